Source: an optimization exercise on an open RTL-to-GDS flow (aim: small area). Production flows keep margins and buffers that such runs may drop.
In this exercise RTL edits were held to simulation tests only and were not proved equivalent to the original.
Runs are listed by start time; runs that overlapped did not see each other's results, and the first one shown may already differ from the original design.
Not every run is shown, and edits may drop behaviour that the tests do not exercise.
Power and IR drop assume default switching activity.

==> design/flow/design.v <==
module regfile_mp_merge #(
  parameter int NUM_WR = 2,
  parameter int BITS   = 32,
  parameter int ADDR_W = 5,
  parameter int LANES  = BITS / 8
) (
  input  logic [ADDR_W-1:0]        addr_i,
  input  logic [NUM_WR-1:0]        wr_en_i,
  input  logic [NUM_WR*ADDR_W-1:0] wr_addr_i,
  input  logic [NUM_WR*BITS-1:0]   wr_data_i,
  input  logic [NUM_WR*LANES-1:0]  wr_be_i,
  output logic [BITS-1:0]          data_o,
  output logic [LANES-1:0]         mask_o,
  output logic                     hit_o
);
  always_comb begin
    data_o = '0;
    mask_o = '0;
    hit_o  = 1'b0;
    for (int k = 0; k < NUM_WR; k++) begin
      if (wr_en_i[k] && (wr_addr_i[k*ADDR_W +: ADDR_W] == addr_i)) begin
        hit_o = 1'b1;
        for (int b = 0; b < LANES; b++) begin
          if (wr_be_i[k*LANES + b]) begin
            data_o[b*8 +: 8] = wr_data_i[k*BITS + b*8 +: 8];
            mask_o[b]        = 1'b1;
          end
        end
      end
    end
  end
endmodule
module regfile_mp #(
  parameter int WORDS    = 32,
  parameter int BITS     = 32,
  parameter int NUM_RD   = 2,
  parameter int NUM_WR   = 2,
  parameter int BYPASS   = 1,
  parameter int ZERO_REG = 1,
  parameter int ADDR_W   = $clog2(WORDS),
  parameter int LANES    = BITS / 8
) (
  input  logic                     clk,
  input  logic                     rst,
  input  logic [NUM_WR-1:0]        wr_en,
  input  logic [NUM_WR*ADDR_W-1:0] wr_addr,
  input  logic [NUM_WR*BITS-1:0]   wr_data,
  input  logic [NUM_WR*LANES-1:0]  wr_be,
  input  logic [NUM_RD*ADDR_W-1:0] rd_addr,
  output logic [NUM_RD*BITS-1:0]   rd_data,
  output logic [NUM_RD-1:0]        rd_busy,
  input  logic                     sb_set_en,
  input  logic [ADDR_W-1:0]        sb_set_addr,
  output logic [WORDS-1:0]         busy_vec
);
  logic [WORDS-1:0][BITS-1:0] mem_q, mem_d;
  logic [WORDS-1:0]           busy_q, busy_d;
  for (genvar r = 0; r < WORDS; r++) begin : g_reg
    localparam logic [ADDR_W-1:0] RA = ADDR_W'(r);
    if (ZERO_REG != 0 && r == 0) begin : g_zero
      assign mem_d[r]  = '0;
      assign busy_d[r] = 1'b0;
    end else begin : g_live
      logic [BITS-1:0]  m_data;
      logic [LANES-1:0] m_mask;
      logic             m_hit;
      logic             set;
      regfile_mp_merge #(
        .NUM_WR (NUM_WR),
        .BITS   (BITS),
        .ADDR_W (ADDR_W),
        .LANES  (LANES)
      ) u_wmerge (
        .addr_i    (RA),
        .wr_en_i   (wr_en),
        .wr_addr_i (wr_addr),
        .wr_data_i (wr_data),
        .wr_be_i   (wr_be),
        .data_o    (m_data),
        .mask_o    (m_mask),
        .hit_o     (m_hit)
      );
      always_comb begin
        mem_d[r] = mem_q[r];
        for (int b = 0; b < LANES; b++) begin
          if (m_mask[b]) mem_d[r][b*8 +: 8] = m_data[b*8 +: 8];
        end
      end
      assign set       = sb_set_en && (sb_set_addr == RA);
      assign busy_d[r] = set ? 1'b1 : (m_hit ? 1'b0 : busy_q[r]);
    end
  end
  always_ff @(posedge clk or posedge rst) begin
    if (rst) begin
      mem_q  <= '0;
      busy_q <= '0;
    end else begin
      mem_q  <= mem_d;
      busy_q <= busy_d;
    end
  end
  assign busy_vec = busy_q;
  for (genvar p = 0; p < NUM_RD; p++) begin : g_rd
    logic [ADDR_W-1:0] ra;
    logic              in_range;
    logic              is_zero;
    logic [BITS-1:0]   stored;
    logic [BITS-1:0]   merged;
    logic [BITS-1:0]   byp_data;
    logic [LANES-1:0]  byp_mask;
    logic              byp_hit;
    assign ra       = rd_addr[p*ADDR_W +: ADDR_W];
    assign in_range = (32'(ra) < 32'(WORDS));
    assign is_zero  = (ZERO_REG != 0) && (ra == '0);
    assign stored   = in_range ? mem_q[ra] : '0;
    if (BYPASS != 0) begin : g_byp
      regfile_mp_merge #(
        .NUM_WR (NUM_WR),
        .BITS   (BITS),
        .ADDR_W (ADDR_W),
        .LANES  (LANES)
      ) u_bmerge (
        .addr_i    (ra),
        .wr_en_i   (wr_en),
        .wr_addr_i (wr_addr),
        .wr_data_i (wr_data),
        .wr_be_i   (wr_be),
        .data_o    (byp_data),
        .mask_o    (byp_mask),
        .hit_o     (byp_hit)
      );
    end else begin : g_nobyp
      assign byp_data = '0;
      assign byp_mask = '0;
      assign byp_hit  = 1'b0;
    end
    always_comb begin
      merged = stored;
      for (int b = 0; b < LANES; b++) begin
        if (byp_mask[b]) merged[b*8 +: 8] = byp_data[b*8 +: 8];
      end
    end
    assign rd_data[p*BITS +: BITS] = (rst || is_zero || !in_range) ? '0 : merged;
    assign rd_busy[p] = !rst && in_range && busy_q[ra] && !byp_hit;
  end
endmodule
==> design/flow/run.sh <==
#!/bin/bash
# synth_recipe.tcl (not shown) runs the flow's synth.tcl, then flattens the netlist and writes it again
# the make line also repeats each setting of config.mk as NAME=value (left out here)
make -C /OpenROAD-flow-scripts/flow DESIGN_CONFIG=/design/flow/config.mk WORK_HOME=/design/flow/orfs CLKGATE_MAP_FILE= SYNTH_SCRIPT=/design/flow/synth_recipe.tcl finish
==> design/flow/config.mk <==
export PLATFORM = sky130hd
export DESIGN_NAME = regfile_mp
export DESIGN_NICKNAME = regfile_mp
export VERILOG_FILES = /design/flow/design.v
export SDC_FILE = /design/flow/constraint.sdc
export NUM_CORES = 4
export LEC_CHECK = 0
export CAP_MARGIN = 20
export CORE_MARGIN = 2
export CORE_UTILIZATION = 40
export SLEW_MARGIN = 20
==> design/flow/constraint.sdc <==
create_clock -name core_clock -period 8.0 [get_ports {clk}]
set_input_delay 1.6000 -clock core_clock [delete_from_list [all_inputs] [get_ports {clk}]]
set_output_delay 1.6000 -clock core_clock [all_outputs]
set_load 0.01 [all_outputs]
==> results of run 1 <==
==> layer usage <==
metal,wire length (um),up-vias
met2,114000,3639
met3,34300,764
met5,251,-
met4,17200,22
li1,-,23320
met1,104000,27701
==> synthesized netlist by cell type, drive strengths merged, types with 20 or more instances <==
cell / n / area [um2]
nor2: 1089 / 4090
o21ai: 81 / 405
o22ai: 67 / 419
nor2b: 48 / 300
clkbuf: 447 / 1680
a211oi: 47 / 358
a21oi: 1059 / 5300
buf: 195 / 1130
a221oi: 20 / 175
nand3: 56 / 280
nor3: 55 / 295
mux2i: 1047 / 10500
nand2: 337 / 1270
mux2: 74 / 833
dfrtp: 1023 / 25600
a22o: 71 / 622
mux4: 504 / 11400
==> cell families after synthesis <==
group	share of synthesized area (%)
XOR/XNOR	0.265
multiplexers	34.3
buffers and inverters	4.32
other	0.00567
AO/OA/AOI/OAI	12.1
AND/OR/NAND/NOR	10.4
flip-flops	38.7
==> cell usage in the layout, fill, tap and decap left out, types with 7 or more instances in the layout <==
master / n
nor2_1: 1077
a21oi_1: 1058
mux2i_1: 1047
dfrtp_1: 1023
mux4_2: 504
nand2_1: 336
clkdlybuf4s50_1: 185
buf_4: 180
clkbuf_16: 117
a22o_1: 71
o22ai_1: 67
nand3_1: 56
mux2_2: 50
nor3_1: 49
a211oi_1: 46
nor2b_1: 45
o21ai_0: 42
o21ai_1: 38
clkbuf_8: 33
clkinv_2: 28
mux2_1: 24
a221oi_1: 20
clkbuf_1: 20
nand2b_1: 19
and2_1: 16
xor2_1: 16
diode_2: 14
o221ai_1: 14
a32oi_1: 13
a22oi_1: 12
nor2_2: 12
and3_1: 12
buf_12: 12
inv_1: 8
o211ai_1: 8
nor4_2: 7
or3_1: 7
bufinv_16: 7
==> critical path, delay by kind of cell <==
kind / cells / cell delay [ns]
compound gates: 2 / 0.83
simple gates: 3 / 1.74
buf+inv: 2 / 1.41
xor+xnor: 1 / 0.31
==> sequential cells by signal, indices dropped and copies added, names as in the netlist <==
signal and cells:
mem_q 992, busy_q 31
==> power breakdown <==
part	switching, W	internal [W]	total [W]
Combinational	0.00238	0.00267	0.00505
Clock	0.00241	0.00320	0.00560
Sequential	0.00112	0.00653	0.00765
==> final cells by class <==
type / instances / area, um2 / area share [%]
Antenna cell: 14 / 35.0 / 0.0475
Clock buffer: 168 / 3430 / 4.65
Clock inverter: 47 / 489 / 0.663
Inverter: 12 / 48.8 / 0.0661
Multi-Input combinational cell: 4747 / 37800 / 51.2
Sequential cell: 1023 / 25600 / 34.7
Tap cell: 2189 / 2740 / 3.71
Timing Repair Buffer: 393 / 3640 / 4.93
==> through the flow <==
step / power, W / TNS [ns] / hold slack, ns
after CTS: 0.0182 / 0 / 0.501
after global routing: 0.0190 / 0 / 0.526
after global placement: 0.0125 / 0 / 0.481
final: 0.0183 / 0 / 0.504
after detailed placement: 0.0126 / 0 / 0.487
after floorplan: 0.0110 / -8431.62 / 0.451
==> final timing paths <==
| check | from | endpoint | slack [ns] | cells past startpoint |
|---|---|---|---|---|
| setup / recovery | wr_addr[5] | rd_data[21] | 0.50 | 8 |
| hold / removal | mem_q[164] | mem_q[164] | 0.50 | 2 |
| setup reg to reg | busy_q[24] | busy_q[24] | 7.07 | 2 |
| hold reg to reg | mem_q[164] | mem_q[164] | 0.50 | 2 |
| max in group asynchronous | rst | mem_q[98] | 3.21 | 6 |
| min in group asynchronous | rst | mem_q[697] | 1.88 | 3 |
==> impl_metrics.tcl, run 1 <==
set metrics [dict create \
    status "no timing/DRC/antenna violations" \
    start_util_pct 40.2 \
    cpMaxStageDelayCell "nor4_2" \
    synthFlopType "dfrtp_1" \
    worst_pin_slew_ns 1.26 \
    drc_errors 0 \
    initialDrtViolationCount 7996 \
    synth-edff-count 0 \
    fin_crit_sh_pct 93.7 \
    cts_buffers 117 \
    path_class "input port to output pin" \
    fin_nets 6396 \
    cp.arrival_ns 5.90 \
    syn-instance-count 6424 \
    maxSlewViolCount 0 \
    fmax_mhz 133 \
    insertion_delay_ns 0.76 \
    fp.dieH_um 411 \
    clockBufferDepth 3 \
    numPlacedInstances 8363 \
    avgSynthCellArea_um2 10.3 \
    slowest_delay_ns 1.03 \
    grtUsageMet1_pct 41.8 \
    path_cells "clkdlybuf4s50_1 -> xor2_1 -> nor4_2 -> nand3_1 -> nand2_1 -> o22ai_1 -> a211oi_1 -> clkdlybuf4s50_1" \
    ys_async_sr_fraction_pct 100 \
    grt.total_usage_pct 31.2 \
    crit_required_ns 6.40 \
    maxCapViolations 0 \
    synth_area_mm2 0.0662 \
    antenna_left 0 \
    setup_viol 0 \
    cts_root_buffer "clkbuf_16" \
    routabilityCongestion 0.999 \
    vias_per_cell 6.45 \
    placed_area_mm2 0.0698 \
    htree_levels 3 \
    hold_path_class "register to register" \
    num-fill-cells 15406 \
    ir_drop_v 0.000174 \
    ys_warn_count 2 \
    fin_ws_ns 0.503 \
    fp.dieArea_mm2 0.169 \
    min_period_ns 7.50 \
    dp_hpwl_um 179000 \
    grt_start_max_net_pins 180 \
    hold_viol 0 \
    slew_headroom_pct 15.3 \
    io_pins 200 \
    worstSetupStartpointType "input port" \
    placementRows 149 \
    clkTransAtPathRegs_ns 0.06 \
    synth.distinct_cells 67 \
    p_leak_nw 36.0 \
    cts_resized 0 \
    synth_nets 6526 \
    ys_seq_area_share_pct 38.7 \
    finalNonFillerCells 8593 \
    die_w_um 411 \
    port_buffers 198 \
    via_count 55446 \
    place_ws_ns 0.804 \
    fin_util_pct 44.8 \
    finalClockSkew_ns 0 \
    grt_overflow 0 \
    grt-busiest-layer "met2" \
    end_kind "output pin" \
    wl_per_cell_um 31.3 \
    first_global_vias 51844 \
    gr-usage-met3_pct 10.4 \
    crit_top_cell "clkdlybuf4s50_1" \
    first_pass_iters 8 \
    grt_pass1_wl_um 385000 \
    drive_gt1_share_pct 15.6 \
    wl_um 269000 \
    final_area_mm2 0.0738 \
    antenna_found_initial 18 \
    post_cts_buffers 0 \
    cts_tree "built" \
    cp_max_fo 6 \
    area_delta_synth_final_pct 11.5 \
    grt_use_met2_pct 44.3 \
    cts_hold_buf 0 \
    p_per_area_mw_per_mm2 248 \
    rsz0062_at_grt "false" \
    synth_seq_cells 1023 \
    core_area_mm2 0.165 \
    clock-sinks 1023 \
]
==> run 2: changes to the inputs <==
==> design/flow/design.v (replaced) <==
module regfile_mp_dec #(
  parameter int WORDS  = 32,
  parameter int ADDR_W = 5
) (
  input  logic              en_i,
  input  logic [ADDR_W-1:0] addr_i,
  output logic [WORDS-1:0]  dec_o
);
  for (genvar r = 0; r < WORDS; r++) begin : g_dec
    assign dec_o[r] = en_i && (addr_i == ADDR_W'(r));
  end
endmodule
module regfile_mp_bsel (
  input  logic w1_i,
  input  logic be1_i,
  input  logic w0_i,
  input  logic be0_i,
  input  logic v_i,
  output logic s1_o,
  output logic s0_o,
  output logic h_o
);
  assign s1_o = w1_i & be1_i;
  assign s0_o = w0_i & be0_i;
  assign h_o  = v_i & ~s1_o & ~s0_o;
endmodule
module regfile_mp_wbit (
  input  logic s1_i,
  input  logic d1_i,
  input  logic s0_i,
  input  logic d0_i,
  input  logic h_i,
  input  logic q_i,
  output logic d_o
);
  assign d_o = (s1_i & d1_i) | (s0_i & d0_i) | (h_i & q_i);
endmodule
module regfile_mp_aoi3 #(
  parameter int N = 3
) (
  input  logic [N-1:0] sel_i,
  input  logic [N-1:0] d_i,
  output logic         y_n_o
);
  assign y_n_o = ~|(sel_i & d_i);
endmodule
module regfile_mp_aor #(
  parameter int N = 31
) (
  input  logic [N-1:0] sel_i,
  input  logic [N-1:0] d_i,
  output logic         y_o
);
  localparam int G = (N + 2) / 3;
  logic [G-1:0] grp_n;
  for (genvar g = 0; g < G; g++) begin : g_grp
    localparam int LO = 3 * g;
    localparam int NN = (N - LO < 3) ? N - LO : 3;
    regfile_mp_aoi3 #(.N(NN)) u_aoi (
      .sel_i(sel_i[LO +: NN]), .d_i(d_i[LO +: NN]), .y_n_o(grp_n[g]));
  end
  assign y_o = ~&grp_n;
endmodule
module regfile_mp #(
  parameter int WORDS    = 32,
  parameter int BITS     = 32,
  parameter int NUM_RD   = 2,
  parameter int NUM_WR   = 2,
  parameter int BYPASS   = 1,
  parameter int ZERO_REG = 1,
  parameter int ADDR_W   = $clog2(WORDS),
  parameter int LANES    = BITS / 8
) (
  input  logic                     clk,
  input  logic                     rst,
  input  logic [NUM_WR-1:0]        wr_en,
  input  logic [NUM_WR*ADDR_W-1:0] wr_addr,
  input  logic [NUM_WR*BITS-1:0]   wr_data,
  input  logic [NUM_WR*LANES-1:0]  wr_be,
  input  logic [NUM_RD*ADDR_W-1:0] rd_addr,
  output logic [NUM_RD*BITS-1:0]   rd_data,
  output logic [NUM_RD-1:0]        rd_busy,
  input  logic                     sb_set_en,
  input  logic [ADDR_W-1:0]        sb_set_addr,
  output logic [WORDS-1:0]         busy_vec
);
  logic [WORDS-1:0] wdec0, wdec1, sdec;
  regfile_mp_dec #(.WORDS(WORDS), .ADDR_W(ADDR_W)) u_wdec0 (
    .en_i(wr_en[0]), .addr_i(wr_addr[0 +: ADDR_W]), .dec_o(wdec0));
  regfile_mp_dec #(.WORDS(WORDS), .ADDR_W(ADDR_W)) u_wdec1 (
    .en_i(wr_en[1]), .addr_i(wr_addr[ADDR_W +: ADDR_W]), .dec_o(wdec1));
  regfile_mp_dec #(.WORDS(WORDS), .ADDR_W(ADDR_W)) u_sdec (
    .en_i(sb_set_en), .addr_i(sb_set_addr), .dec_o(sdec));
  logic [BITS-1:0] wd0, wd1;
  assign wd0 = wr_data[0 +: BITS];
  assign wd1 = wr_data[BITS +: BITS];
  logic             same_addr;
  logic [LANES-1:0] be0_eff;
  assign same_addr = wr_en[1] && (wr_addr[0 +: ADDR_W] == wr_addr[ADDR_W +: ADDR_W]);
  assign be0_eff   = wr_be[0 +: LANES] & ~({LANES{same_addr}} & wr_be[LANES +: LANES]);
  logic [BITS-1:0]  mem_q [1:WORDS-1];
  logic [BITS-1:0]  mem_d [1:WORDS-1];
  logic [WORDS-1:1] vld_q, hit;
  logic [WORDS-1:1] busy_q;
  for (genvar r = 1; r < WORDS; r++) begin : g_reg
    assign hit[r] = wdec0[r] | wdec1[r];
    for (genvar b = 0; b < LANES; b++) begin : g_lane
      logic s1, s0, hold;
      regfile_mp_bsel u_bsel (
        .w1_i(wdec1[r]), .be1_i(wr_be[LANES + b]),
        .w0_i(wdec0[r]), .be0_i(be0_eff[b]),
        .v_i(vld_q[r]),
        .s1_o(s1), .s0_o(s0), .h_o(hold));
      for (genvar i = b*8; i < b*8 + 8; i++) begin : g_bit
        regfile_mp_wbit u_wbit (
          .s1_i(s1), .d1_i(wd1[i]),
          .s0_i(s0), .d0_i(wd0[i]),
          .h_i(hold), .q_i(mem_q[r][i]),
          .d_o(mem_d[r][i]));
      end
    end
    always_ff @(posedge clk) begin
      mem_q[r] <= mem_d[r];
    end
    always_ff @(posedge clk or posedge rst) begin
      if (rst) begin
        vld_q[r]  <= 1'b0;
        busy_q[r] <= 1'b0;
      end else begin
        vld_q[r]  <= vld_q[r] | hit[r];
        busy_q[r] <= sdec[r] | (busy_q[r] & ~hit[r]);
      end
    end
  end
  assign busy_vec = {busy_q, 1'b0};
  for (genvar p = 0; p < NUM_RD; p++) begin : g_rd
    logic [WORDS-1:0] rdec;
    logic [WORDS-1:1] bsy;
    regfile_mp_dec #(.WORDS(WORDS), .ADDR_W(ADDR_W)) u_rdec (
      .en_i(~rst), .addr_i(rd_addr[p*ADDR_W +: ADDR_W]), .dec_o(rdec));
    for (genvar i = 0; i < BITS; i++) begin : g_bit
      logic [WORDS-1:1] col;
      for (genvar r = 1; r < WORDS; r++) begin : g_col
        assign col[r] = mem_d[r][i];
      end
      regfile_mp_aor #(.N(WORDS-1)) u_aor (
        .sel_i(rdec[WORDS-1:1]), .d_i(col), .y_o(rd_data[p*BITS + i]));
    end
    assign bsy = busy_q & ~hit;
    regfile_mp_aor #(.N(WORDS-1)) u_baor (
      .sel_i(rdec[WORDS-1:1]), .d_i(bsy), .y_o(rd_busy[p]));
  end
endmodule
--- a/design/flow/config.mk
+++ b/design/flow/config.mk
@@ -10,2 +10,4 @@
 export CORE_UTILIZATION = 40
 export SLEW_MARGIN = 20
+export SYNTH_HIERARCHICAL = 1
+export SYNTH_MINIMUM_KEEP_SIZE = 0
==> impl_metrics.tcl, run 2 <==
set metrics [dict create \
    insertion_delay_ns 0.76 \
    finalNonFillerCells 7227 \
    routabilityCongestion 1.08 \
    power_frac_comb_pct 13.3 \
    slowest_delay_ns 0.70 \
    io_pins 200 \
    grt.total_usage_pct 41.5 \
    antenna_found_initial 26 \
    finalClockSkew_ns 0.0302 \
    avgSynthCellArea_um2 10.4 \
    worstSetupStartpointType "input port" \
    clockBufferDepth 3 \
    p_switching_w 0.00398 \
    maxSlewViolCount 0 \
    p_per_area_mw_per_mm2 223 \
    numPlacedInstances 6967 \
    num-fill-cells 11106 \
    status "failed layout checks" \
    slew_headroom_pct 15.8 \
    ys_warn_count 10 \
    violations "setup timing" \
    reg.largest.list "mem_q: 992 flops, busy_q: 31 flops, vld_q: 31 flops" \
    p_leak_nw 29.5 \
    clkTransAtPathRegs_ns 0.06 \
    crit_required_ns 6.40 \
    syn-instance-count 4745 \
    first_pass_iters 15 \
    initialDrtViolationCount 18508 \
    fp.dieArea_mm2 0.126 \
    fin_ws_ns -0.0230 \
    hold-worst-slack_ns 0.494 \
    core_area_mm2 0.122 \
    via_count 56094 \
    first_global_vias 51171 \
    worst_pin_slew_ns 1.26 \
    largest-register "mem_q" \
    grt_start_max_net_pins 55 \
    cts_buffers 112 \
    vias_per_cell 7.76 \
    synth_area_mm2 0.0491 \
    path_class "input port to output pin" \
    seq_power_share_pct 43.3 \
    drive_gt1_share_pct 19.7 \
    placementRows 128 \
    mostFrequentLayoutCells "a222oi_1 (1653), inv_1 (999), dfxtp_1 (992), buf_4 (393), and2_4 (248)" \
    area_delta_synth_final_pct 24.8 \
    clock-sinks 1054 \
    grt_overflow 0 \
    min_period_ns 8.02 \
    rsz0062_at_grt "false" \
    drc_errors 0 \
    fp.dieH_um 354 \
    cts_root_buffer "clkbuf_16" \
    swShare_pct 29.1 \
    port_buffers 198 \
    cts_tree "built" \
    hold_path_class "register to register" \
    cp.arrival_ns 6.42 \
    htree_levels 3 \
    synth_nets 4847 \
    fin_nets 5560 \
    maxCapViolations 0 \
    start_util_pct 40.3 \
    path_cells "clkdlybuf4s50_1 -> or2_1 -> nor2_1 -> and2_4 -> nor3b_2 -> a222oi_1 -> inv_1 -> a222oi_1 -> buf_4 -> nand4_1 -> or3_1 -> clkdlybuf4s50_1" \
    largest_reg_flops 992 \
    clkPwrFrac_pct 43.4 \
    ir_drop_v 0.000204 \
    end_kind "output pin" \
    die_w_um 354 \
    hold_viol 0 \
    fin_crit_sh_pct 100 \
    fmax_mhz 125 \
    grt_pass1_wl_um 382000 \
    p_int_w 0.00969 \
    dp_hpwl_um 187000 \
    wl_um 276000 \
    wl_per_cell_um 38.2 \
    cp_max_fo 9 \
    cpMaxStageDelayCell "clkdlybuf4s50_1" \
    setup_viol 2 \
    post_cts_buffers 0 \
    antenna_left 0 \
    layout_commonest_cell "a222oi_1" \
    cts_hold_buf 0 \
]
-- run 2: cell count changes in the layout (fill, tap and decap cells not counted), sizes merged, moves of 133 or more --
cell    previous run  this run
inv               15      1001
and2              16       248
dfxtp              0       992
dfrtp           1023        62
nand2            337        71
a21oi           1059         0
buf              206       420
nor2            1089       155
nor3b              1       155
mux2i           1047         0
a222oi             0      1653
nand4              4       137
mux4             504         0
-- run 2: per-layer routing --
metal  routed length (um)  GRT usage (%)
met2               111000           58.2
met3                45300           15.9
met4                21700           28.5
met5                  391           1.70
met1                98000           52.0
-- run 2: cell type report --
type	count	area, um2	share of cell area (%)
Clock buffer	168	3500	5.72
Sequential cell	1054	21400	34.9
Antenna cell	48	120	0.196
Timing Repair Buffer	615	5400	8.81
Inverter	1000	3750	6.13
Multi-Input combinational cell	2675	24400	39.8
Clock inverter	42	648	1.06
Tap cell	1625	2030	3.32
-- run 2: critical path: cells and delay by family --
family | cells | cell delay [ns]
AOI/OAI and AO/OA | 2 | 0.82
buffers and inverters | 4 | 1.55
and+or+nand+nor | 6 | 2.43
-- run 2: final timing paths --
check / start / to / slack [ns] / cells after the start
max: wr_addr[5] / rd_data[50] / -0.02 / 12
min: mem_q[7][10] / mem_q[7][10] / 0.49 / 2
max reg2reg: vld_q[11] / mem_q[11][5] / 5.82 / 3
min reg2reg: mem_q[7][10] / mem_q[7][10] / 0.49 / 2
max in group asynchronous: rst / vld_q[5] / 5.53 / 3
min in group asynchronous: rst / vld_q[4] / 1.31 / 2
-- run 2: stage by stage --
step | area (um2) | worst slack (ns) | setup TNS (ns) | power (W) | util [%]
after floorplan | 49100 | 1.08 | 0 | 0.00664 | -
after global routing | 61200 | 0.0180 | 0 | 0.0139 | 50.2
after CTS | 61100 | 0.0248 | 0 | 0.0135 | 50.1
after detailed placement | 57000 | -0.235 | -0.548 | 0.00769 | 46.7
after global placement | 57000 | -0.265 | -1.22 | 0.00767 | 46.7
final | 61300 | -0.0230 | -0.0404 | 0.0137 | 50.3
-- run 2: power groups by stage --
| stage | Clock, W | Sequential [W] | Combinational (W) |
|---|---|---|---|
| global placement | 0 | 0.00597 | 0.00171 |
| finish | 0.00593 | 0.00591 | 0.00182 |
| global route | 0.00610 | 0.00590 | 0.00188 |
| detailed placement | 0 | 0.00597 | 0.00172 |
| CTS | 0.00589 | 0.00586 | 0.00173 |
| floorplan | 0 | 0.00577 | 0.000875 |
-- run 2: what timing repair did --
item                       in CTS  in global routing
resized for setup               1                  7
setup endpoints to repair      16                 12
pin swaps                       0                  0
==> run 3: changes to the inputs <==
--- a/design/flow/design.v
+++ b/design/flow/design.v
@@ -11,17 +11,23 @@
   end
 endmodule
-module regfile_mp_bsel (
-  input  logic w1_i,
-  input  logic be1_i,
-  input  logic w0_i,
-  input  logic be0_i,
-  input  logic v_i,
-  output logic s1_o,
-  output logic s0_o,
-  output logic h_o
+module regfile_mp_dec_n #(
+  parameter int WORDS  = 32,
+  parameter int ADDR_W = 5
+) (
+  input  logic              en_i,
+  input  logic [ADDR_W-1:0] addr_i,
+  output logic [WORDS-1:0]  dec_n_o
 );
-  assign s1_o = w1_i & be1_i;
-  assign s0_o = w0_i & be0_i;
-  assign h_o  = v_i & ~s1_o & ~s0_o;
+  for (genvar r = 0; r < WORDS; r++) begin : g_dec
+    assign dec_n_o[r] = !(en_i && (addr_i == ADDR_W'(r)));
+  end
+endmodule
+module regfile_mp_nor #(
+  parameter int N = 2
+) (
+  input  logic [N-1:0] a_i,
+  output logic         y_o
+);
+  assign y_o = ~|a_i;
 endmodule
 module regfile_mp_wbit (
@@ -85,11 +91,11 @@
   output logic [WORDS-1:0]         busy_vec
 );
-  logic [WORDS-1:0] wdec0, wdec1, sdec;
-  regfile_mp_dec #(.WORDS(WORDS), .ADDR_W(ADDR_W)) u_wdec0 (
-    .en_i(wr_en[0]), .addr_i(wr_addr[0 +: ADDR_W]), .dec_o(wdec0));
-  regfile_mp_dec #(.WORDS(WORDS), .ADDR_W(ADDR_W)) u_wdec1 (
-    .en_i(wr_en[1]), .addr_i(wr_addr[ADDR_W +: ADDR_W]), .dec_o(wdec1));
-  regfile_mp_dec #(.WORDS(WORDS), .ADDR_W(ADDR_W)) u_sdec (
-    .en_i(sb_set_en), .addr_i(sb_set_addr), .dec_o(sdec));
+  logic [WORDS-1:0] wdec0_n, wdec1_n, sdec_n;
+  regfile_mp_dec_n #(.WORDS(WORDS), .ADDR_W(ADDR_W)) u_wdec0 (
+    .en_i(wr_en[0]), .addr_i(wr_addr[0 +: ADDR_W]), .dec_n_o(wdec0_n));
+  regfile_mp_dec_n #(.WORDS(WORDS), .ADDR_W(ADDR_W)) u_wdec1 (
+    .en_i(wr_en[1]), .addr_i(wr_addr[ADDR_W +: ADDR_W]), .dec_n_o(wdec1_n));
+  regfile_mp_dec_n #(.WORDS(WORDS), .ADDR_W(ADDR_W)) u_sdec (
+    .en_i(sb_set_en), .addr_i(sb_set_addr), .dec_n_o(sdec_n));
   logic [BITS-1:0] wd0, wd1;
   assign wd0 = wr_data[0 +: BITS];
@@ -99,4 +105,7 @@
   assign same_addr = wr_en[1] && (wr_addr[0 +: ADDR_W] == wr_addr[ADDR_W +: ADDR_W]);
   assign be0_eff   = wr_be[0 +: LANES] & ~({LANES{same_addr}} & wr_be[LANES +: LANES]);
+  logic [LANES-1:0] be1_n, be0_n;
+  assign be1_n = ~wr_be[LANES +: LANES];
+  assign be0_n = ~be0_eff;
   logic [BITS-1:0]  mem_q [1:WORDS-1];
   logic [BITS-1:0]  mem_d [1:WORDS-1];
@@ -104,12 +113,12 @@
   logic [WORDS-1:1] busy_q;
   for (genvar r = 1; r < WORDS; r++) begin : g_reg
-    assign hit[r] = wdec0[r] | wdec1[r];
+    logic vld_n;
+    assign hit[r] = ~(wdec0_n[r] & wdec1_n[r]);
+    assign vld_n  = ~vld_q[r];
     for (genvar b = 0; b < LANES; b++) begin : g_lane
       logic s1, s0, hold;
-      regfile_mp_bsel u_bsel (
-        .w1_i(wdec1[r]), .be1_i(wr_be[LANES + b]),
-        .w0_i(wdec0[r]), .be0_i(be0_eff[b]),
-        .v_i(vld_q[r]),
-        .s1_o(s1), .s0_o(s0), .h_o(hold));
+      regfile_mp_nor #(.N(2)) u_s1 (.a_i({wdec1_n[r], be1_n[b]}), .y_o(s1));
+      regfile_mp_nor #(.N(2)) u_s0 (.a_i({wdec0_n[r], be0_n[b]}), .y_o(s0));
+      regfile_mp_nor #(.N(3)) u_h  (.a_i({s1, s0, vld_n}), .y_o(hold));
       for (genvar i = b*8; i < b*8 + 8; i++) begin : g_bit
         regfile_mp_wbit u_wbit (
@@ -129,5 +138,5 @@
       end else begin
         vld_q[r]  <= vld_q[r] | hit[r];
-        busy_q[r] <= sdec[r] | (busy_q[r] & ~hit[r]);
+        busy_q[r] <= ~sdec_n[r] | (busy_q[r] & ~hit[r]);
       end
     end
==> design/flow/flow/run.sh (new file) <==
#!/bin/bash
# Own layout flow: the standard ORFS flow, with these changes:
#  - ports buffered with the smallest buffer (buf_1) instead of clkdlybuf4s50_1;
#  - clock tree built from clkbuf_8 (clusters of up to 24 sinks) without dummy loads.
# Everything else (synthesis, floorplan, power grid, placement, routing) is the
# standard flow. Each tool's output stays in its ORFS log under orfs/logs; the
# make output goes to flow_make.log.
set -euo pipefail
bash standard.sh \
  "BUFFER_PORTS_ARGS=-buffer_cell sky130_fd_sc_hd__buf_1" \
  "CTS_ARGS=-sink_clustering_enable -repair_clock_nets -dont_use_dummy_load -buf_list sky130_fd_sc_hd__clkbuf_8 -sink_clustering_size 24" \
  finish > flow_make.log 2>&1
==> design/flow/standard.sh (new file) <==
#!/bin/bash
# synth_recipe.tcl (not shown) runs the flow's synth.tcl, then flattens the netlist and writes it again
# the make line also repeats each setting of config.mk as NAME=value (left out here)
make -C /OpenROAD-flow-scripts/flow DESIGN_CONFIG=/design/flow/config.mk WORK_HOME=/design/flow/orfs CLKGATE_MAP_FILE= SYNTH_SCRIPT=/design/flow/synth_recipe.tcl "${@:-finish}"
--- a/design/flow/config.mk
+++ b/design/flow/config.mk
@@ -7,6 +7,9 @@
 export LEC_CHECK = 0
 export CAP_MARGIN = 20
+export CELL_PAD_IN_SITES_DETAIL_PLACEMENT = 1
+export CELL_PAD_IN_SITES_GLOBAL_PLACEMENT = 1
 export CORE_MARGIN = 2
-export CORE_UTILIZATION = 40
+export CORE_UTILIZATION = 30
+export PLACE_DENSITY = 0.5
 export SLEW_MARGIN = 20
 export SYNTH_HIERARCHICAL = 1
removed: design/flow/run.sh
==> impl_metrics.tcl, run 3 <==
set metrics [dict create \
    synth_nets 4878 \
    clkTransAtPathRegs_ns 0.05 \
    worstSetupStartpointType "input port" \
    cp.arrival_ns 6.41 \
    largest-register "mem_q" \
    crit_required_ns 6.40 \
    register_area_mm2 0.0214 \
    path_cells "buf_1 -> nor2_1 -> nand2_1 -> nor2_1 -> nor3_2 -> a222oi_1 -> inv_1 -> a222oi_1 -> nand4_1 -> or3_1 -> buf_1" \
    hold_path_class "register to register" \
    vias_per_cell 7.31 \
    cp_max_fo 9 \
    num-fill-cells 17962 \
    area_delta_synth_final_pct 19.4 \
    slew_headroom_pct 19.5 \
    grt_start_max_net_pins 45 \
    cts_buffers 200 \
    fin_util_pct 36.0 \
    numPlacedInstances 7355 \
    hp-start "mem_q[25][25]" \
    holdPathEnd "mem_q[25][25]" \
    mostFrequentLayoutCells "a222oi_1 (1652), inv_1 (1027), dfxtp_1 (992), buf_4 (312), nor2_1 (250)" \
    end_kind "output pin" \
    grt.total_usage_pct 37.4 \
    place_ws_ns 0.205 \
    maxCapViolations 0 \
    ys_warn_count 10 \
    p_per_area_mw_per_mm2 251 \
    rsz0062_at_grt "false" \
    placementRows 146 \
    clockBufferDepth 3 \
    htree_levels 4 \
    grt_overflow 0 \
    min_period_ns 8.01 \
    finalNonFillerCells 7570 \
    syn-instance-count 4776 \
    r2r-end "mem_q[23][21]" \
    antenna_left 0 \
    die_w_um 403 \
    first_global_vias 52301 \
    fp.dieArea_mm2 0.162 \
    slowest_delay_ns 0.91 \
    initialDrtViolationCount 14515 \
    first_pass_iters 11 \
    hold_viol 0 \
    drive_gt1_share_pct 14.8 \
    wl_per_cell_um 42.1 \
    worst_pin_slew_ns 1.20 \
    status "failed layout checks" \
    post_cts_buffers 0 \
    hold-worst-slack_ns 0.491 \
    port_buffers 198 \
    drc_errors 0 \
    insertion_delay_ns 0.98 \
    fin_ws_ns -0.00659 \
    antenna_found_initial 26 \
    cts_tree "built" \
    holdPathStages 2 \
    reg2reg_depth 4 \
    finalPower_w 0.0143 \
    r2r_slack_ns 5.81 \
    fin_nets 5587 \
    synth_area_mm2 0.0477 \
    setup_viol 1 \
    io_pins 200 \
    fmax_mhz 125 \
    grt_pass1_wl_um 428000 \
    dp_hpwl_um 217000 \
    fp.dieH_um 403 \
    via_count 55334 \
    wl_um 319000 \
    routabilityCongestion 0.989 \
    avgSynthCellArea_um2 9.99 \
    cts_root_buffer "clkbuf_8" \
    violations "setup timing" \
    maxSlewViolCount 0 \
    start_util_pct 30.1 \
    fin_crit_sh_pct 100 \
    path_class "input port to output pin" \
    largest_reg_flops 992 \
    core_area_mm2 0.158 \
    r2r-start "vld_q[23]" \
    clock-sinks 1054 \
    layout_commonest_cell "a222oi_1" \
    reg.largest.list "mem_q: 992 flops, busy_q: 31 flops, vld_q: 31 flops" \
    finalClockSkew_ns 0.0637 \
    multi_input_area_mm2 0.0228 \
    ir_drop_v 0.000132 \
    cpMaxStageDelayCell "nor2_1" \
    p_leak_nw 26.0 \
]
run 3: how the worst max path moves through the flow:
stage / startpoint / end
after floorplan: wr_addr[6] / rd_data[0]
after global routing: wr_addr[5] / rd_data[3]
after global placement: wr_addr[5] / rd_data[20]
after CTS: wr_addr[5] / rd_data[52]
final: wr_addr[5] / rd_data[35]
after detailed placement: wr_addr[5] / rd_data[52]
run 3: area by class of cell:
class	instances	share of cell area [%]
Antenna cell	15	0.0659
Clock buffer	200	4.83
Inverter	1030	6.79
Multi-Input combinational cell	2676	40.1
Sequential cell	1054	37.6
Tap cell	2072	4.55
Timing Repair Buffer	523	6.02
run 3: repair_timing:
item                       in CTS  in global routing
setup endpoints to repair       0                  5
hold buffers                    0                  0
resized for setup               0                  1
hold endpoints to repair        0                  0
run 3: metrics by stage:
stage	cell area, um2	TNS (ns)
after global routing	56900	0
after detailed placement	54100	0
after CTS	56900	0
after global placement	54100	0
after floorplan	47700	-1.10
final	56900	-0.00659
run 3: worst max-delay path, delay by kind of cell:
kind	cells	cell delay [ns]
simple gates	6	3.40
compound gates	2	0.91
buf+inv	3	0.47
run 3: per-layer routing:
layer / global-route usage (%) / share of wire [%]
met3: 12.2 / 13
met5: 2.14 / 0.17
met4: 19.4 / 5.6
met2: 54.7 / 42
met1: 48.7 / 39
run 3: power by group:
group | leakage, nW | total [W] | switching (W) | internal (W)
registers | 8.92 | 0.00678 | 0.000370 | 0.00641
clock network | 1.44 | 0.00449 | 0.00231 | 0.00218
logic | 15.6 | 0.00302 | 0.00197 | 0.00104
==> run 4: changes to the inputs <==
--- a/design/flow/config.mk
+++ b/design/flow/config.mk
@@ -12,4 +12,5 @@
 export CORE_UTILIZATION = 30
 export PLACE_DENSITY = 0.5
+export SETUP_SLACK_MARGIN = 0.3
 export SLEW_MARGIN = 20
 export SYNTH_HIERARCHICAL = 1
==> impl_metrics.tcl, run 4 <==
set metrics [dict create \
    hold_path_class "register to register" \
    initialDrtViolationCount 14428 \
    cts_buffers 200 \
    end_kind "output pin" \
    reg.largest.list "mem_q: 992 flops, busy_q: 31 flops, vld_q: 31 flops" \
    hold_viol 0 \
    setup_viol 0 \
    mostFrequentLayoutCells "a222oi_1 (1652), inv_1 (1027), dfxtp_1 (992), buf_4 (312), nor2_1 (229)" \
    finalPower_w 0.0143 \
    area_delta_synth_final_pct 19.5 \
    wl_per_cell_um 42.1 \
    numPlacedInstances 7355 \
    clock-sinks 1054 \
    maxCapViolations 0 \
    routabilityCongestion 0.989 \
    grt.total_usage_pct 37.4 \
    fmax_mhz 129 \
    synth_nets 4878 \
    insertion_delay_ns 0.97 \
    slew_headroom_pct 17.0 \
    die_w_um 403 \
    worst_pin_slew_ns 1.24 \
    via_count 55181 \
    placed_area_mm2 0.0541 \
    synth_area_mm2 0.0477 \
    fin_nets 5587 \
    cp.arrival_ns 6.17 \
    path_class "input port to output pin" \
    rsz0062_at_grt "true" \
    core_area_mm2 0.158 \
    io_pins 200 \
    grt_start_max_net_pins 45 \
    status "no timing/DRC/antenna violations" \
    min_period_ns 7.77 \
    cts_root_buffer "clkbuf_8" \
    crit_required_ns 6.40 \
    first_global_vias 52301 \
    ir_drop_v 0.000132 \
    clockBufferDepth 3 \
    p_per_area_mw_per_mm2 251 \
    port_buffers 198 \
    cp_max_fo 9 \
    clkTransAtPathRegs_ns 0.05 \
    cts_tree "built" \
    dp_hpwl_um 217000 \
    ys_warn_count 10 \
    antenna_found_initial 26 \
    antenna_left 0 \
    layout_commonest_cell "a222oi_1" \
    num-fill-cells 17970 \
    worstSetupStartpointType "input port" \
    drc_errors 0 \
    fp.dieH_um 403 \
    avgSynthCellArea_um2 9.99 \
    placementRows 146 \
    fin_crit_sh_pct 97.1 \
    final_area_mm2 0.0570 \
    largest_reg_flops 992 \
    maxSlewViolCount 0 \
    p_leak_nw 26.0 \
    finalClockSkew_ns 0.0600 \
    fp.dieArea_mm2 0.162 \
    grt_overflow 0 \
    drive_gt1_share_pct 15.2 \
    first_pass_iters 14 \
    htree_levels 4 \
    grt_pass1_wl_um 428000 \
    largest-register "mem_q" \
    wl_um 319000 \
    start_util_pct 30.1 \
    syn-instance-count 4776 \
    finalNonFillerCells 7564 \
    vias_per_cell 7.30 \
]
## run 4: final timing paths
kind	end	from	depth (start not counted)	slack, ns
worst max-delay path	rd_data[34]	wr_addr[5]	11	0.23
worst min-delay path	mem_q[20][16]	mem_q[20][16]	2	0.49
worst max register to register	mem_q[23][21]	vld_q[23]	4	5.83
worst min register to register	mem_q[20][16]	mem_q[20][16]	2	0.49
max in group asynchronous	vld_q[6]	rst	3	6.32
min in group asynchronous	busy_q[19]	rst	3	0.97
## run 4: stage by stage
step                      worst slack [ns]  utilization, %  hold WS, ns  setup TNS [ns]
after floorplan                    -0.0172               -        0.457           -1.10
after global placement               0.247            34.2        0.467               0
after detailed placement             0.205            34.2        0.480               0
after CTS                            0.354            36.0        0.492               0
after global routing                 0.280            36.0        0.512               0
final                                0.231            36.0        0.492               0
## run 4: repair_timing
action / in CTS / in global routing
setup buffers: 0 / 0
setup endpoints to repair: 5 / 44
pin swaps: 0 / 0
hold buffers: 0 / 0
resized for setup: 1 / 24
## run 4: worst max-delay path, stage by stage
cell and delay (ns):
buf_1 0.29, and2_1 0.44, nand2_1 0.69, nor2_2 0.64, nor3_2 0.21, a222oi_1 0.40, inv_1 0.16, a222oi_1 0.59
nand4_1 0.40, or3_1 0.56, buf_1 0.17
## run 4: final cells by class
| class | count | area (um2) | share of cell area, % |
|---|---|---|---|
| clock buffers | 200 | 2750 | 4.83 |
| well taps | 2072 | 2590 | 4.55 |
| inverters | 1030 | 3870 | 6.79 |
| repair buffers | 523 | 3430 | 6.01 |
| flip-flops and latches | 1054 | 21400 | 37.6 |
| diodes | 9 | 22.5 | 0.0395 |
| multi-input cells | 2676 | 22900 | 40.2 |
## run 4: layer usage
| layer | up-vias | wire length [um] | track usage, % |
|---|---|---|---|
| met5 | - | 618 | 2.14 |
| met4 | 12 | 18000 | 19.4 |
| met3 | 695 | 42100 | 12.2 |
| met2 | 4278 | 133000 | 54.7 |
| met1 | 28104 | 125000 | 48.7 |
| li1 | 22092 | - | - |
## run 4: report_power, final
part	internal [W]	switching (W)
Sequential	0.00641	0.000369
Combinational	0.00105	0.00197
Clock	0.00218	0.00231
Total	0.00964	0.00465
==> run 5: changes to the inputs <==
--- a/design/flow/design.v
+++ b/design/flow/design.v
@@ -144,15 +144,38 @@
   assign busy_vec = {busy_q, 1'b0};
   for (genvar p = 0; p < NUM_RD; p++) begin : g_rd
-    logic [WORDS-1:0] rdec;
-    logic [WORDS-1:1] bsy;
+    logic [ADDR_W-1:0] ra;
+    logic [WORDS-1:0]  rdec;
+    logic [WORDS-1:1]  sel, bsy;
+    logic [BITS-1:0]   stored;
+    logic              bh0, bh1, ok;
+    assign ra = rd_addr[p*ADDR_W +: ADDR_W];
     regfile_mp_dec #(.WORDS(WORDS), .ADDR_W(ADDR_W)) u_rdec (
-      .en_i(~rst), .addr_i(rd_addr[p*ADDR_W +: ADDR_W]), .dec_o(rdec));
+      .en_i(~rst), .addr_i(ra), .dec_o(rdec));
+    assign sel = rdec[WORDS-1:1] & vld_q;
     for (genvar i = 0; i < BITS; i++) begin : g_bit
       logic [WORDS-1:1] col;
       for (genvar r = 1; r < WORDS; r++) begin : g_col
-        assign col[r] = mem_d[r][i];
+        assign col[r] = mem_q[r][i];
       end
       regfile_mp_aor #(.N(WORDS-1)) u_aor (
-        .sel_i(rdec[WORDS-1:1]), .d_i(col), .y_o(rd_data[p*BITS + i]));
+        .sel_i(sel), .d_i(col), .y_o(stored[i]));
+    end
+    assign bh0 = wr_en[0] && (wr_addr[0 +: ADDR_W] == ra);
+    assign bh1 = wr_en[1] && (wr_addr[ADDR_W +: ADDR_W] == ra);
+    assign ok  = !rst && (ra != '0);
+    for (genvar b = 0; b < LANES; b++) begin : g_lane
+      logic m1, m0, bs1, bs0, keep;
+      assign m1   = bh1 & wr_be[LANES + b];
+      assign m0   = bh0 & be0_eff[b];
+      assign bs1  = ok & m1;
+      assign bs0  = ok & m0;
+      assign keep = ~m1 & ~m0;
+      for (genvar i = b*8; i < b*8 + 8; i++) begin : g_bit
+        regfile_mp_wbit u_rbit (
+          .s1_i(bs1), .d1_i(wd1[i]),
+          .s0_i(bs0), .d0_i(wd0[i]),
+          .h_i(keep), .q_i(stored[i]),
+          .d_o(rd_data[p*BITS + i]));
+      end
     end
     assign bsy = busy_q & ~hit;
==> impl_metrics.tcl, run 5 <==
set metrics [dict create \
    cts_buffers 199 \
    fin_ws_ns 0.344 \
    post_cts_buffers 0 \
    slowest_delay_ns 0.71 \
    hold_viol 0 \
    grt.total_usage_pct 39.2 \
    min_period_ns 7.66 \
    start_util_pct 30.3 \
    cp.arrival_ns 6.06 \
    fin_nets 5762 \
    syn-instance-count 5033 \
    grt_pass1_wl_um 462000 \
    cpMaxStageDelayCell "a222oi_1" \
    mostFrequentLayoutCells "a222oi_1 (1716), inv_1 (1091), dfxtp_1 (992), nor2_1 (330), buf_4 (243)" \
    grt_start_max_net_pins 34 \
    port_buffers 198 \
    end_kind "output pin" \
    htree_levels 4 \
    hold_path_class "register to register" \
    initialDrtViolationCount 17257 \
    ir_drop_v 0.000198 \
    insertion_delay_ns 1.00 \
    place_ws_ns 0.472 \
    synth_area_mm2 0.0494 \
    fp.dieArea_mm2 0.168 \
    cts_hold_buf 0 \
    layout_commonest_cell "a222oi_1" \
    num-fill-cells 18574 \
    worstSetupStartpointType "input port" \
    p_leak_nw 26.6 \
    register_area_mm2 0.0214 \
    antenna_left 0 \
    worst_pin_slew_ns 1.28 \
    fmax_mhz 131 \
    avgSynthCellArea_um2 9.81 \
    routabilityCongestion 1.02 \
    synth_nets 5135 \
    p_per_area_mw_per_mm2 254 \
    vias_per_cell 7.47 \
    first_global_vias 54343 \
    crit_required_ns 6.40 \
    r2r_slack_ns 5.79 \
    via_count 58683 \
    largest_reg_flops 992 \
    status "no timing/DRC/antenna violations" \
    largest-register "mem_q" \
    path_class "input port to output pin" \
    grt_overflow 0 \
    fin_tns_setup_ns 0 \
    clock-sinks 1054 \
    wl_um 346000 \
    drive_gt1_share_pct 12.8 \
    finalClockSkew_ns 0.0676 \
    first_pass_iters 15 \
    cp_max_fo 32 \
    cts_root_buffer "clkbuf_8" \
    fp.dieH_um 410 \
    clockBufferDepth 3 \
    hold-worst-slack_ns 0.509 \
    maxSlewViolCount 0 \
    placementRows 148 \
    path_cells "buf_1 -> nand2b_1 -> nor2_1 -> and2_2 -> a222oi_1 -> nand4_1 -> or3_1 -> a222oi_1 -> inv_1 -> buf_1" \
    area_delta_synth_final_pct 16.6 \
    crit_family "simple AND/OR/NAND/NOR gates" \
    setup_viol 0 \
    wl_per_cell_um 44.1 \
    antenna_found_initial 45 \
    clkTransAtPathRegs_ns 0.05 \
    reg.largest.list "mem_q: 992 flops, busy_q: 31 flops, vld_q: 31 flops" \
    drc_errors 0 \
    fin_crit_sh_pct 95.7 \
    crit_buf_inv 3 \
    maxCapViolations 0 \
    io_pins 200 \
    rsz0062_at_grt "false" \
    cts_tree "built" \
    die_w_um 410 \
    ys_warn_count 10 \
    multi_input_area_mm2 0.0239 \
    dp_hpwl_um 226000 \
    core_area_mm2 0.163 \
    slew_headroom_pct 14.6 \
]
## run 5: worst paths after layout
path	startpoint	to	cells after the start
setup / recovery	rd_addr[6]	rd_data[45]	10
hold / removal	mem_q[25][1]	mem_q[25][1]	2
setup reg to reg	vld_q[23]	mem_q[23][13]	4
hold reg to reg	mem_q[25][1]	mem_q[25][1]	2
max in group asynchronous	rst	vld_q[12]	4
min in group asynchronous	rst	vld_q[15]	3
## run 5: layer usage
| metal | vias up | wire [um] | global-route usage, % |
|---|---|---|---|
| met1 | 30012 | 135000 | 51.2 |
| met2 | 4719 | 136000 | 53.3 |
| met5 | - | 952 | 1.47 |
| met3 | 898 | 51100 | 16.0 |
| li1 | 22998 | - | - |
| met4 | 56 | 22600 | 23.4 |
## run 5: area by class of cell
type                    count  share of cell area, %
multi-input cells        2866                   41.5
flip-flops and latches   1054                   37.2
inverters                1096                   7.15
clock buffers             199                   4.76
well taps                2175                   4.73
repair buffers            443                   4.64
diodes                     22                 0.0956
## run 5: what timing repair did
| action | 4_1_cts | 5_1_grt |
|---|---|---|
| endpoints found under the setup margin | 0 | 1 |
| resized for setup | 0 | 1 |
| hold endpoints to repair | 0 | 0 |
## run 5: metrics by stage
| stage | power (W) | util (%) | cell area, um2 | std cells |
|---|---|---|---|---|
| 2_1_floorplan | 0.00868 | - | 49400 | 5033 |
| 3_3_place_gp | 0.00998 | 33.6 | 54800 | 7632 |
| 3_5_place_dp | 0.0101 | 33.6 | 54800 | 7634 |
| 4_1_cts | 0.0145 | 35.3 | 57500 | 7833 |
| 5_1_grt | 0.0152 | 35.3 | 57500 | 7835 |
| 6_report | 0.0146 | 35.3 | 57600 | 7855 |
## run 5: worst reg2reg max path: cells and delay by family (launching register included)
kind | cells | cell delay (ns)
AND/OR/NAND/NOR | 1 | 0.27
AO/OA/AOI/OAI | 1 | 0.39
buffers and inverters | 2 | 1.00
flip-flops | 1 | 0.40
## run 5: report_power, final
| part | switching [W] | total (W) | leakage, nW | internal [W] |
|---|---|---|---|---|
| Combinational | 0.00141 | 0.00249 | 16.2 | 0.00108 |
| Sequential | 0.00123 | 0.00766 | 8.92 | 0.00643 |
| Clock | 0.00231 | 0.00447 | 1.43 | 0.00217 |
| Total | 0.00494 | 0.0146 | 26.6 | 0.00968 |
==> run 6: changes to the inputs <==
--- a/design/flow/design.v
+++ b/design/flow/design.v
@@ -144,38 +144,15 @@
   assign busy_vec = {busy_q, 1'b0};
   for (genvar p = 0; p < NUM_RD; p++) begin : g_rd
-    logic [ADDR_W-1:0] ra;
-    logic [WORDS-1:0]  rdec;
-    logic [WORDS-1:1]  sel, bsy;
-    logic [BITS-1:0]   stored;
-    logic              bh0, bh1, ok;
-    assign ra = rd_addr[p*ADDR_W +: ADDR_W];
+    logic [WORDS-1:0] rdec;
+    logic [WORDS-1:1] bsy;
     regfile_mp_dec #(.WORDS(WORDS), .ADDR_W(ADDR_W)) u_rdec (
-      .en_i(~rst), .addr_i(ra), .dec_o(rdec));
-    assign sel = rdec[WORDS-1:1] & vld_q;
+      .en_i(~rst), .addr_i(rd_addr[p*ADDR_W +: ADDR_W]), .dec_o(rdec));
     for (genvar i = 0; i < BITS; i++) begin : g_bit
       logic [WORDS-1:1] col;
       for (genvar r = 1; r < WORDS; r++) begin : g_col
-        assign col[r] = mem_q[r][i];
+        assign col[r] = mem_d[r][i];
       end
       regfile_mp_aor #(.N(WORDS-1)) u_aor (
-        .sel_i(sel), .d_i(col), .y_o(stored[i]));
-    end
-    assign bh0 = wr_en[0] && (wr_addr[0 +: ADDR_W] == ra);
-    assign bh1 = wr_en[1] && (wr_addr[ADDR_W +: ADDR_W] == ra);
-    assign ok  = !rst && (ra != '0);
-    for (genvar b = 0; b < LANES; b++) begin : g_lane
-      logic m1, m0, bs1, bs0, keep;
-      assign m1   = bh1 & wr_be[LANES + b];
-      assign m0   = bh0 & be0_eff[b];
-      assign bs1  = ok & m1;
-      assign bs0  = ok & m0;
-      assign keep = ~m1 & ~m0;
-      for (genvar i = b*8; i < b*8 + 8; i++) begin : g_bit
-        regfile_mp_wbit u_rbit (
-          .s1_i(bs1), .d1_i(wd1[i]),
-          .s0_i(bs0), .d0_i(wd0[i]),
-          .h_i(keep), .q_i(stored[i]),
-          .d_o(rd_data[p*BITS + i]));
-      end
+        .sel_i(rdec[WORDS-1:1]), .d_i(col), .y_o(rd_data[p*BITS + i]));
     end
     assign bsy = busy_q & ~hit;
==> design/flow/flow/run.sh (replaced) <==
#!/bin/bash
# Own layout flow: the standard ORFS flow, with these changes:
#  - ports buffered with the smallest buffer (buf_1) instead of clkdlybuf4s50_1;
#  - clock tree built from clkbuf_16 (clusters of up to 24 sinks, 100 um across) without dummy loads.
# Everything else (synthesis, floorplan, power grid, placement, routing) is the
# standard flow. Each tool's output stays in its ORFS log under orfs/logs; the
# make output goes to flow_make.log.
set -euo pipefail
bash standard.sh \
  "BUFFER_PORTS_ARGS=-buffer_cell sky130_fd_sc_hd__buf_1" \
  "CTS_ARGS=-sink_clustering_enable -repair_clock_nets -dont_use_dummy_load -buf_list sky130_fd_sc_hd__clkbuf_16 -sink_clustering_size 24 -sink_clustering_max_diameter 100" \
  finish > flow_make.log 2>&1
==> impl_metrics.tcl, run 6 <==
set metrics [dict create \
    status "no timing/DRC/antenna violations" \
    placementRows 146 \
    end_kind "output pin" \
    antenna_found_initial 25 \
    routabilityCongestion 0.989 \
    wl_um 316000 \
    p_per_area_mw_per_mm2 232 \
    min_period_ns 7.76 \
    ys_warn_count 10 \
    layout_commonest_cell "a222oi_1" \
    reg2reg_depth 5 \
    maxCapViolations 0 \
    grt_pass1_wl_um 425000 \
    largest-register "mem_q" \
    die_w_um 403 \
    clock-sinks 1054 \
    dp_hpwl_um 217000 \
    p_leak_nw 25.2 \
    avgSynthCellArea_um2 9.99 \
    largest_reg_flops 992 \
    post_cts_buffers 0 \
    drive_gt1_share_pct 12.9 \
    insertion_delay_ns 0.73 \
    drc_errors 0 \
    fin_tns_setup_ns 0 \
    core_area_mm2 0.158 \
    ir_drop_v 0.000169 \
    holdPathStages 2 \
    reg.largest.list "mem_q: 992 flops, busy_q: 31 flops, vld_q: 31 flops" \
    fin_nets 5441 \
    maxSlewViolCount 0 \
    first_global_vias 51123 \
    numPlacedInstances 7355 \
    hold_viol 0 \
    synth_area_mm2 0.0477 \
    grt.total_usage_pct 37.0 \
    path_class "input port to output pin" \
    htree_levels 2 \
    cp_max_fo 9 \
    cp.arrival_ns 6.16 \
    area_delta_synth_final_pct 16.6 \
    cts_root_buffer "clkbuf_16" \
    holdPathEnd "mem_q[7][4]" \
    final_area_mm2 0.0556 \
    num-fill-cells 17953 \
    fp.dieArea_mm2 0.162 \
    start_util_pct 30.1 \
    clockBufferDepth 3 \
    r2r_slack_ns 5.77 \
    port_buffers 198 \
    fp.dieH_um 403 \
    first_pass_iters 11 \
    hp-start "mem_q[7][4]" \
    antenna_left 0 \
    r2r-end "mem_q[11][26]" \
    slew_headroom_pct 14.4 \
    fin_crit_sh_pct 97.0 \
    syn-instance-count 4776 \
    hold_path_class "register to register" \
    clkTransAtPathRegs_ns 0.08 \
    via_count 54253 \
    r2r-start "vld_q[11]" \
    crit_required_ns 6.40 \
    worstSetupStartpointType "input port" \
    finalNonFillerCells 7422 \
    crit_path_start "wr_addr[1]" \
    io_pins 200 \
    rsz0062_at_grt "true" \
    setup_viol 0 \
    initialDrtViolationCount 14184 \
    cts_tree "built" \
    vias_per_cell 7.31 \
    grt_start_max_net_pins 45 \
    grt_overflow 0 \
    fmax_mhz 129 \
    finalClockSkew_ns 0.0528 \
    mostFrequentLayoutCells "a222oi_1 (1652), inv_1 (1026), dfxtp_1 (992), buf_4 (312), nor2_1 (227)" \
    placed_area_mm2 0.0541 \
    fin_util_pct 35.1 \
    worst_pin_slew_ns 1.28 \
    wl_per_cell_um 42.6 \
    synth_nets 4878 \
    cts_buffers 53 \
]
run 6: worst max-delay path, cell delays in order:
cell,delay [ns]
buf_1,0.19
nor2b_1,0.36
buf_4,0.24
nand2_1,0.61
nor2_1,0.90
nor3_2,0.28
a222oi_1,0.37
inv_1,0.13
a222oi_1,0.41
nand4_1,0.35
or3_1,0.54
buf_1,0.16
run 6: how the worst max path moves through the flow:
| stage | endpoint | slack (ns) | depth (start not counted) |
|---|---|---|---|
| after floorplan | rd_data[0] | -0.02 | 9 |
| after global placement | rd_data[20] | 0.25 | 11 |
| after detailed placement | rd_data[52] | 0.20 | 11 |
| after CTS | rd_data[16] | 0.35 | 11 |
| after global routing | rd_data[3] | 0.29 | 14 |
| final | rd_data[43] | 0.24 | 12 |
run 6: cell type report:
cell class,count,area (um2),share of cell area [%]
well taps,2072,2590,4.66
clock buffers,53,1330,2.39
repair buffers,524,3450,6.21
diodes,13,32.5,0.0585
multi-input cells,2676,22900,41.2
inverters,1030,3870,6.96
flip-flops and latches,1054,21400,38.5
run 6: metrics by stage:
step	hold WS (ns)	setup WS [ns]	total power, W
6_report	0.504	0.244	0.0129
5_1_grt	0.522	0.286	0.0134
4_1_cts	0.505	0.354	0.0128
3_5_place_dp	0.480	0.205	0.00977
3_3_place_gp	0.467	0.247	0.00965
2_1_floorplan	0.457	-0.0172	0.00859
run 6: repair_timing:
item                                    in CTS  in global routing
hold endpoints to repair                     0                  0
endpoints found under the setup margin       5                 45
resized for setup                            1                 24
hold buffers                                 0                  0
run 6: metal layers:
metal	track usage, %	up-vias	part of all wire [%]
met3	10.7	603	12
met5	0.862	-	0.080
met4	18.8	10	5.7
met2	54.3	3928	42
met1	49.2	27890	40
li1	-	21822	-
run 6: where the power goes:
part | switching (W) | internal (W)
Sequential | 0.000369 | 0.00639
Combinational | 0.00197 | 0.00105
Clock | 0.00195 | 0.00118
==> run 7: changes to the inputs <==
==> design/flow/flow/run.sh (replaced) <==
#!/bin/bash
# Own layout flow: the standard ORFS flow, with these changes:
#  - ports buffered with the smallest buffer (buf_1) instead of clkdlybuf4s50_1;
#  - clock tree built from clkbuf_16 (clusters of up to 20 sinks, 90 um across) without dummy loads.
# Everything else (synthesis, floorplan, power grid, placement, routing) is the
# standard flow. Each tool's output stays in its ORFS log under orfs/logs; the
# make output goes to flow_make.log.
set -euo pipefail
bash standard.sh \
  "BUFFER_PORTS_ARGS=-buffer_cell sky130_fd_sc_hd__buf_1" \
  "CTS_ARGS=-sink_clustering_enable -repair_clock_nets -dont_use_dummy_load -buf_list sky130_fd_sc_hd__clkbuf_16 -sink_clustering_size 20 -sink_clustering_max_diameter 90" \
  finish > flow_make.log 2>&1
--- a/design/flow/config.mk
+++ b/design/flow/config.mk
@@ -6,12 +6,12 @@
 export NUM_CORES = 4
 export LEC_CHECK = 0
-export CAP_MARGIN = 20
+export CAP_MARGIN = 5
 export CELL_PAD_IN_SITES_DETAIL_PLACEMENT = 1
 export CELL_PAD_IN_SITES_GLOBAL_PLACEMENT = 1
 export CORE_MARGIN = 2
 export CORE_UTILIZATION = 30
-export PLACE_DENSITY = 0.5
+export PLACE_DENSITY = 0.6
 export SETUP_SLACK_MARGIN = 0.3
-export SLEW_MARGIN = 20
+export SLEW_MARGIN = 5
 export SYNTH_HIERARCHICAL = 1
 export SYNTH_MINIMUM_KEEP_SIZE = 0
==> impl_metrics.tcl, run 7 <==
set metrics [dict create \
    finalClockSkew_ns 0.0370 \
    cts_root_buffer "clkbuf_16" \
    grt.total_usage_pct 36.2 \
    insertion_delay_ns 0.74 \
    die_w_um 403 \
    slew_headroom_pct -0.0126 \
    ys_warn_count 10 \
    fp.dieH_um 403 \
    drc_errors 0 \
    antenna_left 0 \
    core_area_mm2 0.158 \
    antenna_found_initial 43 \
    first_global_vias 52537 \
    worstSetupStartpointType "input port" \
    ir_drop_v 0.000174 \
    avgSynthCellArea_um2 9.99 \
    via_count 55528 \
    vias_per_cell 7.52 \
    hold-worst-slack_ns 0.497 \
    post_cts_buffers 0 \
    numPlacedInstances 7302 \
    fin_nets 5394 \
    wl_um 311000 \
    final_area_mm2 0.0553 \
    violations "capacitance limit" \
    placed_area_mm2 0.0536 \
    wl_per_cell_um 42.1 \
    reg.largest.list "mem_q: 992 flops, busy_q: 31 flops, vld_q: 31 flops" \
    htree_levels 2 \
    mostFrequentLayoutCells "a222oi_1 (1652), inv_1 (1028), dfxtp_1 (992), buf_4 (268), nor2_1 (212)" \
    first_pass_iters 13 \
    largest_reg_flops 992 \
    finalNonFillerCells 7383 \
    fin_crit_sh_pct 97.9 \
    synth_nets 4878 \
    clockBufferDepth 3 \
    status "failed layout checks" \
    hold_viol 0 \
    dp_hpwl_um 205000 \
    p_leak_nw 25.0 \
    area_delta_synth_final_pct 16.0 \
    start_util_pct 30.1 \
    syn-instance-count 4776 \
    fin_ws_ns 0.170 \
    fin_util_pct 35.0 \
    rsz0062_at_grt "true" \
    hold_path_class "register to register" \
    crit_required_ns 6.40 \
    maxCapViolations 1 \
    layout_commonest_cell "a222oi_1" \
    maxSlewViolCount 1 \
    cts_hold_buf 0 \
    cts_buffers 60 \
    fp.dieArea_mm2 0.162 \
    io_pins 200 \
    path_class "input port to output pin" \
    clkTransAtPathRegs_ns 0.06 \
    p_per_area_mw_per_mm2 237 \
    fmax_mhz 128 \
    setup_viol 0 \
    grt_start_max_net_pins 63 \
    placementRows 146 \
    cts_tree "built" \
    worst_pin_slew_ns 1.50 \
    cp.arrival_ns 6.23 \
    clock-sinks 1054 \
    routabilityCongestion 1.02 \
    largest-register "mem_q" \
    place_ws_ns 0.158 \
    synth_area_mm2 0.0477 \
    port_buffers 198 \
    end_kind "output pin" \
    cp_max_fo 9 \
    initialDrtViolationCount 15882 \
    min_period_ns 7.83 \
    grt_pass1_wl_um 420000 \
    grt_overflow 0 \
    drive_gt1_share_pct 12.4 \
]
[run 7: per-stage QoR]
step / total power, W / setup TNS (ns)
6_report: 0.0131 / 0
5_1_grt: 0.0136 / 0
4_1_cts: 0.0130 / 0
3_5_place_dp: 0.00981 / 0
3_3_place_gp: 0.00965 / 0
2_1_floorplan: 0.00859 / -1.10
[run 7: report_power, final]
group,switching (W),internal (W),total (W),leakage (nW)
Sequential,0.000375,0.00640,0.00677,8.92
Clock,0.00195,0.00133,0.00327,0.740
Combinational,0.00204,0.00104,0.00308,15.3
Total,0.00436,0.00876,0.0131,25.0
[run 7: final timing paths]
| path | startpoint | depth (start not counted) | slack [ns] | to |
|---|---|---|---|---|
| worst max-delay path | wr_addr[1] | 12 | 0.17 | rd_data[51] |
| worst min-delay path | mem_q[2][8] | 2 | 0.50 | mem_q[2][8] |
| worst max register to register | vld_q[16] | 4 | 5.83 | mem_q[16][20] |
| worst min register to register | mem_q[2][8] | 2 | 0.50 | mem_q[2][8] |
| max in group asynchronous | rst | 3 | 5.94 | busy_q[18] |
| min in group asynchronous | rst | 3 | 1.37 | vld_q[21] |
[run 7: metal layers]
layer / wire length [um] / part of all wire, % / global-route usage (%) / vias to the layer above
met5: 342 / 0.11 / 1.46 / -
met4: 24100 / 7.8 / 23.9 / 24
met3: 47000 / 15 / 13.7 / 988
met2: 126000 / 41 / 51.6 / 4819
met1: 113000 / 36 / 45.1 / 27966
li1: - / - / - / 21731
[run 7: layout make-up]
class / count / area [um2]
multi-input cells: 2676 / 23000
well taps: 2072 / 2590
clock buffers: 60 / 1500
diodes: 21 / 52.6
flip-flops and latches: 1054 / 21400
inverters: 1030 / 3870
fillers: 17927 / 103000
repair buffers: 470 / 2920
[run 7: critical path: stages]
cell      delay [ns]
buf_1           0.49
nor2b_1         0.22
buf_4           0.17
nand2_1         0.51
nor2_1          0.90
nor3_2          0.25
a222oi_1        0.38
inv_1           0.12
a222oi_1        0.53
nand4_1         0.38
or3_1           0.51
buf_1           0.15
[run 7: what timing repair did]
action,4_1_cts,5_1_grt
gates cloned,0,0
endpoints found under the setup margin,13,53
pin swaps,0,1
gates resized for setup,3,40
==> run 8: changes to the inputs <==
==> design/flow/flow/run.sh (replaced) <==
#!/bin/bash
# Own layout flow: the standard ORFS flow, with these changes:
#  - after the standard synthesis (run unchanged), the 3-input NORs that ABC
#    upsized to nor3_2 are put back to nor3_1 (same function and pins; the
#    placement-aware resizer upsizes again wherever timing needs it);
#  - ports buffered with the smallest buffer (buf_1) instead of clkdlybuf4s50_1;
#  - clock tree built from clkbuf_16 (clusters of up to 20 sinks, 90 um across)
#    without dummy loads.
# Everything else (floorplan, power grid, placement, routing) is the standard
# flow. Each tool's output stays in its ORFS log under orfs/logs; the make
# output goes to flow_make_synth.log and flow_make.log.
set -euo pipefail
ARGS=(
  "BUFFER_PORTS_ARGS=-buffer_cell sky130_fd_sc_hd__buf_1"
  "CTS_ARGS=-sink_clustering_enable -repair_clock_nets -dont_use_dummy_load -buf_list sky130_fd_sc_hd__clkbuf_16 -sink_clustering_size 20 -sink_clustering_max_diameter 90"
)
bash standard.sh "${ARGS[@]}" synth > flow_make_synth.log 2>&1
RES=orfs/results/${FLOW_PLATFORM}/regfile_mp/base
sed -i 's/\bsky130_fd_sc_hd__nor3_2\b/sky130_fd_sc_hd__nor3_1/g' $RES/1_2_yosys.v
rm -f $RES/1_synth.odb $RES/1_synth.sdc
bash standard.sh "${ARGS[@]}" finish > flow_make.log 2>&1
--- a/design/flow/config.mk
+++ b/design/flow/config.mk
@@ -6,12 +6,12 @@
 export NUM_CORES = 4
 export LEC_CHECK = 0
-export CAP_MARGIN = 5
+export CAP_MARGIN = 20
 export CELL_PAD_IN_SITES_DETAIL_PLACEMENT = 1
 export CELL_PAD_IN_SITES_GLOBAL_PLACEMENT = 1
 export CORE_MARGIN = 2
 export CORE_UTILIZATION = 30
-export PLACE_DENSITY = 0.6
+export PLACE_DENSITY = 0.5
 export SETUP_SLACK_MARGIN = 0.3
-export SLEW_MARGIN = 5
+export SLEW_MARGIN = 20
 export SYNTH_HIERARCHICAL = 1
 export SYNTH_MINIMUM_KEEP_SIZE = 0
==> impl_metrics.tcl, run 8 <==
set metrics [dict create \
    status "no timing/DRC/antenna violations" \
    gr-usage-met3_pct 10.4 \
    cts_root_buffer "clkbuf_16" \
    finalPower_w 0.0135 \
    htree_levels 3 \
    min_period_ns 7.86 \
    multi_input_area_mm2 0.0225 \
    hold_path_class "register to register" \
    finalNonFillerCells 7548 \
    vias_per_cell 7.40 \
    numPlacedInstances 7458 \
    hold_viol 0 \
    initialDrtViolationCount 14889 \
    p_leak_nw 25.8 \
    grt.total_usage_pct 38.9 \
    end_kind "output pin" \
    mostFrequentLayoutCells "a222oi_1 (1652), inv_1 (1028), dfxtp_1 (992), buf_4 (438), nor2_1 (201)" \
    port_buffers 198 \
    io_pins 200 \
    hp-start "mem_q[19][2]" \
    holdPathStages 2 \
    core_area_mm2 0.156 \
    ys_warn_count 10 \
    avgSynthCellArea_um2 9.86 \
    largest_reg_flops 992 \
    grt_use_met2_pct 58.6 \
    area_delta_synth_final_pct 19.8 \
    antenna_found_initial 27 \
    wl_um 326000 \
    fp.dieH_um 400 \
    fin_nets 5576 \
    r2r-end "mem_q[2][5]" \
    placementRows 145 \
    reg.largest.list "mem_q: 992 flops, busy_q: 31 flops, vld_q: 31 flops" \
    cts_tree "built" \
    die_w_um 400 \
    fin_crit_sh_pct 98.2 \
    final_area_mm2 0.0564 \
    fp.dieArea_mm2 0.160 \
    grt_pass1_wl_um 438000 \
    grt-busiest-layer "met2" \
    clockBufferDepth 3 \
    grt_start_max_net_pins 63 \
    drive_gt1_share_pct 13.8 \
    grt_overflow 0 \
    maxCapViolations 0 \
    layout_commonest_cell "a222oi_1" \
    grtUsageMet1_pct 49.3 \
    largest-register "mem_q" \
    crit_required_ns 6.40 \
    synth_area_mm2 0.0471 \
    syn-instance-count 4776 \
    cts_hold_buf 0 \
    path_class "input port to output pin" \
    worstSetupStartpointType "input port" \
    start_util_pct 30.2 \
    cts_buffers 69 \
    fin_tns_setup_ns 0 \
    placed_area_mm2 0.0543 \
    p_per_area_mw_per_mm2 239 \
    routabilityCongestion 0.980 \
    maxSlewViolCount 0 \
    post_cts_buffers 0 \
    slew_headroom_pct 16.2 \
    insertion_delay_ns 0.72 \
    num-fill-cells 17774 \
    setup_viol 0 \
    reg2reg_depth 4 \
    antenna_left 0 \
    fin_util_pct 36.1 \
    synth_nets 4878 \
    worst_pin_slew_ns 1.25 \
    register_area_mm2 0.0214 \
    fmax_mhz 127 \
    drc_errors 0 \
    clock-sinks 1054 \
    via_count 55851 \
    dp_hpwl_um 221000 \
    ir_drop_v 0.000133 \
    cp_max_fo 10 \
    clkTransAtPathRegs_ns 0.06 \
    first_pass_iters 13 \
    holdPathEnd "mem_q[19][2]" \
    r2r-start "vld_q[2]" \
    cp.arrival_ns 6.26 \
    r2r_slack_ns 5.55 \
    finalClockSkew_ns 0.0418 \
    wl_per_cell_um 43.2 \
    rsz0062_at_grt "true" \
    first_global_vias 52025 \
]
## run 8: per-layer routing
| layer | wire length, um | up-vias |
|---|---|---|
| met4 | 23300 | 26 |
| met5 | 177 | - |
| li1 | - | 22104 |
| met1 | 123000 | 28669 |
| met2 | 140000 | 4225 |
| met3 | 39700 | 827 |
## run 8: through the flow
| stage | hold slack [ns] | worst slack [ns] |
|---|---|---|
| 6_report | 0.500 | 0.141 |
| 5_1_grt | 0.518 | 0.165 |
| 4_1_cts | 0.496 | 0.265 |
| 3_5_place_dp | 0.478 | 0.0557 |
| 3_3_place_gp | 0.468 | 0.102 |
| 2_1_floorplan | 0.457 | 0.0196 |
## run 8: power by group
| part | total (W) | leakage, nW | switching [W] | internal (W) |
|---|---|---|---|---|
| logic | 0.00309 | 16.0 | 0.00204 | 0.00106 |
| clock network | 0.00361 | 0.850 | 0.00207 | 0.00154 |
| registers | 0.00677 | 8.92 | 0.000375 | 0.00640 |
| total | 0.0135 | 25.8 | 0.00448 | 0.00899 |
## run 8: final cells by class
type / instances / share of cell area, %
Multi-Input combinational cell: 2676 / 39.9
Sequential cell: 1054 / 38.0
Timing Repair Buffer: 643 / 7.53
Inverter: 1030 / 6.86
Tap cell: 2058 / 4.57
Clock buffer: 69 / 3.06
Antenna cell: 18 / 0.0799
## run 8: worst max-delay path by stage
stage          startpoint           to  cells after the start
2_1_floorplan  wr_addr[6]   rd_data[0]                      9
3_3_place_gp   wr_addr[7]  rd_data[36]                     14
3_5_place_dp   wr_addr[7]   rd_data[4]                     14
4_1_cts        wr_addr[0]  rd_data[56]                     12
5_1_grt        wr_addr[5]   rd_data[9]                     11
6_report       wr_addr[8]   rd_data[3]                     12
## run 8: what timing repair did
item	in CTS	in global routing
setup endpoints to repair	15	64
resized for setup	6	49
pin swaps	0	1
## run 8: critical path, cell delays in order
cell	delay (ns)
buf_1	0.48
and4bb_2	0.41
nand2_1	0.60
nor2_1	0.85
nor3_1	0.09
buf_4	0.21
a222oi_1	0.30
inv_1	0.12
a222oi_1	0.70
nand3_1	0.29
or3_1	0.43
buf_1	0.15
==> run 9: changes to the inputs <==
--- a/design/flow/config.mk
+++ b/design/flow/config.mk
@@ -6,5 +6,5 @@
 export NUM_CORES = 4
 export LEC_CHECK = 0
-export CAP_MARGIN = 20
+export CAP_MARGIN = 12
 export CELL_PAD_IN_SITES_DETAIL_PLACEMENT = 1
 export CELL_PAD_IN_SITES_GLOBAL_PLACEMENT = 1
@@ -13,5 +13,5 @@
 export PLACE_DENSITY = 0.5
 export SETUP_SLACK_MARGIN = 0.3
-export SLEW_MARGIN = 20
+export SLEW_MARGIN = 12
 export SYNTH_HIERARCHICAL = 1
 export SYNTH_MINIMUM_KEEP_SIZE = 0
==> impl_metrics.tcl, run 9 <==
set metrics [dict create \
    clkTransAtPathRegs_ns 0.08 \
    largest_reg_flops 992 \
    largest-register "mem_q" \
    io_pins 200 \
    core_area_mm2 0.156 \
    setup_viol 0 \
    vias_per_cell 7.37 \
    worst_pin_slew_ns 1.31 \
    cts_root_buffer "clkbuf_16" \
    grt_pass1_wl_um 438000 \
    post_cts_buffers 0 \
    routabilityCongestion 0.980 \
    avgSynthCellArea_um2 9.86 \
    cts_buffers 68 \
    ir_drop_v 0.000163 \
    crit_required_ns 6.40 \
    hold_path_class "register to register" \
    crit_family "simple AND/OR/NAND/NOR gates" \
    fp.dieArea_mm2 0.160 \
    fmax_mhz 128 \
    path_cells "buf_1 -> nor2b_1 -> nand2_1 -> nor2_1 -> nor3_2 -> a222oi_1 -> inv_1 -> a222oi_1 -> buf_4 -> nand4_1 -> or3_1 -> buf_1" \
    finalClockSkew_ns 0.0537 \
    grt_start_max_net_pins 63 \
    mostFrequentLayoutCells "a222oi_1 (1652), inv_1 (1028), dfxtp_1 (992), buf_4 (437), nor2_1 (202)" \
    via_count 55560 \
    fin_nets 5572 \
    wl_per_cell_um 43.2 \
    finalPower_w 0.0134 \
    layout_commonest_cell "a222oi_1" \
    reg2reg_depth 4 \
    clock-sinks 1054 \
    grt.total_usage_pct 38.8 \
    end_kind "output pin" \
    path_class "input port to output pin" \
    clockBufferDepth 3 \
    cp_max_fo 9 \
    num-fill-cells 17874 \
    slowest_delay_ns 0.89 \
    port_buffers 198 \
    synth_area_mm2 0.0471 \
    initialDrtViolationCount 14618 \
    placed_area_mm2 0.0543 \
    slew_headroom_pct 12.1 \
    hold_viol 0 \
    antenna_left 0 \
    synth_nets 4878 \
    insertion_delay_ns 0.72 \
    maxSlewViolCount 0 \
    cp.arrival_ns 6.22 \
    cts_tree "built" \
    fin_crit_sh_pct 97.7 \
    maxCapViolations 0 \
    min_period_ns 7.82 \
    drc_errors 0 \
    antenna_found_initial 29 \
    p_per_area_mw_per_mm2 239 \
    fp.dieH_um 400 \
    ys_warn_count 10 \
    final_area_mm2 0.0562 \
    status "no timing/DRC/antenna violations" \
    cpMaxStageDelayCell "nor2_1" \
    reg.largest.list "mem_q: 992 flops, busy_q: 31 flops, vld_q: 31 flops" \
    placementRows 145 \
    cts_hold_buf 0 \
    area_delta_synth_final_pct 19.3 \
    p_leak_nw 25.7 \
    crit_buf_inv 4 \
    first_pass_iters 13 \
    worstSetupStartpointType "input port" \
    htree_levels 3 \
    holdPathStages 2 \
    grt_overflow 0 \
    rsz0062_at_grt "true" \
    fin_ws_ns 0.180 \
    start_util_pct 30.2 \
    drive_gt1_share_pct 13.3 \
    syn-instance-count 4776 \
    dp_hpwl_um 220000 \
    first_global_vias 52155 \
    die_w_um 400 \
    place_ws_ns -0.0744 \
    cp_num_cells 12 \
    wl_um 325000 \
]
-- run 9: final timing paths --
| check | start | end | slack, ns |
|---|---|---|---|
| max | wr_addr[5] | rd_data[12] | 0.18 |
| min in group asynchronous | rst | vld_q[20] | 1.41 |
| max reg2reg | vld_q[2] | mem_q[2][4] | 5.49 |
| min reg2reg | mem_q[5][1] | mem_q[5][1] | 0.50 |
| max in group asynchronous | rst | busy_q[16] | 5.89 |
| min | mem_q[5][1] | mem_q[5][1] | 0.50 |
-- run 9: worst min-delay path, delay by kind of cell, from the launching register on --
kind                   cells  cell delay [ns]
buffers and inverters      1             0.08
AO/OA/AOI/OAI              1             0.07
flip-flops                 1             0.32
-- run 9: what timing repair did --
action	4_1_cts	5_1_grt
setup endpoints to repair	18	64
pin swaps	0	1
gates resized for setup	8	46
-- run 9: layout make-up --
type	instances	area (um2)	area share [%]
diodes	12	30.0	0.0535
clock buffers	68	1700	3.03
inverters	1030	3870	6.89
multi-input cells	2676	22400	39.9
flip-flops and latches	1054	21400	38.1
well taps	2058	2570	4.58
repair buffers	640	4190	7.46
-- run 9: report_power, final --
part | total, W | internal [W] | switching [W]
logic | 0.00309 | 0.00106 | 0.00203
clock network | 0.00355 | 0.00152 | 0.00203
registers | 0.00677 | 0.00640 | 0.000374
-- run 9: through the flow --
step	hold WS, ns	std cells	utilization [%]	TNS (ns)
6_report	0.502	7538	36.0	0
5_1_grt	0.513	7529	36.0	0
4_1_cts	0.498	7525	35.9	0
3_5_place_dp	0.480	7457	34.8	-0.183
3_3_place_gp	0.468	7457	34.8	0
2_1_floorplan	0.457	4776	-	0
-- run 9: layer usage --
metal / wire length [um] / vias up / track usage (%)
li1: - / 22076 / -
met1: 123000 / 28552 / 49.0
met2: 140000 / 4151 / 58.5
met3: 38400 / 757 / 10.2
met4: 23500 / 24 / 25.0
met5: 322 / - / 0
==> run 10: changes to the inputs <==
==> design/flow/flow/run.sh (replaced) <==
#!/bin/bash
# Own layout flow: the standard ORFS flow, with these changes:
#  - ports buffered with the smallest buffer (buf_1) instead of clkdlybuf4s50_1;
#  - clock tree built from clkbuf_16 (clusters of up to 24 sinks, 100 um across) without dummy loads.
# Everything else (synthesis, floorplan, power grid, placement, routing) is the
# standard flow. Each tool's output stays in its ORFS log under orfs/logs; the
# make output goes to flow_make.log.
set -euo pipefail
bash standard.sh \
  "BUFFER_PORTS_ARGS=-buffer_cell sky130_fd_sc_hd__buf_1" \
  "CTS_ARGS=-sink_clustering_enable -repair_clock_nets -dont_use_dummy_load -buf_list sky130_fd_sc_hd__clkbuf_16 -sink_clustering_size 24 -sink_clustering_max_diameter 100" \
  finish > flow_make.log 2>&1
==> design/flow/config.mk (replaced) <==
export PLATFORM = sky130hd
export DESIGN_NAME = regfile_mp
export DESIGN_NICKNAME = regfile_mp
export VERILOG_FILES = /design/flow/design.v
export SDC_FILE = /design/flow/constraint.sdc
export NUM_CORES = 4
export LEC_CHECK = 0
export CAP_MARGIN = 20
export CELL_PAD_IN_SITES_DETAIL_PLACEMENT = 1
export CELL_PAD_IN_SITES_GLOBAL_PLACEMENT = 1
export CORE_MARGIN = 2
export CORE_UTILIZATION = 40
export PLACE_DENSITY = 0.55
export SETUP_SLACK_MARGIN = 0.3
export SLEW_MARGIN = 20
export SYNTH_HIERARCHICAL = 1
export SYNTH_MINIMUM_KEEP_SIZE = 0
==> impl_metrics.tcl, run 10 <==
set metrics [dict create \
    status "no timing/DRC/antenna violations" \
    r2r-start "vld_q[31]" \
    rsz0062_at_grt "true" \
    routabilityCongestion 1.04 \
    swShare_pct 32.9 \
    cp.arrival_ns 6.19 \
    mostFrequentLayoutCells "a222oi_1 (1652), inv_1 (1028), dfxtp_1 (992), buf_4 (296), nor2_1 (233)" \
    antenna_left 0 \
    first_global_vias 51898 \
    end_kind "output pin" \
    io_pins 200 \
    drive_gt1_share_pct 12.4 \
    area_delta_synth_final_pct 14.5 \
    p_leak_nw 25.0 \
    fp.dieH_um 349 \
    fmax_mhz 128 \
    maxCapViolations 0 \
    cp_max_fo 9 \
    hold-worst-slack_ns 0.501 \
    p_int_w 0.00858 \
    ys_warn_count 10 \
    insertion_delay_ns 0.74 \
    drc_errors 0 \
    holdPathStages 2 \
    reg.largest.list "mem_q: 992 flops, busy_q: 31 flops, vld_q: 31 flops" \
    seq_power_share_pct 52.8 \
    power_frac_comb_pct 23.4 \
    cts_buffers 51 \
    num-fill-cells 13380 \
    syn-instance-count 4776 \
    finalNonFillerCells 6876 \
    hold_path_class "register to register" \
    start_util_pct 40.4 \
    post_cts_buffers 0 \
    hp-start "mem_q[10][29]" \
    grt_pass1_wl_um 406000 \
    die_w_um 349 \
    worst_pin_slew_ns 1.30 \
    maxSlewViolCount 0 \
    place_ws_ns 0.356 \
    r2r_slack_ns 5.84 \
    via_count 55458 \
    clockBufferDepth 3 \
    clkTransAtPathRegs_ns 0.08 \
    synth_nets 4878 \
    port_buffers 198 \
    clock-sinks 1054 \
    r2r-end "mem_q[31][26]" \
    final_area_mm2 0.0546 \
    numPlacedInstances 6793 \
    slew_headroom_pct 12.9 \
    fin_crit_sh_pct 97.4 \
    crit_required_ns 6.40 \
    reg2reg_depth 4 \
    clkPwrFrac_pct 23.8 \
    wl_um 297000 \
    holdPathEnd "mem_q[10][29]" \
    cts_tree "built" \
    vias_per_cell 8.07 \
    dp_hpwl_um 199000 \
    layout_commonest_cell "a222oi_1" \
    placementRows 126 \
    htree_levels 2 \
    fin_nets 5413 \
    slowest_delay_ns 0.90 \
    first_pass_iters 12 \
    fin_ws_ns 0.206 \
    p_switching_w 0.00420 \
    fp.dieArea_mm2 0.122 \
    path_cells "clkbuf_2 -> nor2_1 -> nand2_1 -> nor2_1 -> nor3_2 -> a222oi_1 -> inv_1 -> a222oi_1 -> nand4_1 -> or3_1 -> buf_1" \
    avgSynthCellArea_um2 9.99 \
    p_per_area_mw_per_mm2 234 \
    core_area_mm2 0.118 \
    finalClockSkew_ns 0.0446 \
    worstSetupStartpointType "input port" \
    cts_root_buffer "clkbuf_16" \
    setup_viol 0 \
    ir_drop_v 0.000178 \
    cpMaxStageDelayCell "nor2_1" \
    largest-register "mem_q" \
    antenna_found_initial 40 \
    wl_per_cell_um 43.2 \
    grt_start_max_net_pins 63 \
    path_class "input port to output pin" \
    largest_reg_flops 992 \
    initialDrtViolationCount 16344 \
    placed_area_mm2 0.0532 \
    synth_area_mm2 0.0477 \
    grt_overflow 0 \
    grt.total_usage_pct 46.4 \
    min_period_ns 7.79 \
    hold_viol 0 \
]
## run 10: cell type report
cell class,instances,area [um2],share of cell area (%)
multi-input cells,2676,22900,42.0
flip-flops and latches,1054,21400,39.2
inverters,1030,3870,7.08
repair buffers,498,3130,5.73
well taps,1536,1920,3.52
clock buffers,51,1280,2.34
diodes,31,77.6,0.142
## run 10: worst max-delay path: cells and delay by family
family	cells	cell delay [ns]
AOI/OAI and AO/OA	2	0.86
buffers and inverters	3	0.48
and+or+nand+nor	6	3.23
## run 10: metal layers
metal,vias to the layer above,share of wire [%],GRT usage [%]
li1,21771,-,-
met1,27774,36,57.8
met2,4919,41,65.9
met3,973,15,16.7
met4,21,8.0,32.5
met5,-,0.15,3.52
## run 10: power groups by stage
stage / logic [W] / clock network (W) / registers (W)
after detailed placement: 0.00287 / 0 / 0.00685
after global routing: 0.00322 / 0.00320 / 0.00684
after CTS: 0.00288 / 0.00303 / 0.00673
after global placement: 0.00277 / 0 / 0.00680
final: 0.00299 / 0.00304 / 0.00675
after floorplan: 0.00186 / 0 / 0.00673
## run 10: through the flow
stage / TNS, ns / utilization [%] / total power, W
after floorplan: -1.10 / - / 0.00859
after global placement: 0 / 45.0 / 0.00957
after detailed placement: 0 / 45.0 / 0.00972
after CTS: 0 / 46.1 / 0.0126
after global routing: 0 / 46.2 / 0.0133
final: 0 / 46.2 / 0.0128
## run 10: timing repair
item                                    4_1_cts  5_1_grt
hold buffers                                  0        0
endpoints found under the setup margin        0       59
gates resized for setup                       0       24
## run 10: worst max path at each step
| stage | start | end | depth (start not counted) |
|---|---|---|---|
| final | wr_addr[0] | rd_data[4] | 11 |
| after global routing | wr_addr[5] | rd_data[21] | 12 |
| after CTS | wr_addr[0] | rd_data[53] | 11 |
| after detailed placement | wr_addr[0] | rd_data[53] | 11 |
| after global placement | wr_addr[0] | rd_data[21] | 11 |
| after floorplan | wr_addr[6] | rd_data[0] | 9 |
==> run 11: changes to the inputs <==
--- a/design/flow/config.mk
+++ b/design/flow/config.mk
@@ -6,5 +6,5 @@
 export NUM_CORES = 4
 export LEC_CHECK = 0
-export CAP_MARGIN = 20
+export CAP_MARGIN = 12
 export CELL_PAD_IN_SITES_DETAIL_PLACEMENT = 1
 export CELL_PAD_IN_SITES_GLOBAL_PLACEMENT = 1
@@ -13,5 +13,5 @@
 export PLACE_DENSITY = 0.55
 export SETUP_SLACK_MARGIN = 0.3
-export SLEW_MARGIN = 20
+export SLEW_MARGIN = 12
 export SYNTH_HIERARCHICAL = 1
 export SYNTH_MINIMUM_KEEP_SIZE = 0
==> impl_metrics.tcl, run 11 <==
set metrics [dict create \
    status "no timing/DRC/antenna violations" \
    initialDrtViolationCount 16112 \
    cp.arrival_ns 6.24 \
    maxSlewViolCount 0 \
    wl_per_cell_um 43.3 \
    port_buffers 198 \
    largest_reg_flops 992 \
    finalNonFillerCells 6862 \
    drc_errors 0 \
    fin_crit_sh_pct 98.0 \
    drive_gt1_share_pct 12.8 \
    first_pass_iters 14 \
    fin_util_pct 46.2 \
    insertion_delay_ns 0.74 \
    layout_commonest_cell "a222oi_1" \
    fp.dieArea_mm2 0.122 \
    reg.largest.list "mem_q: 992 flops, busy_q: 31 flops, vld_q: 31 flops" \
    slowest_delay_ns 0.82 \
    cts_buffers 51 \
    area_delta_synth_final_pct 14.5 \
    htree_levels 2 \
    clockBufferDepth 3 \
    grt_pass1_wl_um 406000 \
    min_period_ns 7.84 \
    cp_max_fo 9 \
    p_leak_nw 25.0 \
    antenna_found_initial 26 \
    placementRows 126 \
    rsz0062_at_grt "true" \
    dp_hpwl_um 199000 \
    cts_root_buffer "clkbuf_16" \
    worstSetupStartpointType "input port" \
    r2r_slack_ns 5.82 \
    end_kind "output pin" \
    clkTransAtPathRegs_ns 0.10 \
    avgSynthCellArea_um2 9.99 \
    hold_path_class "register to register" \
    maxCapViolations 0 \
    antenna_left 0 \
    synth_nets 4878 \
    largest-register "mem_q" \
    path_class "input port to output pin" \
    post_cts_buffers 0 \
    worst_pin_slew_ns 1.38 \
    synth_area_mm2 0.0477 \
    setup_viol 0 \
    grt_overflow 0 \
    ys_warn_count 10 \
    fmax_mhz 128 \
    ir_drop_v 0.000183 \
    grt.total_usage_pct 46.4 \
    fin_nets 5411 \
    finalClockSkew_ns 0.0521 \
    path_cells "buf_1 -> nor2b_1 -> nand2_1 -> nor2_1 -> nor3_2 -> a222oi_1 -> inv_1 -> a222oi_1 -> nand4_1 -> or3_1 -> buf_1" \
    hold-worst-slack_ns 0.504 \
    numPlacedInstances 6792 \
    wl_um 297000 \
    fp.dieH_um 349 \
    via_count 55347 \
    grt_start_max_net_pins 63 \
    clock-sinks 1054 \
    p_per_area_mw_per_mm2 234 \
    cts_tree "built" \
    cpMaxStageDelayCell "nor2_1" \
    syn-instance-count 4776 \
    crit_required_ns 6.40 \
    fin_tns_setup_ns 0 \
    mostFrequentLayoutCells "a222oi_1 (1652), inv_1 (1028), dfxtp_1 (992), buf_4 (296), nor2_1 (203)" \
    core_area_mm2 0.118 \
    cts_hold_buf 0 \
    io_pins 200 \
    first_global_vias 51871 \
    vias_per_cell 8.07 \
    hold_viol 0 \
    num-fill-cells 13370 \
    die_w_um 349 \
    start_util_pct 40.4 \
    routabilityCongestion 1.04 \
    slew_headroom_pct 7.78 \
]
-- run 11: cell types whose count changed in the layout (fill, tap and decap cells not counted), sizes merged --
cell	delta
diode	-12
clkbuf	-2
-- run 11: power breakdown --
group / internal [W] / switching, W
clock: 0.00114 / 0.00188
sequential: 0.00639 / 0.000359
combinational: 0.00104 / 0.00195
-- run 11: through the flow --
stage	total power, W	setup WS, ns	cell area (um2)
floorplan	0.00859	-0.0172	47700
global placement	0.00957	0.389	53100
detailed placement	0.00972	0.353	53100
CTS	0.0126	0.310	54400
global route	0.0132	0.266	54600
finish	0.0128	0.158	54600
-- run 11: worst paths after layout --
kind                               start  cells after the start            end
setup / recovery              wr_addr[6]                     11    rd_data[42]
hold / removal             mem_q[22][24]                      2  mem_q[22][24]
setup reg to reg                vld_q[7]                      4    mem_q[7][9]
hold reg to reg            mem_q[22][24]                      2  mem_q[22][24]
max in group asynchronous            rst                      3      busy_q[5]
min in group asynchronous            rst                      3       vld_q[8]
-- run 11: layout make-up --
| cell class | instances | area (um2) | area share [%] |
|---|---|---|---|
| Timing Repair Buffer | 496 | 3090 | 5.65 |
| Inverter | 1030 | 3870 | 7.08 |
| Clock buffer | 51 | 1280 | 2.34 |
| Antenna cell | 19 | 47.5 | 0.0871 |
| Tap cell | 1536 | 1920 | 3.52 |
| Sequential cell | 1054 | 21400 | 39.2 |
| Multi-Input combinational cell | 2676 | 23000 | 42.1 |
-- run 11: repair_timing --
item / CTS / global route
endpoints found under the hold margin: 0 / 0
endpoints found under the setup margin: 0 / 58
resized for setup: 0 / 52
-- run 11: layer usage --
layer	part of all wire, %	up-vias	track usage (%)
li1	-	21767	-
met1	36	27800	57.3
met2	41	4811	66.3
met3	15	949	17.7
met4	8.1	20	31.8
met5	0.091	-	1.12
-- run 11: critical path, delay by kind of cell --
kind                   cells  cell delay [ns]
AOI/OAI and AO/OA          2             0.95
buffers and inverters      3             0.58
and+or+nand+nor            6             3.09

-- static timing again, ports no longer ideal --
In the flow no input, the clock included, has a driving cell. The finished layouts below were timed again as built, in two steps. Step 1: set_driving_cell puts a clkbuf_16 on clk and a buf_2 on each other input, an assumption about the parent block. Step 2, shift: input delay + t, output delay - t, t = (earliest + latest rising clock arrival at the registers) / 2. This alone moves slack from input paths to output paths. Slacks: no drivers / after step 1 / after step 2; pairs: no drivers / after step 1.
run | shift t [ns] | setup WS [ns] | clock arrival spread, ns | worst data-port slew with drivers (ns) | cell pins on the clock port's net
run 1 | 0.843 | 0.503 / 0.471 / 0.471 | 0.051 / 0.051 | 0.22 | 1
run 2 | 0.822 | -0.023 / -0.076 / -0.076 | 0.036 / 0.036 | 0.18 | 1
run 3 | 1.022 | -0.007 / -0.040 / -0.040 | 0.084 / 0.083 | 0.11 | 1
run 4 | 1.027 | 0.231 / 0.191 / 0.191 | 0.081 / 0.082 | 0.11 | 1
run 5 | 1.059 | 0.344 / 0.311 / 0.311 | 0.092 / 0.092 | 0.09 | 1
run 6 | 0.793 | 0.244 / 0.206 / 0.206 | 0.057 / 0.057 | 0.11 | 1
run 7 | 0.816 | 0.170 / 0.073 / 0.073 | 0.040 / 0.040 | 0.20 | 1
run 8 | 0.770 | 0.141 / -0.007 / -0.007 | 0.054 / 0.054 | 0.17 | 1
run 9 | 0.780 | 0.180 / 0.059 / 0.059 | 0.059 / 0.059 | 0.17 | 1
run 10 | 0.790 | 0.206 / 0.040 / 0.040 | 0.049 / 0.050 | 0.20 | 1
run 11 | 0.780 | 0.158 / 0.068 / 0.068 | 0.071 / 0.072 | 0.21 | 1
Met with ideal ports but missed after step 2: setup timing in run 8. The setup slack of run 10, which loses most, moves by -0.166 ns with the drivers and by -0.166 ns with both steps.
